Background: an optimization exercise with open tools, aiming at small area and a short achievable clock period. Do not read the settings as production practice. The RTL was checked by simulation tests, not by an equivalence proof against the original design. Order is by start time. A run may have started before the one above it ended, and the first run may already hold edits. The series may have gaps, and a smaller design here may also do less where the tests do not look. Power and IR drop assume default switching activity.

==> flow/design.v <==
module mac_unit_simd #(
   parameter int DATA_W   = 32,
   parameter int LANES    = 1,
   parameter int ACC_W    = 2*DATA_W+8,
   parameter bit SATURATE = 1'b1
) (
   input  logic                    clk,
   input  logic                    rst,
   input  logic                    en,
   input  logic                    mul_mac_signal,
   input  logic                    clr,
   input  logic [LANES*DATA_W-1:0] a,
   input  logic [LANES*DATA_W-1:0] b,
   output logic [LANES*DATA_W-1:0] o,
   output logic                    out_valid,
   output logic [LANES-1:0]        ovf
);
   localparam int PW = 2*DATA_W;
   localparam logic [DATA_W-1:0] SMAX = {1'b0, {(DATA_W-1){1'b1}}};
   localparam logic [DATA_W-1:0] SMIN = ~SMAX;
   logic [LANES-1:0][PW-1:0]    prod_q;
   logic [LANES-1:0][PW-1:0]    prod_d;
   logic                        en_s1_q, mode_s1_q, clr_s1_q;
   logic [LANES-1:0][ACC_W-1:0] acc_q;
   logic [LANES-1:0][ACC_W-1:0] acc_d;
   logic [LANES-1:0][ACC_W-1:0] pext;
   logic [LANES-1:0]            fits;
   logic [LANES-1:0][DATA_W-1:0] fitv;
   logic [LANES*DATA_W-1:0]     o_q, o_d;
   logic [LANES-1:0]            ovf_q, ovf_d;
   logic                        out_valid_q;
   logic                        upd;
   always_comb begin
      for (int l = 0; l < LANES; l++)
         prod_d[l] = PW'($signed(a[l*DATA_W +: DATA_W])) * PW'($signed(b[l*DATA_W +: DATA_W]));
   end
   always_ff @(posedge clk) begin
      if (!rst) begin
         prod_q    <= '0;
         en_s1_q   <= 1'b0;
         mode_s1_q <= 1'b0;
         clr_s1_q  <= 1'b0;
      end else begin
         en_s1_q  <= en;
         clr_s1_q <= clr;
         if (en) begin
            prod_q    <= prod_d;
            mode_s1_q <= mul_mac_signal;
         end
      end
   end
   always_comb begin
      upd   = en_s1_q | clr_s1_q;
      o_d   = o_q;
      ovf_d = ovf_q;
      for (int l = 0; l < LANES; l++) begin
         pext[l]  = ACC_W'($signed(prod_q[l]));
         acc_d[l] = clr_s1_q ? (en_s1_q ? pext[l] : '0)
                  : en_s1_q  ? (mode_s1_q ? acc_q[l] + pext[l] : pext[l])
                  : acc_q[l];
         fits[l]  = (acc_d[l][ACC_W-1:DATA_W-1] == '0) || (acc_d[l][ACC_W-1:DATA_W-1] == '1);
         fitv[l]  = (SATURATE && !fits[l]) ? (acc_d[l][ACC_W-1] ? SMIN : SMAX) : acc_d[l][DATA_W-1:0];
         o_d[l*DATA_W +: DATA_W] = upd ? fitv[l] : o_q[l*DATA_W +: DATA_W];
         ovf_d[l] = (~clr_s1_q & ovf_q[l]) | (upd & ~fits[l]);
      end
   end
   always_ff @(posedge clk) begin
      if (!rst) begin
         acc_q       <= '0;
         o_q         <= '0;
         ovf_q       <= '0;
         out_valid_q <= 1'b0;
      end else begin
         acc_q       <= acc_d;
         o_q         <= o_d;
         ovf_q       <= ovf_d;
         out_valid_q <= en_s1_q;
      end
   end
   assign o         = o_q;
   assign ovf       = ovf_q;
   assign out_valid = out_valid_q;
endmodule
module mac_simd (
   input  logic        clk,
   input  logic        rst,
   input  logic        en,
   input  logic        mul_mac_signal,
   input  logic        clr,
   input  logic [63:0] a,
   input  logic [63:0] b,
   output logic [63:0] o,
   output logic        out_valid,
   output logic [1:0]  ovf
);
   mac_unit_simd #(.DATA_W(32), .LANES(2), .SATURATE(1'b1)) u_mac (
      .clk(clk), .rst(rst), .en(en), .mul_mac_signal(mul_mac_signal), .clr(clr),
      .a(a), .b(b), .o(o), .out_valid(out_valid), .ovf(ovf)
   );
endmodule
==> flow/run.sh <==
#!/bin/bash
# synth_recipe.tcl (not shown) runs the flow's synth.tcl, then flattens the netlist and writes it again
# the make line also repeats each setting of config.mk as NAME=value (left out here)
make -C /OpenROAD-flow-scripts/flow DESIGN_CONFIG=/design/flow/config.mk WORK_HOME=/design/flow/orfs CLKGATE_MAP_FILE= SYNTH_SCRIPT=/design/flow/synth_recipe.tcl finish
==> flow/config.mk <==
export PLATFORM = sky130hd
export DESIGN_NAME = mac_simd
export DESIGN_NICKNAME = mac_simd
export VERILOG_FILES = /design/flow/design.v
export SDC_FILE = /design/flow/constraint.sdc
export NUM_CORES = 4
export LEC_CHECK = 0
export CAP_MARGIN = 20
export CORE_MARGIN = 2
export CORE_UTILIZATION = 40
export SLEW_MARGIN = 20
==> flow/constraint.sdc <==
create_clock -name core_clock -period 10.5 [get_ports {clk}]
set_input_delay 2.1000 -clock core_clock [delete_from_list [all_inputs] [get_ports {clk}]]
set_output_delay 2.1000 -clock core_clock [all_outputs]
set_load 0.01 [all_outputs]
==> key figures, run 1 <==
Synthesis
  – Synthesized-area fraction occupied by adder cells: 52.3%
  – Post-synth design cell area: 95100 um^2
  – Most used standard cells in the synthesized netlist: 2166 x sky130_fd_sc_hd__fa_1, 1997 x sky130_fd_sc_hd__inv_1, 1298 x sky130_fd_sc_hd__nand2_1, 1099 x sky130_fd_sc_hd__and2_1, 552 x sky130_fd_sc_hd__clkbuf_1
  – Share of async-settable or async-resettable flops after synthesis: 0%
  – Post-synthesis instance total: 10.7k
  – Ranking of synthesized cells by area: sky130_fd_sc_hd__fa_1 46%, sky130_fd_sc_hd__inv_1 7.9%, sky130_fd_sc_hd__and2_1 7.2%
  – Combinational family with the most area after synthesis: adder cells
  – Top FF cell, synth: sky130_fd_sc_hd__dfxtp_1
  – Share of synthesized area occupied by flip-flops and latches: 7.20%
  – Cell with the most instances after synthesis: sky130_fd_sc_hd__fa_1
  – Share of cell area taken by muxes after synthesis: 1.16%
  – Post-synthesis simple-gate area fraction: 17.1%
  – Post-synthesis net count: 13.5k
  – Number of synthesized flops with an enable pin: 0
  – Top cell type by total area after synthesis: sky130_fd_sc_hd__fa_1
  – Number of warnings issued by yosys: 1
  – Avg Synthesized Cell Area: 8.91 um^2
  – Synth top area share: 45.6%
  – Synthesized-area fraction occupied by ao, oa, aoi and oai cells: 9.58%
  – Unique masters post-synth: 99
  – Flops & latches, synth: 342
  – XOR/XNOR share of the synthesized area: 2.34%

Clock network
  – CTS H-Tree Depth: 2
  – Total clock buffers created by CTS: 43
  – CTS tree: done
  – Post-CTS sizing: 0
  – Post-CTS setup buffer count: 0
  – CTS hold repair buffers: 0
  – Clock transition at the register clock pins on the worst setup and hold paths after CTS: 0.06 ns
  – Clock Latency Late Sink: 0.60 ns
  – Sinks on the clock net: 342
  – Root buffer cell: sky130_fd_sc_hd__clkbuf_16
  – Max Buffers Root-to-Sink: 3

Floorplanning
  – Die width: 492 um
  – Number of cell rows: 179
  – Die Span Y: 492 um
  – Starting Density: 40.1%
  – Die area: 242000 um^2
  – Core box area: 237000 um^2
  – Num ports: 200

Critical path
  – Path type of the worst setup path: input port to flip-flop
  – Max FO, Critical Path: 10
  – Critical Path Most Common Cell: sky130_fd_sc_hd__fa_1
  – Critical-path top delay cell: sky130_fd_sc_hd__clkdlybuf4s50_1
  – Crit. End Element: flip-flop
  – Worst stage delay on the critical path: 0.66 ns
  – Arr. time, crit path: 10.63 ns
  – Req. time, crit path: 10.93 ns
  – FF-to-FF setup slack: 4.44 ns
  – Startpoint of the most critical register-to-register path: u_mac.en_s1_q
  – Sort of element at the start of the critical path: input port
  – Worst r2r dst: u_mac.o_q[39]
  – R2R depth: 16

STA
  – Pin slew with the least headroom to its limit: 1.07 ns
  – Relative max-transition margin: 28.5%
  – Maximum clock rate: 98.1 MHz
  – Unrepaired setup endpoints after global routing: yes
  – Setup-failing EPs final: 0
  – Worst Clk Skew: 0.0221 ns
  – Final Hold Vio Count: 0
  – Final Cycle Share: 97.1%
  – Worst hold slack after final layout: 0.464 ns
  – Post-route minimum period: 10.19 ns
  – Number of max-slew violations in the final report: 0

Run status
  – Status: no timing/DRC/antenna violations

Finish
  – Final net count: 13.6k
  – Area delta synth->final: 11.0%
  – Final core utilization: 44.5%
  – Proportion of layout cells with a drive suffix above 1: 6.16%

Min path
  – Number of cells traversed by the worst hold path: 2
  – Hold Path Origin: u_mac.o_q[63]
  – Path class of the lowest-slack min-delay path: flip-flop to flip-flop
  – Hold worst-path end: u_mac.o_q[63]

Routing
  – Vias/cell: 5.27
  – Count of routing violations after the opening detailed-route iteration: 4517
  – DR pass1 iterations: 6
  – Antenna Nets Post-Route: 0
  – Number of vias in the routed layout: 73.9k
  – Remaining DRCs: 0
  – Detailed-route wire length: 284000 um
  – Routed length per instance: 20.3 um

Global routing
  – Global-route total usage across every layer: 24.1%
  – Antenna violations before repair: 3
  – Leftover overflow at the end of global routing: 0
  – Global-route wire length before repair: 460000 um
  – Pin count of the biggest net entering global routing: 112
  – Via count of the first global-routing pass: 80.9k

Place
  – Final GP Congestion: 0.934
  – Buffers added on ports: 199
  – Total half-perimeter wirelength after legalization and detailed placement: 242000 um

Job
  – Max-cap viol count: 0
## cell usage in the layout (no fill, tap or decap), drive strengths merged, types with 22 or more instances in the layout
cell type      count
fa              2166
inv             1998
nand2           1298
and2            1100
buf              513
ha               510
nor2             470
a21oi            396
dfxtp            342
o21ai            309
clkdlybuf4s50    197
xnor2            167
a21o             129
mux2i            105
nand4             96
xor2              87
nand3             75
a22oi             75
a211oi            75
clkbuf            58
nor3              52
o21a              48
o21bai            47
nand2b            47
a221o             46
a31oi             45
and3              41
nor4              27
o31ai             26
nor2b             23
o211ai            22
## sequential cells by signal (all words and copies together) (netlist names)
register / count
u_mac.mode_s1_q: 1
u_mac.out_valid_q: 1
u_mac.acc_q: 144
u_mac.clr_s1_q: 1
u_mac.ovf_q: 2
u_mac.prod_q: 128
u_mac.en_s1_q: 1
u_mac.o_q: 64
## stage by stage
stage	std cells	area, um^2	setup slack (ns)	setup TNS [ns]
floorplan	10700	95100	0.717	0
global placement	13900	104000	-0.126	-0.975
detailed placement	13900	104000	-0.291	-1.48
CTS	14000	106000	0.311	0
global route	14000	106000	-0.0569	-0.0569
finish	14000	106000	0.306	0
## layer usage
layer	vias to the layer above	share of wire, %	routed length, um	GRT usage, %
li1	33000	-	-	-
met1	38400	42	120000	31.7
met2	2028	48	137000	40.5
met3	459	5.0	14100	2.60
met4	0	4.8	13800	9.77
met5	-	0	0	0.0992
## worst max path at each step
| stage | startpoint | endpoint | slack, ns | cells past startpoint |
|---|---|---|---|---|
| floorplan | a[63] | u_mac.prod_q[127] | 0.72 | 27 |
| global placement | b[12] | u_mac.prod_q[59] | -0.13 | 33 |
| detailed placement | b[12] | u_mac.prod_q[62] | -0.29 | 31 |
| CTS | b[12] | u_mac.prod_q[62] | 0.31 | 31 |
| global route | a[13] | u_mac.prod_q[62] | -0.06 | 32 |
| finish | b[12] | u_mac.prod_q[62] | 0.31 | 31 |
## layout make-up
class	instances	area, um^2
Clock inverter	19	283
Timing Repair Buffer	710	7290
Clock buffer	58	1200
Inverter	1997	7500
Multi-Input combinational cell	7733	78500
Tap cell	3167	3960
Sequential cell	342	6850
Antenna cell	4	10.0
Fill cell	22900	132000
## critical path: cells and delay by family
family                   cells  cell delay [ns]
AND/OR/NAND/NOR              2             0.22
adder cells (fa/ha/maj)      9             4.17
XOR/XNOR                     1             0.16
AO/OA/AOI/OAI               12             2.70
buffers and inverters        7             1.28
## cell families (layout without fill, tap and decap cells)
logic type / count (synthesis) / count (layout)
AND/OR/NAND/NOR: 3309 / 3309
adder cells (fa/ha/maj): 2676 / 2676
buffers and inverters: 2600 / 2784
AO/OA/AOI/OAI: 1384 / 1384
flip-flops: 342 / 342
XOR/XNOR: 254 / 254
multiplexers: 110 / 110
other: 0 / 4
Power of run 1 is left out: the tool's default activity adds up to more than one toggle a clock period on the data nets, which glitch-free logic cannot reach.
==> run 2: changes to the inputs <==
==> flow/design.v (replaced) <==
module mac_unit_simd #(
   parameter int DATA_W   = 32,
   parameter int LANES    = 2,
   parameter int ACC_W    = 2*DATA_W+8,
   parameter bit SATURATE = 1'b1
) (
   input  logic                    clk,
   input  logic                    rst,
   input  logic                    en,
   input  logic                    mul_mac_signal,
   input  logic                    clr,
   input  logic [LANES*DATA_W-1:0] a,
   input  logic [LANES*DATA_W-1:0] b,
   output logic [LANES*DATA_W-1:0] o,
   output logic                    out_valid,
   output logic [LANES-1:0]        ovf
);
   localparam int ND = DATA_W/2;
   localparam logic [DATA_W-1:0] SMAX = {1'b0, {(DATA_W-1){1'b1}}};
   localparam logic [DATA_W-1:0] SMIN = ~SMAX;
   logic                        go;
   logic                        en_s1_q, clr_s1_q, keep_q, out_valid_q;
   logic [LANES*DATA_W-1:0]     a_q;
   logic [LANES-1:0][ND-1:0]    neg_d, one_d, two_d, neg_q, one_q, two_q;
   logic [LANES-1:0][ACC_W-1:0] acc_s_q, acc_c_q, acc_s_d, acc_c_d, in_s, in_c;
   logic [LANES-1:0]            sticky_q;
   logic [LANES-1:0]            fits;
   assign go = en & rst;
   for (genvar l = 0; l < LANES; l++) begin : g_enc
      logic [DATA_W:0] bx;
      assign bx = {b[l*DATA_W +: DATA_W], 1'b0};
      for (genvar i = 0; i < ND; i++) begin : g_dig
         assign neg_d[l][i] = go & bx[2*i+2] & ~(bx[2*i+1] & bx[2*i]);
         assign one_d[l][i] = go & (bx[2*i+1] ^ bx[2*i]);
         assign two_d[l][i] = go & ((bx[2*i+2] & ~bx[2*i+1] & ~bx[2*i]) | (~bx[2*i+2] & bx[2*i+1] & bx[2*i]));
      end
   end
   always_ff @(posedge clk) begin
      en_s1_q  <= go;
      clr_s1_q <= clr & rst;
      keep_q   <= ~(clr & rst) & (mul_mac_signal | ~go);
      a_q      <= a;
      neg_q    <= neg_d;
      one_q    <= one_d;
      two_q    <= two_d;
   end
   for (genvar l = 0; l < LANES; l++) begin : g_lane
      assign in_s[l] = acc_s_q[l] & {ACC_W{keep_q}};
      assign in_c[l] = acc_c_q[l] & {ACC_W{keep_q}};
      mac_simd_lane u_lane (
         .a(a_q[l*DATA_W +: DATA_W]), .neg(neg_q[l]), .one(one_q[l]), .two(two_q[l]),
         .as(in_s[l]), .ac(in_c[l]), .ss(acc_s_d[l]), .sc(acc_c_d[l]));
      mac_simd_fit u_fit (
         .s(acc_s_q[l]), .c(acc_c_q[l]), .o(o[l*DATA_W +: DATA_W]), .fits(fits[l]));
      assign ovf[l] = sticky_q[l] | ~fits[l];
   end
   always_ff @(posedge clk) begin
      if (!rst) begin
         acc_s_q     <= '0;
         acc_c_q     <= '0;
         sticky_q    <= '0;
         out_valid_q <= 1'b0;
      end else begin
         acc_s_q     <= acc_s_d;
         acc_c_q     <= acc_c_d;
         sticky_q    <= ovf & {LANES{~clr_s1_q}};
         out_valid_q <= en_s1_q;
      end
   end
   assign out_valid = out_valid_q;
endmodule
module mac_simd_fit (
   input  logic [71:0] s,
   input  logic [71:0] c,
   output logic [31:0] o,
   output logic        fits
);
   logic [31:0] lo;
   logic [71:0] p;
   logic [71:0] full;
   logic        z0, z1, sgn;
   assign lo  = s[31:0] + c[31:0];
   assign p   = s ^ c;
   assign z0  = &(p[71:32] ~^ (s[70:31] | c[70:31]));
   assign z1  = &(p[71:32] ^ (s[70:31] & c[70:31]));
   assign fits = lo[31] ? z1 : z0;
   assign full = s + c;
   assign sgn  = full[71];
   assign o    = fits ? lo : (sgn ? 32'h8000_0000 : 32'h7FFF_FFFF);
endmodule
module mac_simd_lane (
   input  logic [31:0] a,
   input  logic [15:0] neg, one, two,
   input  logic [71:0] as, ac,
   output logic [71:0] ss, sc
);
   logic [33:0] ax;
   assign ax = {a[31], a, 1'b0};
   logic [32:0] x0;
   logic [32:0] x1;
   logic [32:0] x2;
   logic [32:0] x3;
   logic [32:0] x4;
   logic [32:0] x5;
   logic [32:0] x6;
   logic [32:0] x7;
   logic [32:0] x8;
   logic [32:0] x9;
   logic [32:0] x10;
   logic [32:0] x11;
   logic [32:0] x12;
   logic [32:0] x13;
   logic [32:0] x14;
   logic [32:0] x15;
   assign x0 = ({33{one[0]}} & ax[33:1] | {33{two[0]}} & ax[32:0]) ^ {33{neg[0]}};
   assign x1 = ({33{one[1]}} & ax[33:1] | {33{two[1]}} & ax[32:0]) ^ {33{neg[1]}};
   assign x2 = ({33{one[2]}} & ax[33:1] | {33{two[2]}} & ax[32:0]) ^ {33{neg[2]}};
   assign x3 = ({33{one[3]}} & ax[33:1] | {33{two[3]}} & ax[32:0]) ^ {33{neg[3]}};
   assign x4 = ({33{one[4]}} & ax[33:1] | {33{two[4]}} & ax[32:0]) ^ {33{neg[4]}};
   assign x5 = ({33{one[5]}} & ax[33:1] | {33{two[5]}} & ax[32:0]) ^ {33{neg[5]}};
   assign x6 = ({33{one[6]}} & ax[33:1] | {33{two[6]}} & ax[32:0]) ^ {33{neg[6]}};
   assign x7 = ({33{one[7]}} & ax[33:1] | {33{two[7]}} & ax[32:0]) ^ {33{neg[7]}};
   assign x8 = ({33{one[8]}} & ax[33:1] | {33{two[8]}} & ax[32:0]) ^ {33{neg[8]}};
   assign x9 = ({33{one[9]}} & ax[33:1] | {33{two[9]}} & ax[32:0]) ^ {33{neg[9]}};
   assign x10 = ({33{one[10]}} & ax[33:1] | {33{two[10]}} & ax[32:0]) ^ {33{neg[10]}};
   assign x11 = ({33{one[11]}} & ax[33:1] | {33{two[11]}} & ax[32:0]) ^ {33{neg[11]}};
   assign x12 = ({33{one[12]}} & ax[33:1] | {33{two[12]}} & ax[32:0]) ^ {33{neg[12]}};
   assign x13 = ({33{one[13]}} & ax[33:1] | {33{two[13]}} & ax[32:0]) ^ {33{neg[13]}};
   assign x14 = ({33{one[14]}} & ax[33:1] | {33{two[14]}} & ax[32:0]) ^ {33{neg[14]}};
   assign x15 = ({33{one[15]}} & ax[33:1] | {33{two[15]}} & ax[32:0]) ^ {33{neg[15]}};
   wire t0 = neg[10] ^ as[20];
   wire t1 = neg[10] & as[20];
   wire t2 = as[21] ^ ac[21];
   wire t3 = as[21] & ac[21];
   wire t4 = neg[11] ^ as[22] ^ ac[22];
   wire t5 = (neg[11] & as[22]) | (neg[11] & ac[22]) | (as[22] & ac[22]);
   wire t6 = x0[22] ^ x1[20];
   wire t7 = x0[22] & x1[20];
   wire t8 = as[23] ^ ac[23] ^ x0[23];
   wire t9 = (as[23] & ac[23]) | (as[23] & x0[23]) | (ac[23] & x0[23]);
   wire t10 = x1[21] ^ x2[19];
   wire t11 = x1[21] & x2[19];
   wire t12 = neg[12] ^ as[24] ^ ac[24];
   wire t13 = (neg[12] & as[24]) | (neg[12] & ac[24]) | (as[24] & ac[24]);
   wire t14 = x0[24] ^ x1[22] ^ x2[20];
   wire t15 = (x0[24] & x1[22]) | (x0[24] & x2[20]) | (x1[22] & x2[20]);
   wire t16 = x3[18] ^ x4[16];
   wire t17 = x3[18] & x4[16];
   wire t18 = as[25] ^ ac[25] ^ x0[25];
   wire t19 = (as[25] & ac[25]) | (as[25] & x0[25]) | (ac[25] & x0[25]);
   wire t20 = x1[23] ^ x2[21] ^ x3[19];
   wire t21 = (x1[23] & x2[21]) | (x1[23] & x3[19]) | (x2[21] & x3[19]);
   wire t22 = x4[17] ^ x5[15];
   wire t23 = x4[17] & x5[15];
   wire t24 = neg[13] ^ as[26] ^ ac[26];
   wire t25 = (neg[13] & as[26]) | (neg[13] & ac[26]) | (as[26] & ac[26]);
   wire t26 = x0[26] ^ x1[24] ^ x2[22];
   wire t27 = (x0[26] & x1[24]) | (x0[26] & x2[22]) | (x1[24] & x2[22]);
   wire t28 = x3[20] ^ x4[18] ^ x5[16];
   wire t29 = (x3[20] & x4[18]) | (x3[20] & x5[16]) | (x4[18] & x5[16]);
   wire t30 = x6[14] ^ x7[12];
   wire t31 = x6[14] & x7[12];
   wire t32 = as[27] ^ ac[27] ^ x0[27];
   wire t33 = (as[27] & ac[27]) | (as[27] & x0[27]) | (ac[27] & x0[27]);
   wire t34 = x1[25] ^ x2[23] ^ x3[21];
   wire t35 = (x1[25] & x2[23]) | (x1[25] & x3[21]) | (x2[23] & x3[21]);
   wire t36 = x4[19] ^ x5[17] ^ x6[15];
   wire t37 = (x4[19] & x5[17]) | (x4[19] & x6[15]) | (x5[17] & x6[15]);
   wire t38 = x7[13] ^ x8[11];
   wire t39 = x7[13] & x8[11];
   wire t40 = neg[14] ^ as[28] ^ ac[28];
   wire t41 = (neg[14] & as[28]) | (neg[14] & ac[28]) | (as[28] & ac[28]);
   wire t42 = x0[28] ^ x1[26] ^ x2[24];
   wire t43 = (x0[28] & x1[26]) | (x0[28] & x2[24]) | (x1[26] & x2[24]);
   wire t44 = x3[22] ^ x4[20] ^ x5[18];
   wire t45 = (x3[22] & x4[20]) | (x3[22] & x5[18]) | (x4[20] & x5[18]);
   wire t46 = x6[16] ^ x7[14] ^ x8[12];
   wire t47 = (x6[16] & x7[14]) | (x6[16] & x8[12]) | (x7[14] & x8[12]);
   wire t48 = x9[10] ^ x10[8];
   wire t49 = x9[10] & x10[8];
   wire t50 = as[29] ^ ac[29] ^ x0[29];
   wire t51 = (as[29] & ac[29]) | (as[29] & x0[29]) | (ac[29] & x0[29]);
   wire t52 = x1[27] ^ x2[25] ^ x3[23];
   wire t53 = (x1[27] & x2[25]) | (x1[27] & x3[23]) | (x2[25] & x3[23]);
   wire t54 = x4[21] ^ x5[19] ^ x6[17];
   wire t55 = (x4[21] & x5[19]) | (x4[21] & x6[17]) | (x5[19] & x6[17]);
   wire t56 = x7[15] ^ x8[13] ^ x9[11];
   wire t57 = (x7[15] & x8[13]) | (x7[15] & x9[11]) | (x8[13] & x9[11]);
   wire t58 = x10[9] ^ x11[7];
   wire t59 = x10[9] & x11[7];
   wire t60 = neg[15] ^ as[30] ^ ac[30];
   wire t61 = (neg[15] & as[30]) | (neg[15] & ac[30]) | (as[30] & ac[30]);
   wire t62 = x0[30] ^ x1[28] ^ x2[26];
   wire t63 = (x0[30] & x1[28]) | (x0[30] & x2[26]) | (x1[28] & x2[26]);
   wire t64 = x3[24] ^ x4[22] ^ x5[20];
   wire t65 = (x3[24] & x4[22]) | (x3[24] & x5[20]) | (x4[22] & x5[20]);
   wire t66 = x6[18] ^ x7[16] ^ x8[14];
   wire t67 = (x6[18] & x7[16]) | (x6[18] & x8[14]) | (x7[16] & x8[14]);
   wire t68 = x9[12] ^ x10[10] ^ x11[8];
   wire t69 = (x9[12] & x10[10]) | (x9[12] & x11[8]) | (x10[10] & x11[8]);
   wire t70 = x12[6] ^ x13[4];
   wire t71 = x12[6] & x13[4];
   wire t72 = as[31] ^ ac[31] ^ x0[31];
   wire t73 = (as[31] & ac[31]) | (as[31] & x0[31]) | (ac[31] & x0[31]);
   wire t74 = x1[29] ^ x2[27] ^ x3[25];
   wire t75 = (x1[29] & x2[27]) | (x1[29] & x3[25]) | (x2[27] & x3[25]);
   wire t76 = x4[23] ^ x5[21] ^ x6[19];
   wire t77 = (x4[23] & x5[21]) | (x4[23] & x6[19]) | (x5[21] & x6[19]);
   wire t78 = x7[17] ^ x8[15] ^ x9[13];
   wire t79 = (x7[17] & x8[15]) | (x7[17] & x9[13]) | (x8[15] & x9[13]);
   wire t80 = x10[11] ^ x11[9] ^ x12[7];
   wire t81 = (x10[11] & x11[9]) | (x10[11] & x12[7]) | (x11[9] & x12[7]);
   wire t82 = x13[5] ^ x14[3];
   wire t83 = x13[5] & x14[3];
   wire t84 = ~(as[32] ^ ac[32]);
   wire t85 = as[32] | ac[32];
   wire t86 = ~x0[32] ^ x1[30] ^ x2[28];
   wire t87 = (~x0[32] & x1[30]) | (~x0[32] & x2[28]) | (x1[30] & x2[28]);
   wire t88 = x3[26] ^ x4[24] ^ x5[22];
   wire t89 = (x3[26] & x4[24]) | (x3[26] & x5[22]) | (x4[24] & x5[22]);
   wire t90 = x6[20] ^ x7[18] ^ x8[16];
   wire t91 = (x6[20] & x7[18]) | (x6[20] & x8[16]) | (x7[18] & x8[16]);
   wire t92 = x9[14] ^ x10[12] ^ x11[10];
   wire t93 = (x9[14] & x10[12]) | (x9[14] & x11[10]) | (x10[12] & x11[10]);
   wire t94 = x12[8] ^ x13[6] ^ x14[4];
   wire t95 = (x12[8] & x13[6]) | (x12[8] & x14[4]) | (x13[6] & x14[4]);
   wire t96 = ~(as[33] ^ ac[33]);
   wire t97 = as[33] | ac[33];
   wire t98 = x1[31] ^ x2[29] ^ x3[27];
   wire t99 = (x1[31] & x2[29]) | (x1[31] & x3[27]) | (x2[29] & x3[27]);
   wire t100 = x4[25] ^ x5[23] ^ x6[21];
   wire t101 = (x4[25] & x5[23]) | (x4[25] & x6[21]) | (x5[23] & x6[21]);
   wire t102 = x7[19] ^ x8[17] ^ x9[15];
   wire t103 = (x7[19] & x8[17]) | (x7[19] & x9[15]) | (x8[17] & x9[15]);
   wire t104 = x10[13] ^ x11[11] ^ x12[9];
   wire t105 = (x10[13] & x11[11]) | (x10[13] & x12[9]) | (x11[11] & x12[9]);
   wire t106 = x13[7] ^ x14[5];
   wire t107 = x13[7] & x14[5];
   wire t108 = as[34] ^ ac[34] ^ ~x1[32];
   wire t109 = (as[34] & ac[34]) | (as[34] & ~x1[32]) | (ac[34] & ~x1[32]);
   wire t110 = x2[30] ^ x3[28] ^ x4[26];
   wire t111 = (x2[30] & x3[28]) | (x2[30] & x4[26]) | (x3[28] & x4[26]);
   wire t112 = x5[24] ^ x6[22] ^ x7[20];
   wire t113 = (x5[24] & x6[22]) | (x5[24] & x7[20]) | (x6[22] & x7[20]);
   wire t114 = x8[18] ^ x9[16] ^ x10[14];
   wire t115 = (x8[18] & x9[16]) | (x8[18] & x10[14]) | (x9[16] & x10[14]);
   wire t116 = x11[12] ^ x12[10] ^ x13[8];
   wire t117 = (x11[12] & x12[10]) | (x11[12] & x13[8]) | (x12[10] & x13[8]);
   wire t118 = ~(as[35] ^ ac[35]);
   wire t119 = as[35] | ac[35];
   wire t120 = x2[31] ^ x3[29] ^ x4[27];
   wire t121 = (x2[31] & x3[29]) | (x2[31] & x4[27]) | (x3[29] & x4[27]);
   wire t122 = x5[25] ^ x6[23] ^ x7[21];
   wire t123 = (x5[25] & x6[23]) | (x5[25] & x7[21]) | (x6[23] & x7[21]);
   wire t124 = x8[19] ^ x9[17] ^ x10[15];
   wire t125 = (x8[19] & x9[17]) | (x8[19] & x10[15]) | (x9[17] & x10[15]);
   wire t126 = x11[13] ^ x12[11];
   wire t127 = x11[13] & x12[11];
   wire t128 = as[36] ^ ac[36] ^ ~x2[32];
   wire t129 = (as[36] & ac[36]) | (as[36] & ~x2[32]) | (ac[36] & ~x2[32]);
   wire t130 = x3[30] ^ x4[28] ^ x5[26];
   wire t131 = (x3[30] & x4[28]) | (x3[30] & x5[26]) | (x4[28] & x5[26]);
   wire t132 = x6[24] ^ x7[22] ^ x8[20];
   wire t133 = (x6[24] & x7[22]) | (x6[24] & x8[20]) | (x7[22] & x8[20]);
   wire t134 = x9[18] ^ x10[16] ^ x11[14];
   wire t135 = (x9[18] & x10[16]) | (x9[18] & x11[14]) | (x10[16] & x11[14]);
   wire t136 = ~(as[37] ^ ac[37]);
   wire t137 = as[37] | ac[37];
   wire t138 = x3[31] ^ x4[29] ^ x5[27];
   wire t139 = (x3[31] & x4[29]) | (x3[31] & x5[27]) | (x4[29] & x5[27]);
   wire t140 = x6[25] ^ x7[23] ^ x8[21];
   wire t141 = (x6[25] & x7[23]) | (x6[25] & x8[21]) | (x7[23] & x8[21]);
   wire t142 = x9[19] ^ x10[17];
   wire t143 = x9[19] & x10[17];
   wire t144 = as[38] ^ ac[38] ^ ~x3[32];
   wire t145 = (as[38] & ac[38]) | (as[38] & ~x3[32]) | (ac[38] & ~x3[32]);
   wire t146 = x4[30] ^ x5[28] ^ x6[26];
   wire t147 = (x4[30] & x5[28]) | (x4[30] & x6[26]) | (x5[28] & x6[26]);
   wire t148 = x7[24] ^ x8[22] ^ x9[20];
   wire t149 = (x7[24] & x8[22]) | (x7[24] & x9[20]) | (x8[22] & x9[20]);
   wire t150 = ~(as[39] ^ ac[39]);
   wire t151 = as[39] | ac[39];
   wire t152 = x4[31] ^ x5[29] ^ x6[27];
   wire t153 = (x4[31] & x5[29]) | (x4[31] & x6[27]) | (x5[29] & x6[27]);
   wire t154 = x7[25] ^ x8[23];
   wire t155 = x7[25] & x8[23];
   wire t156 = as[40] ^ ac[40] ^ ~x4[32];
   wire t157 = (as[40] & ac[40]) | (as[40] & ~x4[32]) | (ac[40] & ~x4[32]);
   wire t158 = x5[30] ^ x6[28] ^ x7[26];
   wire t159 = (x5[30] & x6[28]) | (x5[30] & x7[26]) | (x6[28] & x7[26]);
   wire t160 = ~(as[41] ^ ac[41]);
   wire t161 = as[41] | ac[41];
   wire t162 = x5[31] ^ x6[29];
   wire t163 = x5[31] & x6[29];
   wire t164 = as[42] ^ ac[42] ^ ~x5[32];
   wire t165 = (as[42] & ac[42]) | (as[42] & ~x5[32]) | (ac[42] & ~x5[32]);
   wire t166 = ~as[43];
   wire t167 = neg[6] ^ as[12];
   wire t168 = neg[6] & as[12];
   wire t169 = as[13] ^ ac[13];
   wire t170 = as[13] & ac[13];
   wire t171 = neg[7] ^ as[14] ^ ac[14];
   wire t172 = (neg[7] & as[14]) | (neg[7] & ac[14]) | (as[14] & ac[14]);
   wire t173 = x0[14] ^ x1[12];
   wire t174 = x0[14] & x1[12];
   wire t175 = as[15] ^ ac[15] ^ x0[15];
   wire t176 = (as[15] & ac[15]) | (as[15] & x0[15]) | (ac[15] & x0[15]);
   wire t177 = x1[13] ^ x2[11];
   wire t178 = x1[13] & x2[11];
   wire t179 = neg[8] ^ as[16] ^ ac[16];
   wire t180 = (neg[8] & as[16]) | (neg[8] & ac[16]) | (as[16] & ac[16]);
   wire t181 = x0[16] ^ x1[14] ^ x2[12];
   wire t182 = (x0[16] & x1[14]) | (x0[16] & x2[12]) | (x1[14] & x2[12]);
   wire t183 = x3[10] ^ x4[8];
   wire t184 = x3[10] & x4[8];
   wire t185 = as[17] ^ ac[17] ^ x0[17];
   wire t186 = (as[17] & ac[17]) | (as[17] & x0[17]) | (ac[17] & x0[17]);
   wire t187 = x1[15] ^ x2[13] ^ x3[11];
   wire t188 = (x1[15] & x2[13]) | (x1[15] & x3[11]) | (x2[13] & x3[11]);
   wire t189 = x4[9] ^ x5[7];
   wire t190 = x4[9] & x5[7];
   wire t191 = neg[9] ^ as[18] ^ ac[18];
   wire t192 = (neg[9] & as[18]) | (neg[9] & ac[18]) | (as[18] & ac[18]);
   wire t193 = x0[18] ^ x1[16] ^ x2[14];
   wire t194 = (x0[18] & x1[16]) | (x0[18] & x2[14]) | (x1[16] & x2[14]);
   wire t195 = x3[12] ^ x4[10] ^ x5[8];
   wire t196 = (x3[12] & x4[10]) | (x3[12] & x5[8]) | (x4[10] & x5[8]);
   wire t197 = x6[6] ^ x7[4];
   wire t198 = x6[6] & x7[4];
   wire t199 = as[19] ^ ac[19] ^ x0[19];
   wire t200 = (as[19] & ac[19]) | (as[19] & x0[19]) | (ac[19] & x0[19]);
   wire t201 = x1[17] ^ x2[15] ^ x3[13];
   wire t202 = (x1[17] & x2[15]) | (x1[17] & x3[13]) | (x2[15] & x3[13]);
   wire t203 = x4[11] ^ x5[9] ^ x6[7];
   wire t204 = (x4[11] & x5[9]) | (x4[11] & x6[7]) | (x5[9] & x6[7]);
   wire t205 = x7[5] ^ x8[3];
   wire t206 = x7[5] & x8[3];
   wire t207 = ac[20] ^ x0[20] ^ x1[18];
   wire t208 = (ac[20] & x0[20]) | (ac[20] & x1[18]) | (x0[20] & x1[18]);
   wire t209 = x2[16] ^ x3[14] ^ x4[12];
   wire t210 = (x2[16] & x3[14]) | (x2[16] & x4[12]) | (x3[14] & x4[12]);
   wire t211 = x5[10] ^ x6[8] ^ x7[6];
   wire t212 = (x5[10] & x6[8]) | (x5[10] & x7[6]) | (x6[8] & x7[6]);
   wire t213 = x8[4] ^ x9[2] ^ x10[0];
   wire t214 = (x8[4] & x9[2]) | (x8[4] & x10[0]) | (x9[2] & x10[0]);
   wire t215 = x0[21] ^ x1[19] ^ x2[17];
   wire t216 = (x0[21] & x1[19]) | (x0[21] & x2[17]) | (x1[19] & x2[17]);
   wire t217 = x3[15] ^ x4[13] ^ x5[11];
   wire t218 = (x3[15] & x4[13]) | (x3[15] & x5[11]) | (x4[13] & x5[11]);
   wire t219 = x6[9] ^ x7[7] ^ x8[5];
   wire t220 = (x6[9] & x7[7]) | (x6[9] & x8[5]) | (x7[7] & x8[5]);
   wire t221 = x9[3] ^ x10[1] ^ t1;
   wire t222 = (x9[3] & x10[1]) | (x9[3] & t1) | (x10[1] & t1);
   wire t223 = x2[18] ^ x3[16] ^ x4[14];
   wire t224 = (x2[18] & x3[16]) | (x2[18] & x4[14]) | (x3[16] & x4[14]);
   wire t225 = x5[12] ^ x6[10] ^ x7[8];
   wire t226 = (x5[12] & x6[10]) | (x5[12] & x7[8]) | (x6[10] & x7[8]);
   wire t227 = x8[6] ^ x9[4] ^ x10[2];
   wire t228 = (x8[6] & x9[4]) | (x8[6] & x10[2]) | (x9[4] & x10[2]);
   wire t229 = x11[0] ^ t3 ^ t4;
   wire t230 = (x11[0] & t3) | (x11[0] & t4) | (t3 & t4);
   wire t231 = x3[17] ^ x4[15] ^ x5[13];
   wire t232 = (x3[17] & x4[15]) | (x3[17] & x5[13]) | (x4[15] & x5[13]);
   wire t233 = x6[11] ^ x7[9] ^ x8[7];
   wire t234 = (x6[11] & x7[9]) | (x6[11] & x8[7]) | (x7[9] & x8[7]);
   wire t235 = x9[5] ^ x10[3] ^ x11[1];
   wire t236 = (x9[5] & x10[3]) | (x9[5] & x11[1]) | (x10[3] & x11[1]);
   wire t237 = t5 ^ t7 ^ t8;
   wire t238 = (t5 & t7) | (t5 & t8) | (t7 & t8);
   wire t239 = x5[14] ^ x6[12] ^ x7[10];
   wire t240 = (x5[14] & x6[12]) | (x5[14] & x7[10]) | (x6[12] & x7[10]);
   wire t241 = x8[8] ^ x9[6] ^ x10[4];
   wire t242 = (x8[8] & x9[6]) | (x8[8] & x10[4]) | (x9[6] & x10[4]);
   wire t243 = x11[2] ^ x12[0] ^ t12;
   wire t244 = (x11[2] & x12[0]) | (x11[2] & t12) | (x12[0] & t12);
   wire t245 = t9 ^ t11 ^ t14;
   wire t246 = (t9 & t11) | (t9 & t14) | (t11 & t14);
   wire t247 = x6[13] ^ x7[11] ^ x8[9];
   wire t248 = (x6[13] & x7[11]) | (x6[13] & x8[9]) | (x7[11] & x8[9]);
   wire t249 = x9[7] ^ x10[5] ^ x11[3];
   wire t250 = (x9[7] & x10[5]) | (x9[7] & x11[3]) | (x10[5] & x11[3]);
   wire t251 = x12[1] ^ t13 ^ t15;
   wire t252 = (x12[1] & t13) | (x12[1] & t15) | (t13 & t15);
   wire t253 = t17 ^ t18 ^ t20;
   wire t254 = (t17 & t18) | (t17 & t20) | (t18 & t20);
   wire t255 = x8[10] ^ x9[8] ^ x10[6];
   wire t256 = (x8[10] & x9[8]) | (x8[10] & x10[6]) | (x9[8] & x10[6]);
   wire t257 = x11[4] ^ x12[2] ^ x13[0];
   wire t258 = (x11[4] & x12[2]) | (x11[4] & x13[0]) | (x12[2] & x13[0]);
   wire t259 = t24 ^ t19 ^ t21;
   wire t260 = (t24 & t19) | (t24 & t21) | (t19 & t21);
   wire t261 = t23 ^ t26 ^ t28;
   wire t262 = (t23 & t26) | (t23 & t28) | (t26 & t28);
   wire t263 = x9[9] ^ x10[7] ^ x11[5];
   wire t264 = (x9[9] & x10[7]) | (x9[9] & x11[5]) | (x10[7] & x11[5]);
   wire t265 = x12[3] ^ x13[1] ^ t25;
   wire t266 = (x12[3] & x13[1]) | (x12[3] & t25) | (x13[1] & t25);
   wire t267 = t27 ^ t29 ^ t31;
   wire t268 = (t27 & t29) | (t27 & t31) | (t29 & t31);
   wire t269 = t32 ^ t34 ^ t36;
   wire t270 = (t32 & t34) | (t32 & t36) | (t34 & t36);
   wire t271 = x11[6] ^ x12[4] ^ x13[2];
   wire t272 = (x11[6] & x12[4]) | (x11[6] & x13[2]) | (x12[4] & x13[2]);
   wire t273 = x14[0] ^ t40 ^ t33;
   wire t274 = (x14[0] & t40) | (x14[0] & t33) | (t40 & t33);
   wire t275 = t35 ^ t37 ^ t39;
   wire t276 = (t35 & t37) | (t35 & t39) | (t37 & t39);
   wire t277 = t42 ^ t44 ^ t46;
   wire t278 = (t42 & t44) | (t42 & t46) | (t44 & t46);
   wire t279 = x12[5] ^ x13[3] ^ x14[1];
   wire t280 = (x12[5] & x13[3]) | (x12[5] & x14[1]) | (x13[3] & x14[1]);
   wire t281 = t41 ^ t43 ^ t45;
   wire t282 = (t41 & t43) | (t41 & t45) | (t43 & t45);
   wire t283 = t47 ^ t49 ^ t50;
   wire t284 = (t47 & t49) | (t47 & t50) | (t49 & t50);
   wire t285 = t52 ^ t54 ^ t56;
   wire t286 = (t52 & t54) | (t52 & t56) | (t54 & t56);
   wire t287 = x14[2] ^ x15[0] ^ t60;
   wire t288 = (x14[2] & x15[0]) | (x14[2] & t60) | (x15[0] & t60);
   wire t289 = t51 ^ t53 ^ t55;
   wire t290 = (t51 & t53) | (t51 & t55) | (t53 & t55);
   wire t291 = t57 ^ t59 ^ t62;
   wire t292 = (t57 & t59) | (t57 & t62) | (t59 & t62);
   wire t293 = t64 ^ t66 ^ t68;
   wire t294 = (t64 & t66) | (t64 & t68) | (t66 & t68);
   wire t295 = x15[1] ^ t61 ^ t63;
   wire t296 = (x15[1] & t61) | (x15[1] & t63) | (t61 & t63);
   wire t297 = t65 ^ t67 ^ t69;
   wire t298 = (t65 & t67) | (t65 & t69) | (t67 & t69);
   wire t299 = t71 ^ t72 ^ t74;
   wire t300 = (t71 & t72) | (t71 & t74) | (t72 & t74);
   wire t301 = t76 ^ t78 ^ t80;
   wire t302 = (t76 & t78) | (t76 & t80) | (t78 & t80);
   wire t303 = x15[2] ^ t84 ^ t73;
   wire t304 = (x15[2] & t84) | (x15[2] & t73) | (t84 & t73);
   wire t305 = t75 ^ t77 ^ t79;
   wire t306 = (t75 & t77) | (t75 & t79) | (t77 & t79);
   wire t307 = t81 ^ t83 ^ t86;
   wire t308 = (t81 & t83) | (t81 & t86) | (t83 & t86);
   wire t309 = t88 ^ t90 ^ t92;
   wire t310 = (t88 & t90) | (t88 & t92) | (t90 & t92);
   wire t311 = x15[3] ^ t85 ^ t96;
   wire t312 = (x15[3] & t85) | (x15[3] & t96) | (t85 & t96);
   wire t313 = t87 ^ t89 ^ t91;
   wire t314 = (t87 & t89) | (t87 & t91) | (t89 & t91);
   wire t315 = t93 ^ t95 ^ t98;
   wire t316 = (t93 & t95) | (t93 & t98) | (t95 & t98);
   wire t317 = t100 ^ t102 ^ t104;
   wire t318 = (t100 & t102) | (t100 & t104) | (t102 & t104);
   wire t319 = x14[6] ^ x15[4] ^ t97;
   wire t320 = (x14[6] & x15[4]) | (x14[6] & t97) | (x15[4] & t97);
   wire t321 = t99 ^ t101 ^ t103;
   wire t322 = (t99 & t101) | (t99 & t103) | (t101 & t103);
   wire t323 = t105 ^ t107 ^ t108;
   wire t324 = (t105 & t107) | (t105 & t108) | (t107 & t108);
   wire t325 = t110 ^ t112 ^ t114;
   wire t326 = (t110 & t112) | (t110 & t114) | (t112 & t114);
   wire t327 = x13[9] ^ x14[7] ^ x15[5];
   wire t328 = (x13[9] & x14[7]) | (x13[9] & x15[5]) | (x14[7] & x15[5]);
   wire t329 = t118 ^ t109 ^ t111;
   wire t330 = (t118 & t109) | (t118 & t111) | (t109 & t111);
   wire t331 = t113 ^ t115 ^ t117;
   wire t332 = (t113 & t115) | (t113 & t117) | (t115 & t117);
   wire t333 = t120 ^ t122 ^ t124;
   wire t334 = (t120 & t122) | (t120 & t124) | (t122 & t124);
   wire t335 = x12[12] ^ x13[10] ^ x14[8];
   wire t336 = (x12[12] & x13[10]) | (x12[12] & x14[8]) | (x13[10] & x14[8]);
   wire t337 = x15[6] ^ t119 ^ t121;
   wire t338 = (x15[6] & t119) | (x15[6] & t121) | (t119 & t121);
   wire t339 = t123 ^ t125 ^ t127;
   wire t340 = (t123 & t125) | (t123 & t127) | (t125 & t127);
   wire t341 = t128 ^ t130 ^ t132;
   wire t342 = (t128 & t130) | (t128 & t132) | (t130 & t132);
   wire t343 = x11[15] ^ x12[13] ^ x13[11];
   wire t344 = (x11[15] & x12[13]) | (x11[15] & x13[11]) | (x12[13] & x13[11]);
   wire t345 = x14[9] ^ x15[7] ^ t136;
   wire t346 = (x14[9] & x15[7]) | (x14[9] & t136) | (x15[7] & t136);
   wire t347 = t129 ^ t131 ^ t133;
   wire t348 = (t129 & t131) | (t129 & t133) | (t131 & t133);
   wire t349 = t135 ^ t138 ^ t140;
   wire t350 = (t135 & t138) | (t135 & t140) | (t138 & t140);
   wire t351 = x10[18] ^ x11[16] ^ x12[14];
   wire t352 = (x10[18] & x11[16]) | (x10[18] & x12[14]) | (x11[16] & x12[14]);
   wire t353 = x13[12] ^ x14[10] ^ x15[8];
   wire t354 = (x13[12] & x14[10]) | (x13[12] & x15[8]) | (x14[10] & x15[8]);
   wire t355 = t137 ^ t139 ^ t141;
   wire t356 = (t137 & t139) | (t137 & t141) | (t139 & t141);
   wire t357 = t143 ^ t144 ^ t146;
   wire t358 = (t143 & t144) | (t143 & t146) | (t144 & t146);
   wire t359 = x9[21] ^ x10[19] ^ x11[17];
   wire t360 = (x9[21] & x10[19]) | (x9[21] & x11[17]) | (x10[19] & x11[17]);
   wire t361 = x12[15] ^ x13[13] ^ x14[11];
   wire t362 = (x12[15] & x13[13]) | (x12[15] & x14[11]) | (x13[13] & x14[11]);
   wire t363 = x15[9] ^ t150 ^ t145;
   wire t364 = (x15[9] & t150) | (x15[9] & t145) | (t150 & t145);
   wire t365 = t147 ^ t149 ^ t152;
   wire t366 = (t147 & t149) | (t147 & t152) | (t149 & t152);
   wire t367 = x8[24] ^ x9[22] ^ x10[20];
   wire t368 = (x8[24] & x9[22]) | (x8[24] & x10[20]) | (x9[22] & x10[20]);
   wire t369 = x11[18] ^ x12[16] ^ x13[14];
   wire t370 = (x11[18] & x12[16]) | (x11[18] & x13[14]) | (x12[16] & x13[14]);
   wire t371 = x14[12] ^ x15[10] ^ t151;
   wire t372 = (x14[12] & x15[10]) | (x14[12] & t151) | (x15[10] & t151);
   wire t373 = t153 ^ t155 ^ t156;
   wire t374 = (t153 & t155) | (t153 & t156) | (t155 & t156);
   wire t375 = x7[27] ^ x8[25] ^ x9[23];
   wire t376 = (x7[27] & x8[25]) | (x7[27] & x9[23]) | (x8[25] & x9[23]);
   wire t377 = x10[21] ^ x11[19] ^ x12[17];
   wire t378 = (x10[21] & x11[19]) | (x10[21] & x12[17]) | (x11[19] & x12[17]);
   wire t379 = x13[15] ^ x14[13] ^ x15[11];
   wire t380 = (x13[15] & x14[13]) | (x13[15] & x15[11]) | (x14[13] & x15[11]);
   wire t381 = t160 ^ t157 ^ t159;
   wire t382 = (t160 & t157) | (t160 & t159) | (t157 & t159);
   wire t383 = x6[30] ^ x7[28] ^ x8[26];
   wire t384 = (x6[30] & x7[28]) | (x6[30] & x8[26]) | (x7[28] & x8[26]);
   wire t385 = x9[24] ^ x10[22] ^ x11[20];
   wire t386 = (x9[24] & x10[22]) | (x9[24] & x11[20]) | (x10[22] & x11[20]);
   wire t387 = x12[18] ^ x13[16] ^ x14[14];
   wire t388 = (x12[18] & x13[16]) | (x12[18] & x14[14]) | (x13[16] & x14[14]);
   wire t389 = x15[12] ^ t161 ^ t163;
   wire t390 = (x15[12] & t161) | (x15[12] & t163) | (t161 & t163);
   wire t391 = ac[43] ^ x6[31] ^ x7[29];
   wire t392 = (ac[43] & x6[31]) | (ac[43] & x7[29]) | (x6[31] & x7[29]);
   wire t393 = x8[27] ^ x9[25] ^ x10[23];
   wire t394 = (x8[27] & x9[25]) | (x8[27] & x10[23]) | (x9[25] & x10[23]);
   wire t395 = x11[21] ^ x12[19] ^ x13[17];
   wire t396 = (x11[21] & x12[19]) | (x11[21] & x13[17]) | (x12[19] & x13[17]);
   wire t397 = x14[15] ^ x15[13] ^ t166;
   wire t398 = (x14[15] & x15[13]) | (x14[15] & t166) | (x15[13] & t166);
   wire t399 = as[44] ^ ac[44] ^ ~x6[32];
   wire t400 = (as[44] & ac[44]) | (as[44] & ~x6[32]) | (ac[44] & ~x6[32]);
   wire t401 = x7[30] ^ x8[28] ^ x9[26];
   wire t402 = (x7[30] & x8[28]) | (x7[30] & x9[26]) | (x8[28] & x9[26]);
   wire t403 = x10[24] ^ x11[22] ^ x12[20];
   wire t404 = (x10[24] & x11[22]) | (x10[24] & x12[20]) | (x11[22] & x12[20]);
   wire t405 = x13[18] ^ x14[16] ^ x15[14];
   wire t406 = (x13[18] & x14[16]) | (x13[18] & x15[14]) | (x14[16] & x15[14]);
   wire t407 = ~(as[45] ^ ac[45]);
   wire t408 = as[45] | ac[45];
   wire t409 = x7[31] ^ x8[29] ^ x9[27];
   wire t410 = (x7[31] & x8[29]) | (x7[31] & x9[27]) | (x8[29] & x9[27]);
   wire t411 = x10[25] ^ x11[23] ^ x12[21];
   wire t412 = (x10[25] & x11[23]) | (x10[25] & x12[21]) | (x11[23] & x12[21]);
   wire t413 = x13[19] ^ x14[17];
   wire t414 = x13[19] & x14[17];
   wire t415 = as[46] ^ ac[46] ^ ~x7[32];
   wire t416 = (as[46] & ac[46]) | (as[46] & ~x7[32]) | (ac[46] & ~x7[32]);
   wire t417 = x8[30] ^ x9[28] ^ x10[26];
   wire t418 = (x8[30] & x9[28]) | (x8[30] & x10[26]) | (x9[28] & x10[26]);
   wire t419 = x11[24] ^ x12[22] ^ x13[20];
   wire t420 = (x11[24] & x12[22]) | (x11[24] & x13[20]) | (x12[22] & x13[20]);
   wire t421 = ~(as[47] ^ ac[47]);
   wire t422 = as[47] | ac[47];
   wire t423 = x8[31] ^ x9[29] ^ x10[27];
   wire t424 = (x8[31] & x9[29]) | (x8[31] & x10[27]) | (x9[29] & x10[27]);
   wire t425 = x11[25] ^ x12[23];
   wire t426 = x11[25] & x12[23];
   wire t427 = as[48] ^ ac[48] ^ ~x8[32];
   wire t428 = (as[48] & ac[48]) | (as[48] & ~x8[32]) | (ac[48] & ~x8[32]);
   wire t429 = x9[30] ^ x10[28] ^ x11[26];
   wire t430 = (x9[30] & x10[28]) | (x9[30] & x11[26]) | (x10[28] & x11[26]);
   wire t431 = ~(as[49] ^ ac[49]);
   wire t432 = as[49] | ac[49];
   wire t433 = x9[31] ^ x10[29];
   wire t434 = x9[31] & x10[29];
   wire t435 = as[50] ^ ac[50] ^ ~x9[32];
   wire t436 = (as[50] & ac[50]) | (as[50] & ~x9[32]) | (ac[50] & ~x9[32]);
   wire t437 = ~as[51];
   wire t438 = neg[3] ^ as[6];
   wire t439 = neg[3] & as[6];
   wire t440 = as[7] ^ ac[7];
   wire t441 = as[7] & ac[7];
   wire t442 = neg[4] ^ as[8] ^ ac[8];
   wire t443 = (neg[4] & as[8]) | (neg[4] & ac[8]) | (as[8] & ac[8]);
   wire t444 = x0[8] ^ x1[6];
   wire t445 = x0[8] & x1[6];
   wire t446 = as[9] ^ ac[9] ^ x0[9];
   wire t447 = (as[9] & ac[9]) | (as[9] & x0[9]) | (ac[9] & x0[9]);
   wire t448 = x1[7] ^ x2[5];
   wire t449 = x1[7] & x2[5];
   wire t450 = neg[5] ^ as[10] ^ ac[10];
   wire t451 = (neg[5] & as[10]) | (neg[5] & ac[10]) | (as[10] & ac[10]);
   wire t452 = x0[10] ^ x1[8] ^ x2[6];
   wire t453 = (x0[10] & x1[8]) | (x0[10] & x2[6]) | (x1[8] & x2[6]);
   wire t454 = x3[4] ^ x4[2];
   wire t455 = x3[4] & x4[2];
   wire t456 = as[11] ^ ac[11] ^ x0[11];
   wire t457 = (as[11] & ac[11]) | (as[11] & x0[11]) | (ac[11] & x0[11]);
   wire t458 = x1[9] ^ x2[7] ^ x3[5];
   wire t459 = (x1[9] & x2[7]) | (x1[9] & x3[5]) | (x2[7] & x3[5]);
   wire t460 = x4[3] ^ x5[1];
   wire t461 = x4[3] & x5[1];
   wire t462 = ac[12] ^ x0[12] ^ x1[10];
   wire t463 = (ac[12] & x0[12]) | (ac[12] & x1[10]) | (x0[12] & x1[10]);
   wire t464 = x2[8] ^ x3[6] ^ x4[4];
   wire t465 = (x2[8] & x3[6]) | (x2[8] & x4[4]) | (x3[6] & x4[4]);
   wire t466 = x5[2] ^ x6[0] ^ t167;
   wire t467 = (x5[2] & x6[0]) | (x5[2] & t167) | (x6[0] & t167);
   wire t468 = x0[13] ^ x1[11] ^ x2[9];
   wire t469 = (x0[13] & x1[11]) | (x0[13] & x2[9]) | (x1[11] & x2[9]);
   wire t470 = x3[7] ^ x4[5] ^ x5[3];
   wire t471 = (x3[7] & x4[5]) | (x3[7] & x5[3]) | (x4[5] & x5[3]);
   wire t472 = x6[1] ^ t168 ^ t169;
   wire t473 = (x6[1] & t168) | (x6[1] & t169) | (t168 & t169);
   wire t474 = x2[10] ^ x3[8] ^ x4[6];
   wire t475 = (x2[10] & x3[8]) | (x2[10] & x4[6]) | (x3[8] & x4[6]);
   wire t476 = x5[4] ^ x6[2] ^ x7[0];
   wire t477 = (x5[4] & x6[2]) | (x5[4] & x7[0]) | (x6[2] & x7[0]);
   wire t478 = t170 ^ t171 ^ t173;
   wire t479 = (t170 & t171) | (t170 & t173) | (t171 & t173);
   wire t480 = x3[9] ^ x4[7] ^ x5[5];
   wire t481 = (x3[9] & x4[7]) | (x3[9] & x5[5]) | (x4[7] & x5[5]);
   wire t482 = x6[3] ^ x7[1] ^ t172;
   wire t483 = (x6[3] & x7[1]) | (x6[3] & t172) | (x7[1] & t172);
   wire t484 = t174 ^ t175 ^ t177;
   wire t485 = (t174 & t175) | (t174 & t177) | (t175 & t177);
   wire t486 = x5[6] ^ x6[4] ^ x7[2];
   wire t487 = (x5[6] & x6[4]) | (x5[6] & x7[2]) | (x6[4] & x7[2]);
   wire t488 = x8[0] ^ t179 ^ t176;
   wire t489 = (x8[0] & t179) | (x8[0] & t176) | (t179 & t176);
   wire t490 = t178 ^ t181 ^ t183;
   wire t491 = (t178 & t181) | (t178 & t183) | (t181 & t183);
   wire t492 = x6[5] ^ x7[3] ^ x8[1];
   wire t493 = (x6[5] & x7[3]) | (x6[5] & x8[1]) | (x7[3] & x8[1]);
   wire t494 = t180 ^ t182 ^ t184;
   wire t495 = (t180 & t182) | (t180 & t184) | (t182 & t184);
   wire t496 = t185 ^ t187 ^ t189;
   wire t497 = (t185 & t187) | (t185 & t189) | (t187 & t189);
   wire t498 = x8[2] ^ x9[0] ^ t191;
   wire t499 = (x8[2] & x9[0]) | (x8[2] & t191) | (x9[0] & t191);
   wire t500 = t186 ^ t188 ^ t190;
   wire t501 = (t186 & t188) | (t186 & t190) | (t188 & t190);
   wire t502 = t193 ^ t195 ^ t197;
   wire t503 = (t193 & t195) | (t193 & t197) | (t195 & t197);
   wire t504 = x9[1] ^ t192 ^ t194;
   wire t505 = (x9[1] & t192) | (x9[1] & t194) | (t192 & t194);
   wire t506 = t196 ^ t198 ^ t199;
   wire t507 = (t196 & t198) | (t196 & t199) | (t198 & t199);
   wire t508 = t201 ^ t203 ^ t205;
   wire t509 = (t201 & t203) | (t201 & t205) | (t203 & t205);
   wire t510 = t0 ^ t200 ^ t202;
   wire t511 = (t0 & t200) | (t0 & t202) | (t200 & t202);
   wire t512 = t204 ^ t206 ^ t207;
   wire t513 = (t204 & t206) | (t204 & t207) | (t206 & t207);
   wire t514 = t209 ^ t211 ^ t213;
   wire t515 = (t209 & t211) | (t209 & t213) | (t211 & t213);
   wire t516 = t2 ^ t208 ^ t210;
   wire t517 = (t2 & t208) | (t2 & t210) | (t208 & t210);
   wire t518 = t212 ^ t214 ^ t215;
   wire t519 = (t212 & t214) | (t212 & t215) | (t214 & t215);
   wire t520 = t217 ^ t219 ^ t221;
   wire t521 = (t217 & t219) | (t217 & t221) | (t219 & t221);
   wire t522 = t216 ^ t218 ^ t220;
   wire t523 = (t216 & t218) | (t216 & t220) | (t218 & t220);
   wire t524 = t223 ^ t225 ^ t227;
   wire t525 = (t223 & t225) | (t223 & t227) | (t225 & t227);
   wire t526 = t6 ^ t222 ^ t229;
   wire t527 = (t6 & t222) | (t6 & t229) | (t222 & t229);
   wire t528 = t224 ^ t226 ^ t228;
   wire t529 = (t224 & t226) | (t224 & t228) | (t226 & t228);
   wire t530 = t231 ^ t233 ^ t235;
   wire t531 = (t231 & t233) | (t231 & t235) | (t233 & t235);
   wire t532 = t10 ^ t230 ^ t237;
   wire t533 = (t10 & t230) | (t10 & t237) | (t230 & t237);
   wire t534 = t232 ^ t234 ^ t236;
   wire t535 = (t232 & t234) | (t232 & t236) | (t234 & t236);
   wire t536 = t239 ^ t241 ^ t16;
   wire t537 = (t239 & t241) | (t239 & t16) | (t241 & t16);
   wire t538 = t243 ^ t238 ^ t245;
   wire t539 = (t243 & t238) | (t243 & t245) | (t238 & t245);
   wire t540 = t240 ^ t242 ^ t247;
   wire t541 = (t240 & t242) | (t240 & t247) | (t242 & t247);
   wire t542 = t249 ^ t22 ^ t244;
   wire t543 = (t249 & t22) | (t249 & t244) | (t22 & t244);
   wire t544 = t246 ^ t251 ^ t253;
   wire t545 = (t246 & t251) | (t246 & t253) | (t251 & t253);
   wire t546 = t248 ^ t250 ^ t255;
   wire t547 = (t248 & t250) | (t248 & t255) | (t250 & t255);
   wire t548 = t257 ^ t30 ^ t252;
   wire t549 = (t257 & t30) | (t257 & t252) | (t30 & t252);
   wire t550 = t254 ^ t259 ^ t261;
   wire t551 = (t254 & t259) | (t254 & t261) | (t259 & t261);
   wire t552 = t256 ^ t258 ^ t263;
   wire t553 = (t256 & t258) | (t256 & t263) | (t258 & t263);
   wire t554 = t38 ^ t265 ^ t260;
   wire t555 = (t38 & t265) | (t38 & t260) | (t265 & t260);
   wire t556 = t262 ^ t267 ^ t269;
   wire t557 = (t262 & t267) | (t262 & t269) | (t267 & t269);
   wire t558 = t264 ^ t271 ^ t48;
   wire t559 = (t264 & t271) | (t264 & t48) | (t271 & t48);
   wire t560 = t266 ^ t268 ^ t270;
   wire t561 = (t266 & t268) | (t266 & t270) | (t268 & t270);
   wire t562 = t273 ^ t275 ^ t277;
   wire t563 = (t273 & t275) | (t273 & t277) | (t275 & t277);
   wire t564 = t272 ^ t279 ^ t58;
   wire t565 = (t272 & t279) | (t272 & t58) | (t279 & t58);
   wire t566 = t274 ^ t276 ^ t278;
   wire t567 = (t274 & t276) | (t274 & t278) | (t276 & t278);
   wire t568 = t281 ^ t283 ^ t285;
   wire t569 = (t281 & t283) | (t281 & t285) | (t283 & t285);
   wire t570 = t280 ^ t70 ^ t287;
   wire t571 = (t280 & t70) | (t280 & t287) | (t70 & t287);
   wire t572 = t282 ^ t284 ^ t286;
   wire t573 = (t282 & t284) | (t282 & t286) | (t284 & t286);
   wire t574 = t289 ^ t291 ^ t293;
   wire t575 = (t289 & t291) | (t289 & t293) | (t291 & t293);
   wire t576 = t82 ^ t288 ^ t290;
   wire t577 = (t82 & t288) | (t82 & t290) | (t288 & t290);
   wire t578 = t292 ^ t294 ^ t295;
   wire t579 = (t292 & t294) | (t292 & t295) | (t294 & t295);
   wire t580 = t297 ^ t299 ^ t301;
   wire t581 = (t297 & t299) | (t297 & t301) | (t299 & t301);
   wire t582 = t94 ^ t296 ^ t298;
   wire t583 = (t94 & t296) | (t94 & t298) | (t296 & t298);
   wire t584 = t300 ^ t302 ^ t303;
   wire t585 = (t300 & t302) | (t300 & t303) | (t302 & t303);
   wire t586 = t305 ^ t307 ^ t309;
   wire t587 = (t305 & t307) | (t305 & t309) | (t307 & t309);
   wire t588 = t106 ^ t311 ^ t304;
   wire t589 = (t106 & t311) | (t106 & t304) | (t311 & t304);
   wire t590 = t306 ^ t308 ^ t310;
   wire t591 = (t306 & t308) | (t306 & t310) | (t308 & t310);
   wire t592 = t313 ^ t315 ^ t317;
   wire t593 = (t313 & t315) | (t313 & t317) | (t315 & t317);
   wire t594 = t116 ^ t312 ^ t319;
   wire t595 = (t116 & t312) | (t116 & t319) | (t312 & t319);
   wire t596 = t314 ^ t316 ^ t318;
   wire t597 = (t314 & t316) | (t314 & t318) | (t316 & t318);
   wire t598 = t321 ^ t323 ^ t325;
   wire t599 = (t321 & t323) | (t321 & t325) | (t323 & t325);
   wire t600 = t327 ^ t126 ^ t320;
   wire t601 = (t327 & t126) | (t327 & t320) | (t126 & t320);
   wire t602 = t322 ^ t324 ^ t326;
   wire t603 = (t322 & t324) | (t322 & t326) | (t324 & t326);
   wire t604 = t329 ^ t331 ^ t333;
   wire t605 = (t329 & t331) | (t329 & t333) | (t331 & t333);
   wire t606 = t328 ^ t335 ^ t134;
   wire t607 = (t328 & t335) | (t328 & t134) | (t335 & t134);
   wire t608 = t330 ^ t332 ^ t334;
   wire t609 = (t330 & t332) | (t330 & t334) | (t332 & t334);
   wire t610 = t337 ^ t339 ^ t341;
   wire t611 = (t337 & t339) | (t337 & t341) | (t339 & t341);
   wire t612 = t336 ^ t343 ^ t142;
   wire t613 = (t336 & t343) | (t336 & t142) | (t343 & t142);
   wire t614 = t345 ^ t338 ^ t340;
   wire t615 = (t345 & t338) | (t345 & t340) | (t338 & t340);
   wire t616 = t342 ^ t347 ^ t349;
   wire t617 = (t342 & t347) | (t342 & t349) | (t347 & t349);
   wire t618 = t344 ^ t351 ^ t353;
   wire t619 = (t344 & t351) | (t344 & t353) | (t351 & t353);
   wire t620 = t148 ^ t346 ^ t348;
   wire t621 = (t148 & t346) | (t148 & t348) | (t346 & t348);
   wire t622 = t350 ^ t355 ^ t357;
   wire t623 = (t350 & t355) | (t350 & t357) | (t355 & t357);
   wire t624 = t352 ^ t354 ^ t359;
   wire t625 = (t352 & t354) | (t352 & t359) | (t354 & t359);
   wire t626 = t361 ^ t154 ^ t356;
   wire t627 = (t361 & t154) | (t361 & t356) | (t154 & t356);
   wire t628 = t358 ^ t363 ^ t365;
   wire t629 = (t358 & t363) | (t358 & t365) | (t363 & t365);
   wire t630 = t360 ^ t362 ^ t367;
   wire t631 = (t360 & t362) | (t360 & t367) | (t362 & t367);
   wire t632 = t369 ^ t158 ^ t371;
   wire t633 = (t369 & t158) | (t369 & t371) | (t158 & t371);
   wire t634 = t364 ^ t366 ^ t373;
   wire t635 = (t364 & t366) | (t364 & t373) | (t366 & t373);
   wire t636 = t368 ^ t370 ^ t375;
   wire t637 = (t368 & t370) | (t368 & t375) | (t370 & t375);
   wire t638 = t377 ^ t379 ^ t162;
   wire t639 = (t377 & t379) | (t377 & t162) | (t379 & t162);
   wire t640 = t372 ^ t374 ^ t381;
   wire t641 = (t372 & t374) | (t372 & t381) | (t374 & t381);
   wire t642 = t376 ^ t378 ^ t380;
   wire t643 = (t376 & t378) | (t376 & t380) | (t378 & t380);
   wire t644 = t383 ^ t385 ^ t387;
   wire t645 = (t383 & t385) | (t383 & t387) | (t385 & t387);
   wire t646 = t164 ^ t382 ^ t389;
   wire t647 = (t164 & t382) | (t164 & t389) | (t382 & t389);
   wire t648 = t384 ^ t386 ^ t388;
   wire t649 = (t384 & t386) | (t384 & t388) | (t386 & t388);
   wire t650 = t165 ^ t391 ^ t393;
   wire t651 = (t165 & t391) | (t165 & t393) | (t391 & t393);
   wire t652 = t395 ^ t397 ^ t390;
   wire t653 = (t395 & t397) | (t395 & t390) | (t397 & t390);
   wire t654 = as[43] ^ t392 ^ t394;
   wire t655 = (as[43] & t392) | (as[43] & t394) | (t392 & t394);
   wire t656 = t396 ^ t399 ^ t401;
   wire t657 = (t396 & t399) | (t396 & t401) | (t399 & t401);
   wire t658 = t403 ^ t405 ^ t398;
   wire t659 = (t403 & t405) | (t403 & t398) | (t405 & t398);
   wire t660 = x15[15] ^ t407 ^ t400;
   wire t661 = (x15[15] & t407) | (x15[15] & t400) | (t407 & t400);
   wire t662 = t402 ^ t404 ^ t406;
   wire t663 = (t402 & t404) | (t402 & t406) | (t404 & t406);
   wire t664 = t409 ^ t411 ^ t413;
   wire t665 = (t409 & t411) | (t409 & t413) | (t411 & t413);
   wire t666 = x14[18] ^ x15[16] ^ t408;
   wire t667 = (x14[18] & x15[16]) | (x14[18] & t408) | (x15[16] & t408);
   wire t668 = t410 ^ t412 ^ t414;
   wire t669 = (t410 & t412) | (t410 & t414) | (t412 & t414);
   wire t670 = t415 ^ t417 ^ t419;
   wire t671 = (t415 & t417) | (t415 & t419) | (t417 & t419);
   wire t672 = x13[21] ^ x14[19] ^ x15[17];
   wire t673 = (x13[21] & x14[19]) | (x13[21] & x15[17]) | (x14[19] & x15[17]);
   wire t674 = t421 ^ t416 ^ t418;
   wire t675 = (t421 & t416) | (t421 & t418) | (t416 & t418);
   wire t676 = t420 ^ t423 ^ t425;
   wire t677 = (t420 & t423) | (t420 & t425) | (t423 & t425);
   wire t678 = x12[24] ^ x13[22] ^ x14[20];
   wire t679 = (x12[24] & x13[22]) | (x12[24] & x14[20]) | (x13[22] & x14[20]);
   wire t680 = x15[18] ^ t422 ^ t424;
   wire t681 = (x15[18] & t422) | (x15[18] & t424) | (t422 & t424);
   wire t682 = t426 ^ t427 ^ t429;
   wire t683 = (t426 & t427) | (t426 & t429) | (t427 & t429);
   wire t684 = x11[27] ^ x12[25] ^ x13[23];
   wire t685 = (x11[27] & x12[25]) | (x11[27] & x13[23]) | (x12[25] & x13[23]);
   wire t686 = x14[21] ^ x15[19] ^ t431;
   wire t687 = (x14[21] & x15[19]) | (x14[21] & t431) | (x15[19] & t431);
   wire t688 = t428 ^ t430 ^ t433;
   wire t689 = (t428 & t430) | (t428 & t433) | (t430 & t433);
   wire t690 = x10[30] ^ x11[28] ^ x12[26];
   wire t691 = (x10[30] & x11[28]) | (x10[30] & x12[26]) | (x11[28] & x12[26]);
   wire t692 = x13[24] ^ x14[22] ^ x15[20];
   wire t693 = (x13[24] & x14[22]) | (x13[24] & x15[20]) | (x14[22] & x15[20]);
   wire t694 = t432 ^ t434 ^ t435;
   wire t695 = (t432 & t434) | (t432 & t435) | (t434 & t435);
   wire t696 = ac[51] ^ x10[31] ^ x11[29];
   wire t697 = (ac[51] & x10[31]) | (ac[51] & x11[29]) | (x10[31] & x11[29]);
   wire t698 = x12[27] ^ x13[25] ^ x14[23];
   wire t699 = (x12[27] & x13[25]) | (x12[27] & x14[23]) | (x13[25] & x14[23]);
   wire t700 = x15[21] ^ t437 ^ t436;
   wire t701 = (x15[21] & t437) | (x15[21] & t436) | (t437 & t436);
   wire t702 = as[52] ^ ac[52] ^ ~x10[32];
   wire t703 = (as[52] & ac[52]) | (as[52] & ~x10[32]) | (ac[52] & ~x10[32]);
   wire t704 = x11[30] ^ x12[28] ^ x13[26];
   wire t705 = (x11[30] & x12[28]) | (x11[30] & x13[26]) | (x12[28] & x13[26]);
   wire t706 = x14[24] ^ x15[22] ^ as[51];
   wire t707 = (x14[24] & x15[22]) | (x14[24] & as[51]) | (x15[22] & as[51]);
   wire t708 = ~(as[53] ^ ac[53]);
   wire t709 = as[53] | ac[53];
   wire t710 = x11[31] ^ x12[29] ^ x13[27];
   wire t711 = (x11[31] & x12[29]) | (x11[31] & x13[27]) | (x12[29] & x13[27]);
   wire t712 = x14[25] ^ x15[23];
   wire t713 = x14[25] & x15[23];
   wire t714 = as[54] ^ ac[54] ^ ~x11[32];
   wire t715 = (as[54] & ac[54]) | (as[54] & ~x11[32]) | (ac[54] & ~x11[32]);
   wire t716 = x12[30] ^ x13[28] ^ x14[26];
   wire t717 = (x12[30] & x13[28]) | (x12[30] & x14[26]) | (x13[28] & x14[26]);
   wire t718 = ~(as[55] ^ ac[55]);
   wire t719 = as[55] | ac[55];
   wire t720 = x12[31] ^ x13[29];
   wire t721 = x12[31] & x13[29];
   wire t722 = as[56] ^ ac[56] ^ ~x12[32];
   wire t723 = (as[56] & ac[56]) | (as[56] & ~x12[32]) | (ac[56] & ~x12[32]);
   wire t724 = ~as[57];
   wire t725 = neg[1] ^ as[2];
   wire t726 = neg[1] & as[2];
   wire t727 = as[3] ^ ac[3];
   wire t728 = as[3] & ac[3];
   wire t729 = neg[2] ^ as[4] ^ ac[4];
   wire t730 = (neg[2] & as[4]) | (neg[2] & ac[4]) | (as[4] & ac[4]);
   wire t731 = x0[4] ^ x1[2];
   wire t732 = x0[4] & x1[2];
   wire t733 = as[5] ^ ac[5] ^ x0[5];
   wire t734 = (as[5] & ac[5]) | (as[5] & x0[5]) | (ac[5] & x0[5]);
   wire t735 = x1[3] ^ x2[1];
   wire t736 = x1[3] & x2[1];
   wire t737 = ac[6] ^ x0[6] ^ x1[4];
   wire t738 = (ac[6] & x0[6]) | (ac[6] & x1[4]) | (x0[6] & x1[4]);
   wire t739 = x2[2] ^ x3[0] ^ t438;
   wire t740 = (x2[2] & x3[0]) | (x2[2] & t438) | (x3[0] & t438);
   wire t741 = x0[7] ^ x1[5] ^ x2[3];
   wire t742 = (x0[7] & x1[5]) | (x0[7] & x2[3]) | (x1[5] & x2[3]);
   wire t743 = x3[1] ^ t439 ^ t440;
   wire t744 = (x3[1] & t439) | (x3[1] & t440) | (t439 & t440);
   wire t745 = x2[4] ^ x3[2] ^ x4[0];
   wire t746 = (x2[4] & x3[2]) | (x2[4] & x4[0]) | (x3[2] & x4[0]);
   wire t747 = t441 ^ t442 ^ t444;
   wire t748 = (t441 & t442) | (t441 & t444) | (t442 & t444);
   wire t749 = x3[3] ^ x4[1] ^ t443;
   wire t750 = (x3[3] & x4[1]) | (x3[3] & t443) | (x4[1] & t443);
   wire t751 = t445 ^ t446 ^ t448;
   wire t752 = (t445 & t446) | (t445 & t448) | (t446 & t448);
   wire t753 = x5[0] ^ t450 ^ t447;
   wire t754 = (x5[0] & t450) | (x5[0] & t447) | (t450 & t447);
   wire t755 = t449 ^ t452 ^ t454;
   wire t756 = (t449 & t452) | (t449 & t454) | (t452 & t454);
   wire t757 = t451 ^ t453 ^ t455;
   wire t758 = (t451 & t453) | (t451 & t455) | (t453 & t455);
   wire t759 = t456 ^ t458 ^ t460;
   wire t760 = (t456 & t458) | (t456 & t460) | (t458 & t460);
   wire t761 = t457 ^ t459 ^ t461;
   wire t762 = (t457 & t459) | (t457 & t461) | (t459 & t461);
   wire t763 = t462 ^ t464 ^ t466;
   wire t764 = (t462 & t464) | (t462 & t466) | (t464 & t466);
   wire t765 = t463 ^ t465 ^ t468;
   wire t766 = (t463 & t465) | (t463 & t468) | (t465 & t468);
   wire t767 = t470 ^ t467 ^ t472;
   wire t768 = (t470 & t467) | (t470 & t472) | (t467 & t472);
   wire t769 = t469 ^ t471 ^ t474;
   wire t770 = (t469 & t471) | (t469 & t474) | (t471 & t474);
   wire t771 = t476 ^ t473 ^ t478;
   wire t772 = (t476 & t473) | (t476 & t478) | (t473 & t478);
   wire t773 = t475 ^ t477 ^ t480;
   wire t774 = (t475 & t477) | (t475 & t480) | (t477 & t480);
   wire t775 = t482 ^ t479 ^ t484;
   wire t776 = (t482 & t479) | (t482 & t484) | (t479 & t484);
   wire t777 = t481 ^ t486 ^ t483;
   wire t778 = (t481 & t486) | (t481 & t483) | (t486 & t483);
   wire t779 = t485 ^ t488 ^ t490;
   wire t780 = (t485 & t488) | (t485 & t490) | (t488 & t490);
   wire t781 = t487 ^ t492 ^ t489;
   wire t782 = (t487 & t492) | (t487 & t489) | (t492 & t489);
   wire t783 = t491 ^ t494 ^ t496;
   wire t784 = (t491 & t494) | (t491 & t496) | (t494 & t496);
   wire t785 = t493 ^ t498 ^ t495;
   wire t786 = (t493 & t498) | (t493 & t495) | (t498 & t495);
   wire t787 = t497 ^ t500 ^ t502;
   wire t788 = (t497 & t500) | (t497 & t502) | (t500 & t502);
   wire t789 = t499 ^ t501 ^ t503;
   wire t790 = (t499 & t501) | (t499 & t503) | (t501 & t503);
   wire t791 = t504 ^ t506 ^ t508;
   wire t792 = (t504 & t506) | (t504 & t508) | (t506 & t508);
   wire t793 = t505 ^ t507 ^ t509;
   wire t794 = (t505 & t507) | (t505 & t509) | (t507 & t509);
   wire t795 = t510 ^ t512 ^ t514;
   wire t796 = (t510 & t512) | (t510 & t514) | (t512 & t514);
   wire t797 = t511 ^ t513 ^ t515;
   wire t798 = (t511 & t513) | (t511 & t515) | (t513 & t515);
   wire t799 = t516 ^ t518 ^ t520;
   wire t800 = (t516 & t518) | (t516 & t520) | (t518 & t520);
   wire t801 = t517 ^ t519 ^ t522;
   wire t802 = (t517 & t519) | (t517 & t522) | (t519 & t522);
   wire t803 = t524 ^ t521 ^ t526;
   wire t804 = (t524 & t521) | (t524 & t526) | (t521 & t526);
   wire t805 = t523 ^ t525 ^ t528;
   wire t806 = (t523 & t525) | (t523 & t528) | (t525 & t528);
   wire t807 = t530 ^ t527 ^ t532;
   wire t808 = (t530 & t527) | (t530 & t532) | (t527 & t532);
   wire t809 = t529 ^ t531 ^ t534;
   wire t810 = (t529 & t531) | (t529 & t534) | (t531 & t534);
   wire t811 = t536 ^ t533 ^ t538;
   wire t812 = (t536 & t533) | (t536 & t538) | (t533 & t538);
   wire t813 = t535 ^ t537 ^ t540;
   wire t814 = (t535 & t537) | (t535 & t540) | (t537 & t540);
   wire t815 = t542 ^ t539 ^ t544;
   wire t816 = (t542 & t539) | (t542 & t544) | (t539 & t544);
   wire t817 = t541 ^ t546 ^ t543;
   wire t818 = (t541 & t546) | (t541 & t543) | (t546 & t543);
   wire t819 = t548 ^ t545 ^ t550;
   wire t820 = (t548 & t545) | (t548 & t550) | (t545 & t550);
   wire t821 = t547 ^ t552 ^ t549;
   wire t822 = (t547 & t552) | (t547 & t549) | (t552 & t549);
   wire t823 = t554 ^ t551 ^ t556;
   wire t824 = (t554 & t551) | (t554 & t556) | (t551 & t556);
   wire t825 = t553 ^ t558 ^ t555;
   wire t826 = (t553 & t558) | (t553 & t555) | (t558 & t555);
   wire t827 = t557 ^ t560 ^ t562;
   wire t828 = (t557 & t560) | (t557 & t562) | (t560 & t562);
   wire t829 = t559 ^ t564 ^ t561;
   wire t830 = (t559 & t564) | (t559 & t561) | (t564 & t561);
   wire t831 = t563 ^ t566 ^ t568;
   wire t832 = (t563 & t566) | (t563 & t568) | (t566 & t568);
   wire t833 = t565 ^ t570 ^ t567;
   wire t834 = (t565 & t570) | (t565 & t567) | (t570 & t567);
   wire t835 = t569 ^ t572 ^ t574;
   wire t836 = (t569 & t572) | (t569 & t574) | (t572 & t574);
   wire t837 = t571 ^ t573 ^ t576;
   wire t838 = (t571 & t573) | (t571 & t576) | (t573 & t576);
   wire t839 = t575 ^ t578 ^ t580;
   wire t840 = (t575 & t578) | (t575 & t580) | (t578 & t580);
   wire t841 = t577 ^ t579 ^ t582;
   wire t842 = (t577 & t579) | (t577 & t582) | (t579 & t582);
   wire t843 = t581 ^ t584 ^ t586;
   wire t844 = (t581 & t584) | (t581 & t586) | (t584 & t586);
   wire t845 = t583 ^ t585 ^ t588;
   wire t846 = (t583 & t585) | (t583 & t588) | (t585 & t588);
   wire t847 = t587 ^ t590 ^ t592;
   wire t848 = (t587 & t590) | (t587 & t592) | (t590 & t592);
   wire t849 = t594 ^ t589 ^ t591;
   wire t850 = (t594 & t589) | (t594 & t591) | (t589 & t591);
   wire t851 = t593 ^ t596 ^ t598;
   wire t852 = (t593 & t596) | (t593 & t598) | (t596 & t598);
   wire t853 = t595 ^ t600 ^ t597;
   wire t854 = (t595 & t600) | (t595 & t597) | (t600 & t597);
   wire t855 = t599 ^ t602 ^ t604;
   wire t856 = (t599 & t602) | (t599 & t604) | (t602 & t604);
   wire t857 = t601 ^ t606 ^ t603;
   wire t858 = (t601 & t606) | (t601 & t603) | (t606 & t603);
   wire t859 = t605 ^ t608 ^ t610;
   wire t860 = (t605 & t608) | (t605 & t610) | (t608 & t610);
   wire t861 = t607 ^ t612 ^ t609;
   wire t862 = (t607 & t612) | (t607 & t609) | (t612 & t609);
   wire t863 = t614 ^ t611 ^ t616;
   wire t864 = (t614 & t611) | (t614 & t616) | (t611 & t616);
   wire t865 = t613 ^ t618 ^ t615;
   wire t866 = (t613 & t618) | (t613 & t615) | (t618 & t615);
   wire t867 = t620 ^ t617 ^ t622;
   wire t868 = (t620 & t617) | (t620 & t622) | (t617 & t622);
   wire t869 = t619 ^ t624 ^ t621;
   wire t870 = (t619 & t624) | (t619 & t621) | (t624 & t621);
   wire t871 = t626 ^ t623 ^ t628;
   wire t872 = (t626 & t623) | (t626 & t628) | (t623 & t628);
   wire t873 = t625 ^ t630 ^ t632;
   wire t874 = (t625 & t630) | (t625 & t632) | (t630 & t632);
   wire t875 = t627 ^ t629 ^ t634;
   wire t876 = (t627 & t629) | (t627 & t634) | (t629 & t634);
   wire t877 = t631 ^ t636 ^ t638;
   wire t878 = (t631 & t636) | (t631 & t638) | (t636 & t638);
   wire t879 = t633 ^ t635 ^ t640;
   wire t880 = (t633 & t635) | (t633 & t640) | (t635 & t640);
   wire t881 = t637 ^ t639 ^ t642;
   wire t882 = (t637 & t639) | (t637 & t642) | (t639 & t642);
   wire t883 = t644 ^ t641 ^ t646;
   wire t884 = (t644 & t641) | (t644 & t646) | (t641 & t646);
   wire t885 = t643 ^ t645 ^ t648;
   wire t886 = (t643 & t645) | (t643 & t648) | (t645 & t648);
   wire t887 = t650 ^ t647 ^ t652;
   wire t888 = (t650 & t647) | (t650 & t652) | (t647 & t652);
   wire t889 = t649 ^ t651 ^ t654;
   wire t890 = (t649 & t651) | (t649 & t654) | (t651 & t654);
   wire t891 = t656 ^ t658 ^ t653;
   wire t892 = (t656 & t658) | (t656 & t653) | (t658 & t653);
   wire t893 = t655 ^ t657 ^ t660;
   wire t894 = (t655 & t657) | (t655 & t660) | (t657 & t660);
   wire t895 = t662 ^ t664 ^ t659;
   wire t896 = (t662 & t664) | (t662 & t659) | (t664 & t659);
   wire t897 = t666 ^ t661 ^ t663;
   wire t898 = (t666 & t661) | (t666 & t663) | (t661 & t663);
   wire t899 = t665 ^ t668 ^ t670;
   wire t900 = (t665 & t668) | (t665 & t670) | (t668 & t670);
   wire t901 = t672 ^ t667 ^ t669;
   wire t902 = (t672 & t667) | (t672 & t669) | (t667 & t669);
   wire t903 = t671 ^ t674 ^ t676;
   wire t904 = (t671 & t674) | (t671 & t676) | (t674 & t676);
   wire t905 = t673 ^ t678 ^ t675;
   wire t906 = (t673 & t678) | (t673 & t675) | (t678 & t675);
   wire t907 = t677 ^ t680 ^ t682;
   wire t908 = (t677 & t680) | (t677 & t682) | (t680 & t682);
   wire t909 = t679 ^ t684 ^ t686;
   wire t910 = (t679 & t684) | (t679 & t686) | (t684 & t686);
   wire t911 = t681 ^ t683 ^ t688;
   wire t912 = (t681 & t683) | (t681 & t688) | (t683 & t688);
   wire t913 = t685 ^ t690 ^ t692;
   wire t914 = (t685 & t690) | (t685 & t692) | (t690 & t692);
   wire t915 = t687 ^ t689 ^ t694;
   wire t916 = (t687 & t689) | (t687 & t694) | (t689 & t694);
   wire t917 = t691 ^ t693 ^ t696;
   wire t918 = (t691 & t693) | (t691 & t696) | (t693 & t696);
   wire t919 = t698 ^ t695 ^ t700;
   wire t920 = (t698 & t695) | (t698 & t700) | (t695 & t700);
   wire t921 = t697 ^ t699 ^ t702;
   wire t922 = (t697 & t699) | (t697 & t702) | (t699 & t702);
   wire t923 = t704 ^ t706 ^ t701;
   wire t924 = (t704 & t706) | (t704 & t701) | (t706 & t701);
   wire t925 = t708 ^ t703 ^ t705;
   wire t926 = (t708 & t703) | (t708 & t705) | (t703 & t705);
   wire t927 = t710 ^ t712 ^ t707;
   wire t928 = (t710 & t712) | (t710 & t707) | (t712 & t707);
   wire t929 = x15[24] ^ t709 ^ t711;
   wire t930 = (x15[24] & t709) | (x15[24] & t711) | (t709 & t711);
   wire t931 = t713 ^ t714 ^ t716;
   wire t932 = (t713 & t714) | (t713 & t716) | (t714 & t716);
   wire t933 = x14[27] ^ x15[25] ^ t718;
   wire t934 = (x14[27] & x15[25]) | (x14[27] & t718) | (x15[25] & t718);
   wire t935 = t715 ^ t717 ^ t720;
   wire t936 = (t715 & t717) | (t715 & t720) | (t717 & t720);
   wire t937 = x13[30] ^ x14[28] ^ x15[26];
   wire t938 = (x13[30] & x14[28]) | (x13[30] & x15[26]) | (x14[28] & x15[26]);
   wire t939 = t719 ^ t721 ^ t722;
   wire t940 = (t719 & t721) | (t719 & t722) | (t721 & t722);
   wire t941 = ac[57] ^ x13[31] ^ x14[29];
   wire t942 = (ac[57] & x13[31]) | (ac[57] & x14[29]) | (x13[31] & x14[29]);
   wire t943 = x15[27] ^ t724 ^ t723;
   wire t944 = (x15[27] & t724) | (x15[27] & t723) | (t724 & t723);
   wire t945 = as[58] ^ ac[58] ^ ~x13[32];
   wire t946 = (as[58] & ac[58]) | (as[58] & ~x13[32]) | (ac[58] & ~x13[32]);
   wire t947 = x14[30] ^ x15[28] ^ as[57];
   wire t948 = (x14[30] & x15[28]) | (x14[30] & as[57]) | (x15[28] & as[57]);
   wire t949 = ~(as[59] ^ ac[59]);
   wire t950 = as[59] | ac[59];
   wire t951 = x14[31] ^ x15[29];
   wire t952 = x14[31] & x15[29];
   wire t953 = as[60] ^ ac[60] ^ ~x14[32];
   wire t954 = (as[60] & ac[60]) | (as[60] & ~x14[32]) | (ac[60] & ~x14[32]);
   wire t955 = ~as[61];
   wire t956 = neg[0] ^ as[0];
   wire t957 = neg[0] & as[0];
   wire t958 = as[1] ^ ac[1];
   wire t959 = as[1] & ac[1];
   wire t960 = ac[2] ^ x0[2] ^ x1[0];
   wire t961 = (ac[2] & x0[2]) | (ac[2] & x1[0]) | (x0[2] & x1[0]);
   wire t962 = x0[3] ^ x1[1] ^ t726;
   wire t963 = (x0[3] & x1[1]) | (x0[3] & t726) | (x1[1] & t726);
   wire t964 = x2[0] ^ t728 ^ t729;
   wire t965 = (x2[0] & t728) | (x2[0] & t729) | (t728 & t729);
   wire t966 = t730 ^ t732 ^ t733;
   wire t967 = (t730 & t732) | (t730 & t733) | (t732 & t733);
   wire t968 = t734 ^ t736 ^ t737;
   wire t969 = (t734 & t736) | (t734 & t737) | (t736 & t737);
   wire t970 = t738 ^ t741 ^ t740;
   wire t971 = (t738 & t741) | (t738 & t740) | (t741 & t740);
   wire t972 = t742 ^ t745 ^ t744;
   wire t973 = (t742 & t745) | (t742 & t744) | (t745 & t744);
   wire t974 = t746 ^ t749 ^ t748;
   wire t975 = (t746 & t749) | (t746 & t748) | (t749 & t748);
   wire t976 = t750 ^ t752 ^ t753;
   wire t977 = (t750 & t752) | (t750 & t753) | (t752 & t753);
   wire t978 = t754 ^ t756 ^ t757;
   wire t979 = (t754 & t756) | (t754 & t757) | (t756 & t757);
   wire t980 = t758 ^ t760 ^ t761;
   wire t981 = (t758 & t760) | (t758 & t761) | (t760 & t761);
   wire t982 = t762 ^ t765 ^ t764;
   wire t983 = (t762 & t765) | (t762 & t764) | (t765 & t764);
   wire t984 = t766 ^ t769 ^ t768;
   wire t985 = (t766 & t769) | (t766 & t768) | (t769 & t768);
   wire t986 = t770 ^ t773 ^ t772;
   wire t987 = (t770 & t773) | (t770 & t772) | (t773 & t772);
   wire t988 = t774 ^ t777 ^ t776;
   wire t989 = (t774 & t777) | (t774 & t776) | (t777 & t776);
   wire t990 = t778 ^ t781 ^ t780;
   wire t991 = (t778 & t781) | (t778 & t780) | (t781 & t780);
   wire t992 = t782 ^ t785 ^ t784;
   wire t993 = (t782 & t785) | (t782 & t784) | (t785 & t784);
   wire t994 = t786 ^ t788 ^ t789;
   wire t995 = (t786 & t788) | (t786 & t789) | (t788 & t789);
   wire t996 = t790 ^ t792 ^ t793;
   wire t997 = (t790 & t792) | (t790 & t793) | (t792 & t793);
   wire t998 = t794 ^ t796 ^ t797;
   wire t999 = (t794 & t796) | (t794 & t797) | (t796 & t797);
   wire t1000 = t798 ^ t801 ^ t800;
   wire t1001 = (t798 & t801) | (t798 & t800) | (t801 & t800);
   wire t1002 = t802 ^ t805 ^ t804;
   wire t1003 = (t802 & t805) | (t802 & t804) | (t805 & t804);
   wire t1004 = t806 ^ t809 ^ t808;
   wire t1005 = (t806 & t809) | (t806 & t808) | (t809 & t808);
   wire t1006 = t810 ^ t813 ^ t812;
   wire t1007 = (t810 & t813) | (t810 & t812) | (t813 & t812);
   wire t1008 = t814 ^ t817 ^ t816;
   wire t1009 = (t814 & t817) | (t814 & t816) | (t817 & t816);
   wire t1010 = t818 ^ t821 ^ t820;
   wire t1011 = (t818 & t821) | (t818 & t820) | (t821 & t820);
   wire t1012 = t822 ^ t825 ^ t824;
   wire t1013 = (t822 & t825) | (t822 & t824) | (t825 & t824);
   wire t1014 = t826 ^ t829 ^ t828;
   wire t1015 = (t826 & t829) | (t826 & t828) | (t829 & t828);
   wire t1016 = t830 ^ t833 ^ t832;
   wire t1017 = (t830 & t833) | (t830 & t832) | (t833 & t832);
   wire t1018 = t834 ^ t837 ^ t836;
   wire t1019 = (t834 & t837) | (t834 & t836) | (t837 & t836);
   wire t1020 = t838 ^ t841 ^ t840;
   wire t1021 = (t838 & t841) | (t838 & t840) | (t841 & t840);
   wire t1022 = t842 ^ t845 ^ t844;
   wire t1023 = (t842 & t845) | (t842 & t844) | (t845 & t844);
   wire t1024 = t846 ^ t849 ^ t848;
   wire t1025 = (t846 & t849) | (t846 & t848) | (t849 & t848);
   wire t1026 = t850 ^ t853 ^ t852;
   wire t1027 = (t850 & t853) | (t850 & t852) | (t853 & t852);
   wire t1028 = t854 ^ t857 ^ t856;
   wire t1029 = (t854 & t857) | (t854 & t856) | (t857 & t856);
   wire t1030 = t858 ^ t861 ^ t860;
   wire t1031 = (t858 & t861) | (t858 & t860) | (t861 & t860);
   wire t1032 = t862 ^ t865 ^ t864;
   wire t1033 = (t862 & t865) | (t862 & t864) | (t865 & t864);
   wire t1034 = t866 ^ t869 ^ t868;
   wire t1035 = (t866 & t869) | (t866 & t868) | (t869 & t868);
   wire t1036 = t873 ^ t870 ^ t872;
   wire t1037 = (t873 & t870) | (t873 & t872) | (t870 & t872);
   wire t1038 = t877 ^ t874 ^ t876;
   wire t1039 = (t877 & t874) | (t877 & t876) | (t874 & t876);
   wire t1040 = t878 ^ t881 ^ t880;
   wire t1041 = (t878 & t881) | (t878 & t880) | (t881 & t880);
   wire t1042 = t882 ^ t885 ^ t884;
   wire t1043 = (t882 & t885) | (t882 & t884) | (t885 & t884);
   wire t1044 = t886 ^ t889 ^ t888;
   wire t1045 = (t886 & t889) | (t886 & t888) | (t889 & t888);
   wire t1046 = t890 ^ t893 ^ t895;
   wire t1047 = (t890 & t893) | (t890 & t895) | (t893 & t895);
   wire t1048 = t894 ^ t897 ^ t896;
   wire t1049 = (t894 & t897) | (t894 & t896) | (t897 & t896);
   wire t1050 = t898 ^ t901 ^ t900;
   wire t1051 = (t898 & t901) | (t898 & t900) | (t901 & t900);
   wire t1052 = t902 ^ t905 ^ t904;
   wire t1053 = (t902 & t905) | (t902 & t904) | (t905 & t904);
   wire t1054 = t909 ^ t906 ^ t908;
   wire t1055 = (t909 & t906) | (t909 & t908) | (t906 & t908);
   wire t1056 = t913 ^ t910 ^ t912;
   wire t1057 = (t913 & t910) | (t913 & t912) | (t910 & t912);
   wire t1058 = t914 ^ t917 ^ t916;
   wire t1059 = (t914 & t917) | (t914 & t916) | (t917 & t916);
   wire t1060 = t918 ^ t921 ^ t920;
   wire t1061 = (t918 & t921) | (t918 & t920) | (t921 & t920);
   wire t1062 = t922 ^ t925 ^ t927;
   wire t1063 = (t922 & t925) | (t922 & t927) | (t925 & t927);
   wire t1064 = t926 ^ t929 ^ t928;
   wire t1065 = (t926 & t929) | (t926 & t928) | (t929 & t928);
   wire t1066 = t933 ^ t930 ^ t932;
   wire t1067 = (t933 & t930) | (t933 & t932) | (t930 & t932);
   wire t1068 = t937 ^ t934 ^ t936;
   wire t1069 = (t937 & t934) | (t937 & t936) | (t934 & t936);
   wire t1070 = t938 ^ t941 ^ t940;
   wire t1071 = (t938 & t941) | (t938 & t940) | (t941 & t940);
   wire t1072 = t942 ^ t945 ^ t947;
   wire t1073 = (t942 & t945) | (t942 & t947) | (t945 & t947);
   wire t1074 = t949 ^ t946 ^ t951;
   wire t1075 = (t949 & t946) | (t949 & t951) | (t946 & t951);
   wire t1076 = x15[30] ^ t950 ^ t952;
   wire t1077 = (x15[30] & t950) | (x15[30] & t952) | (t950 & t952);
   wire t1078 = ac[61] ^ x15[31] ^ t955;
   wire t1079 = (ac[61] & x15[31]) | (ac[61] & t955) | (x15[31] & t955);
   wire t1080 = as[62] ^ ac[62] ^ ~x15[32];
   wire t1081 = (as[62] & ac[62]) | (as[62] & ~x15[32]) | (ac[62] & ~x15[32]);
   wire t1082 = ~as[63];
   wire t1083 = ~as[64];
   wire t1084 = ~as[65];
   wire t1085 = ~as[66];
   wire t1086 = ~as[67];
   wire t1087 = ~as[68];
   wire t1088 = ~as[69];
   wire t1089 = ~as[70];
   wire t1090 = ~as[71];
   wire t1091 = ac[0] ^ x0[0];
   wire t1092 = ac[0] & x0[0];
   wire t1093 = x0[1] ^ t957 ^ t958;
   wire t1094 = (x0[1] & t957) | (x0[1] & t958) | (t957 & t958);
   wire t1095 = t959 ^ t725 ^ t960;
   wire t1096 = (t959 & t725) | (t959 & t960) | (t725 & t960);
   wire t1097 = t727 ^ t961 ^ t962;
   wire t1098 = (t727 & t961) | (t727 & t962) | (t961 & t962);
   wire t1099 = t731 ^ t963 ^ t964;
   wire t1100 = (t731 & t963) | (t731 & t964) | (t963 & t964);
   wire t1101 = t735 ^ t965 ^ t966;
   wire t1102 = (t735 & t965) | (t735 & t966) | (t965 & t966);
   wire t1103 = t739 ^ t967 ^ t968;
   wire t1104 = (t739 & t967) | (t739 & t968) | (t967 & t968);
   wire t1105 = t743 ^ t969 ^ t970;
   wire t1106 = (t743 & t969) | (t743 & t970) | (t969 & t970);
   wire t1107 = t747 ^ t971 ^ t972;
   wire t1108 = (t747 & t971) | (t747 & t972) | (t971 & t972);
   wire t1109 = t751 ^ t973 ^ t974;
   wire t1110 = (t751 & t973) | (t751 & t974) | (t973 & t974);
   wire t1111 = t755 ^ t975 ^ t976;
   wire t1112 = (t755 & t975) | (t755 & t976) | (t975 & t976);
   wire t1113 = t759 ^ t977 ^ t978;
   wire t1114 = (t759 & t977) | (t759 & t978) | (t977 & t978);
   wire t1115 = t763 ^ t979 ^ t980;
   wire t1116 = (t763 & t979) | (t763 & t980) | (t979 & t980);
   wire t1117 = t767 ^ t981 ^ t982;
   wire t1118 = (t767 & t981) | (t767 & t982) | (t981 & t982);
   wire t1119 = t771 ^ t983 ^ t984;
   wire t1120 = (t771 & t983) | (t771 & t984) | (t983 & t984);
   wire t1121 = t775 ^ t985 ^ t986;
   wire t1122 = (t775 & t985) | (t775 & t986) | (t985 & t986);
   wire t1123 = t779 ^ t987 ^ t988;
   wire t1124 = (t779 & t987) | (t779 & t988) | (t987 & t988);
   wire t1125 = t783 ^ t989 ^ t990;
   wire t1126 = (t783 & t989) | (t783 & t990) | (t989 & t990);
   wire t1127 = t787 ^ t991 ^ t992;
   wire t1128 = (t787 & t991) | (t787 & t992) | (t991 & t992);
   wire t1129 = t791 ^ t993 ^ t994;
   wire t1130 = (t791 & t993) | (t791 & t994) | (t993 & t994);
   wire t1131 = t795 ^ t995 ^ t996;
   wire t1132 = (t795 & t995) | (t795 & t996) | (t995 & t996);
   wire t1133 = t799 ^ t997 ^ t998;
   wire t1134 = (t799 & t997) | (t799 & t998) | (t997 & t998);
   wire t1135 = t803 ^ t999 ^ t1000;
   wire t1136 = (t803 & t999) | (t803 & t1000) | (t999 & t1000);
   wire t1137 = t1001 ^ t807 ^ t1002;
   wire t1138 = (t1001 & t807) | (t1001 & t1002) | (t807 & t1002);
   wire t1139 = t811 ^ t1003 ^ t1004;
   wire t1140 = (t811 & t1003) | (t811 & t1004) | (t1003 & t1004);
   wire t1141 = t815 ^ t1005 ^ t1006;
   wire t1142 = (t815 & t1005) | (t815 & t1006) | (t1005 & t1006);
   wire t1143 = t819 ^ t1007 ^ t1008;
   wire t1144 = (t819 & t1007) | (t819 & t1008) | (t1007 & t1008);
   wire t1145 = t823 ^ t1009 ^ t1010;
   wire t1146 = (t823 & t1009) | (t823 & t1010) | (t1009 & t1010);
   wire t1147 = t827 ^ t1011 ^ t1012;
   wire t1148 = (t827 & t1011) | (t827 & t1012) | (t1011 & t1012);
   wire t1149 = t831 ^ t1013 ^ t1014;
   wire t1150 = (t831 & t1013) | (t831 & t1014) | (t1013 & t1014);
   wire t1151 = t835 ^ t1015 ^ t1016;
   wire t1152 = (t835 & t1015) | (t835 & t1016) | (t1015 & t1016);
   wire t1153 = t839 ^ t1017 ^ t1018;
   wire t1154 = (t839 & t1017) | (t839 & t1018) | (t1017 & t1018);
   wire t1155 = t843 ^ t1019 ^ t1020;
   wire t1156 = (t843 & t1019) | (t843 & t1020) | (t1019 & t1020);
   wire t1157 = t847 ^ t1021 ^ t1022;
   wire t1158 = (t847 & t1021) | (t847 & t1022) | (t1021 & t1022);
   wire t1159 = t851 ^ t1023 ^ t1024;
   wire t1160 = (t851 & t1023) | (t851 & t1024) | (t1023 & t1024);
   wire t1161 = t855 ^ t1025 ^ t1026;
   wire t1162 = (t855 & t1025) | (t855 & t1026) | (t1025 & t1026);
   wire t1163 = t859 ^ t1027 ^ t1028;
   wire t1164 = (t859 & t1027) | (t859 & t1028) | (t1027 & t1028);
   wire t1165 = t863 ^ t1029 ^ t1030;
   wire t1166 = (t863 & t1029) | (t863 & t1030) | (t1029 & t1030);
   wire t1167 = t867 ^ t1031 ^ t1032;
   wire t1168 = (t867 & t1031) | (t867 & t1032) | (t1031 & t1032);
   wire t1169 = t871 ^ t1033 ^ t1034;
   wire t1170 = (t871 & t1033) | (t871 & t1034) | (t1033 & t1034);
   wire t1171 = t875 ^ t1035 ^ t1036;
   wire t1172 = (t875 & t1035) | (t875 & t1036) | (t1035 & t1036);
   wire t1173 = t879 ^ t1037 ^ t1038;
   wire t1174 = (t879 & t1037) | (t879 & t1038) | (t1037 & t1038);
   wire t1175 = t883 ^ t1039 ^ t1040;
   wire t1176 = (t883 & t1039) | (t883 & t1040) | (t1039 & t1040);
   wire t1177 = t887 ^ t1041 ^ t1042;
   wire t1178 = (t887 & t1041) | (t887 & t1042) | (t1041 & t1042);
   wire t1179 = t891 ^ t1043 ^ t1044;
   wire t1180 = (t891 & t1043) | (t891 & t1044) | (t1043 & t1044);
   wire t1181 = t892 ^ t1046 ^ t1045;
   wire t1182 = (t892 & t1046) | (t892 & t1045) | (t1046 & t1045);
   wire t1183 = t899 ^ t1047 ^ t1048;
   wire t1184 = (t899 & t1047) | (t899 & t1048) | (t1047 & t1048);
   wire t1185 = t903 ^ t1049 ^ t1050;
   wire t1186 = (t903 & t1049) | (t903 & t1050) | (t1049 & t1050);
   wire t1187 = t907 ^ t1051 ^ t1052;
   wire t1188 = (t907 & t1051) | (t907 & t1052) | (t1051 & t1052);
   wire t1189 = t911 ^ t1053 ^ t1054;
   wire t1190 = (t911 & t1053) | (t911 & t1054) | (t1053 & t1054);
   wire t1191 = t915 ^ t1055 ^ t1056;
   wire t1192 = (t915 & t1055) | (t915 & t1056) | (t1055 & t1056);
   wire t1193 = t919 ^ t1057 ^ t1058;
   wire t1194 = (t919 & t1057) | (t919 & t1058) | (t1057 & t1058);
   wire t1195 = t923 ^ t1059 ^ t1060;
   wire t1196 = (t923 & t1059) | (t923 & t1060) | (t1059 & t1060);
   wire t1197 = t924 ^ t1062 ^ t1061;
   wire t1198 = (t924 & t1062) | (t924 & t1061) | (t1062 & t1061);
   wire t1199 = t931 ^ t1063 ^ t1064;
   wire t1200 = (t931 & t1063) | (t931 & t1064) | (t1063 & t1064);
   wire t1201 = t935 ^ t1065 ^ t1066;
   wire t1202 = (t935 & t1065) | (t935 & t1066) | (t1065 & t1066);
   wire t1203 = t939 ^ t1067 ^ t1068;
   wire t1204 = (t939 & t1067) | (t939 & t1068) | (t1067 & t1068);
   wire t1205 = t943 ^ t1069 ^ t1070;
   wire t1206 = (t943 & t1069) | (t943 & t1070) | (t1069 & t1070);
   wire t1207 = t944 ^ t1072 ^ t1071;
   wire t1208 = (t944 & t1072) | (t944 & t1071) | (t1072 & t1071);
   wire t1209 = t948 ^ t1074 ^ t1073;
   wire t1210 = (t948 & t1074) | (t948 & t1073) | (t1074 & t1073);
   wire t1211 = t953 ^ t1075 ^ t1076;
   wire t1212 = (t953 & t1075) | (t953 & t1076) | (t1075 & t1076);
   wire t1213 = t954 ^ t1078 ^ t1077;
   wire t1214 = (t954 & t1078) | (t954 & t1077) | (t1078 & t1077);
   wire t1215 = as[61] ^ t1080 ^ t1079;
   wire t1216 = (as[61] & t1080) | (as[61] & t1079) | (t1080 & t1079);
   wire t1217 = ac[63] ^ t1082 ^ t1081;
   wire t1218 = (ac[63] & t1082) | (ac[63] & t1081) | (t1082 & t1081);
   wire t1219 = ac[64] ^ as[63] ^ t1083;
   wire t1220 = (ac[64] & as[63]) | (ac[64] & t1083) | (as[63] & t1083);
   wire t1221 = ac[65] ^ as[64] ^ t1084;
   wire t1222 = (ac[65] & as[64]) | (ac[65] & t1084) | (as[64] & t1084);
   wire t1223 = ac[66] ^ as[65] ^ t1085;
   wire t1224 = (ac[66] & as[65]) | (ac[66] & t1085) | (as[65] & t1085);
   wire t1225 = ac[67] ^ as[66] ^ t1086;
   wire t1226 = (ac[67] & as[66]) | (ac[67] & t1086) | (as[66] & t1086);
   wire t1227 = ac[68] ^ as[67] ^ t1087;
   wire t1228 = (ac[68] & as[67]) | (ac[68] & t1087) | (as[67] & t1087);
   wire t1229 = ac[69] ^ as[68] ^ t1088;
   wire t1230 = (ac[69] & as[68]) | (ac[69] & t1088) | (as[68] & t1088);
   wire t1231 = ac[70] ^ as[69] ^ t1089;
   wire t1232 = (ac[70] & as[69]) | (ac[70] & t1089) | (as[69] & t1089);
   wire t1233 = ac[71] ^ as[70] ^ t1090;
   wire t1234 = (ac[71] & as[70]) | (ac[71] & t1090) | (as[70] & t1090);
   assign ss = {t1232, t1230, t1228, t1226, t1224, t1222, t1220, t1218, t1216, t1214, t1212, t1210, t1208, t1206, t1204, t1202, t1200, t1198, t1196, t1194, t1192, t1190, t1188, t1186, t1184, t1182, t1180, t1178, t1176, t1174, t1172, t1170, t1168, t1166, t1164, t1162, t1160, t1158, t1156, t1154, t1152, t1150, t1148, t1146, t1144, t1142, t1140, t1138, t1136, t1134, t1132, t1130, t1128, t1126, t1124, t1122, t1120, t1118, t1116, t1114, t1112, t1110, t1108, t1106, t1104, t1102, t1100, t1098, t1096, t1094, t1092, t1091};
   assign sc = {t1233, t1231, t1229, t1227, t1225, t1223, t1221, t1219, t1217, t1215, t1213, t1211, t1209, t1207, t1205, t1203, t1201, t1199, t1197, t1195, t1193, t1191, t1189, t1187, t1185, t1183, t1181, t1179, t1177, t1175, t1173, t1171, t1169, t1167, t1165, t1163, t1161, t1159, t1157, t1155, t1153, t1151, t1149, t1147, t1145, t1143, t1141, t1139, t1137, t1135, t1133, t1131, t1129, t1127, t1125, t1123, t1121, t1119, t1117, t1115, t1113, t1111, t1109, t1107, t1105, t1103, t1101, t1099, t1097, t1095, t1093, t956};
endmodule
module mac_simd (
   input  logic        clk,
   input  logic        rst,
   input  logic        en,
   input  logic        mul_mac_signal,
   input  logic        clr,
   input  logic [63:0] a,
   input  logic [63:0] b,
   output logic [63:0] o,
   output logic        out_valid,
   output logic [1:0]  ovf
);
   mac_unit_simd #(.DATA_W(32), .LANES(2), .SATURATE(1'b1)) u_mac (
      .clk(clk), .rst(rst), .en(en), .mul_mac_signal(mul_mac_signal), .clr(clr),
      .a(a), .b(b), .o(o), .out_valid(out_valid), .ovf(ovf)
   );
endmodule
==> key figures, run 2 <==
STA
  – Maximum clock rate: 127 MHz (was 98.1 MHz)
  – Final Cycle Share: 75.0% (was 97.1%)
  – Pin slew with the least headroom to its limit: 1.12 ns (was 1.07 ns)
  – Unrepaired setup endpoints after global routing: no (was yes)
  – Worst Clk Skew: 0.0235 ns (was 0.0221 ns)
  – Sum of negative setup slack: 0 ns (unchanged)
  – Post-route minimum period: 7.87 ns (was 10.19 ns)
  – Setup-failing EPs final: 0 (unchanged)
  – Final Hold Vio Count: 0 (unchanged)
  – Relative max-transition margin: 25.0% (was 28.5%)
  – Number of max-slew violations in the final report: 0 (unchanged)

Power
  – IR Drop Worst-Case VDD: 0.000125 V
  – Pwr/cell area: 228 nW/um^2
  – Static Leakage: 32.4 nW
  – Design Power: 17.5 mW

Synthesis
  – Share of cell area taken by muxes after synthesis: 0.0425% (was 1.16%)
  – Post-synth design cell area: 70600 um^2 (was 95100 um^2)
  – Post-synthesis net count: 9313 (was 13.5k)
  – Synthesized-area fraction occupied by ao, oa, aoi and oai cells: 13.7% (was 9.58%)
  – Post-synthesis instance total: 7666 (was 10.7k)
  – Top cell type by total area after synthesis: sky130_fd_sc_hd__fa_1 (unchanged)
  – Cell with the most instances after synthesis: sky130_fd_sc_hd__inv_1 (was sky130_fd_sc_hd__fa_1)
  – Post-synthesis simple-gate area fraction: 8.20% (was 17.1%)
  – Top FF cell, synth: sky130_fd_sc_hd__dfxtp_1 (unchanged)
  – Flops & latches, synth: 454 (was 342)
  – Avg Synthesized Cell Area: 9.21 um^2 (was 8.91 um^2)
  – Share of async-settable or async-resettable flops after synthesis: 0% (unchanged)
  – XOR/XNOR share of the synthesized area: 15.3% (was 2.34%)
  – Number of synthesized flops with an enable pin: 0 (unchanged)
  – Most used standard cells in the synthesized netlist: 1390 x sky130_fd_sc_hd__inv_1, 1150 x sky130_fd_sc_hd__fa_1, 992 x sky130_fd_sc_hd__a22oi_1, 778 x sky130_fd_sc_hd__xnor2_1, 553 x sky130_fd_sc_hd__clkbuf_1 (was 2166 x sky130_fd_sc_hd__fa_1, 1997 x sky130_fd_sc_hd__inv_1, 1298 x sky130_fd_sc_hd__nand2_1, 1099 x sky130_fd_sc_hd__and2_1, 552 x sky130_fd_sc_hd__clkbuf_1)
  – Combinational family with the most area after synthesis: adder cells (unchanged)
  – Synth top area share: 32.6% (was 45.6%)
  – Number of warnings issued by yosys: 1 (unchanged)
  – Share of synthesized area occupied by flip-flops and latches: 12.9% (was 7.20%)
  – Synthesized-area fraction occupied by adder cells: 39.1% (was 52.3%)
  – Unique masters post-synth: 70 (was 99)
  – Ranking of synthesized cells by area: sky130_fd_sc_hd__fa_1 33%, sky130_fd_sc_hd__dfxtp_1 13%, sky130_fd_sc_hd__a22oi_1 11% (was sky130_fd_sc_hd__fa_1 46%, sky130_fd_sc_hd__inv_1 7.9%, sky130_fd_sc_hd__and2_1 7.2%)

Routing
  – Count of routing violations after the opening detailed-route iteration: 6130 (was 4517)
  – Remaining DRCs: 0 (unchanged)
  – Detailed-route wire length: 257000 um (was 284000 um)
  – Antenna Nets Post-Route: 0 (unchanged)
  – DR pass1 iterations: 7 (was 6)
  – Number of vias in the routed layout: 56.8k (was 73.9k)
  – Vias/cell: 5.75 (was 5.27)
  – Routed length per instance: 26.0 um (was 20.3 um)

Floorplanning
  – Core box area: 176000 um^2 (was 237000 um^2)
  – Die width: 424 um (was 492 um)
  – Number of cell rows: 154 (was 179)
  – Num ports: 200 (unchanged)
  – Die area: 180000 um^2 (was 242000 um^2)
  – Die Span Y: 424 um (was 492 um)
  – Starting Density: 40.2% (was 40.1%)

Critical path
  – Startpoint of the most critical register-to-register path: u_mac.keep_q (was u_mac.en_s1_q)
  – Worst r2r dst: u_mac.acc_s_q[103] (was u_mac.o_q[39])
  – Arr. time, crit path: 5.77 ns (was 10.63 ns)
  – Crit. Startpoint: u_mac.acc_c_q[103] (was b[12])
  – Crit. End Element: output port (was flip-flop)
  – Path type of the worst setup path: flip-flop to output port (was input port to flip-flop)
  – Capturing element of the worst setup path: o[55] (was u_mac.prod_q[62])
  – Req. time, crit path: 8.40 ns (was 10.93 ns)
  – Sort of element at the start of the critical path: flip-flop (was input port)
  – Worst stage delay on the critical path: 0.83 ns (was 0.66 ns)
  – FF-to-FF setup slack: 5.08 ns (was 4.44 ns)
  – Critical Path Most Common Cell: sky130_fd_sc_hd__o21ai_0 (was sky130_fd_sc_hd__fa_1)
  – Max FO, Critical Path: 26 (was 10)
  – R2R depth: 12 (was 16)
  – Sequence of cells on the critical path: ha_1, fa_1, a31oi_1, nor2_1, a311oi_1, o311ai_0, a21oi_1, o21ai_0, xnor2_2, nand2_4, o21ai_0, clkdlybuf4s50_1
  – Critical-path top delay cell: sky130_fd_sc_hd__a311oi_1 (was sky130_fd_sc_hd__clkdlybuf4s50_1)

Run status
  – Status: no timing/DRC/antenna violations (unchanged)

Finish
  – Proportion of layout cells with a drive suffix above 1: 4.85% (was 6.16%)
  – Registers with the most flip-flops: u_mac.acc_c_q (144), u_mac.acc_s_q (144), u_mac.a_q (64) (was u_mac.acc_q (144), u_mac.prod_q (128), u_mac.o_q (64))
  – Count of fill cells added during filler insertion: 17.1k (was 22.9k)
  – Area delta synth->final: 8.78% (was 11.0%)
  – Most frequent cells in the layout: 1390 x sky130_fd_sc_hd__inv_1, 1150 x sky130_fd_sc_hd__fa_1, 992 x sky130_fd_sc_hd__a22oi_1, 777 x sky130_fd_sc_hd__xnor2_1, 457 x sky130_fd_sc_hd__xor2_1 (was 2166 x sky130_fd_sc_hd__fa_1, 1994 x sky130_fd_sc_hd__inv_1, 1296 x sky130_fd_sc_hd__nand2_1, 1099 x sky130_fd_sc_hd__and2_1, 510 x sky130_fd_sc_hd__ha_1)
  – Multi-input logic area: 53900 um^2 (was 78500 um^2)
  – FF/Latch Area: 9130 um^2 (was 6850 um^2)
  – Final net count: 9127 (was 13.6k)
  – Most common cell after layout, fill and taps aside: sky130_fd_sc_hd__inv_1 (was sky130_fd_sc_hd__fa_1)

Clock network
  – Post-CTS sizing: 0 (unchanged)
  – CTS hold repair buffers: 0 (unchanged)
  – Max Buffers Root-to-Sink: 3 (unchanged)
  – Clock transition at the register clock pins on the worst setup and hold paths after CTS: 0.06 ns (about the same)
  – Clock Latency Late Sink: 0.68 ns (was 0.60 ns)
  – CTS tree: done (unchanged)
  – Total clock buffers created by CTS: 66 (was 43)
  – Root buffer cell: sky130_fd_sc_hd__clkbuf_16 (unchanged)
  – Post-CTS setup buffer count: 0 (unchanged)
  – Sinks on the clock net: 454 (was 342)
  – CTS H-Tree Depth: 3 (was 2)

Global routing
  – Global-route total usage across every layer: 28.5% (was 24.1%)
  – Leftover overflow at the end of global routing: 0 (unchanged)
  – Antenna violations before repair: 11 (was 3)
  – Pin count of the biggest net entering global routing: 128 (was 112)
  – Via count of the first global-routing pass: 60.3k (was 80.9k)
  – Global-route wire length before repair: 387000 um (was 460000 um)

Place
  – Total half-perimeter wirelength after legalization and detailed placement: 165000 um (was 242000 um)
  – Buffers added on ports: 199 (unchanged)
  – Final GP Congestion: 0.941 (was 0.934)

Job
  – Max-cap viol count: 0 (unchanged)

Min path
  – Path class of the lowest-slack min-delay path: flip-flop to flip-flop (unchanged)
[run 2: changes by cell type after synthesis, moves of 298 or more]
cell	previous run	this run
sky130_fd_sc_hd__xor2_1	87	457
sky130_fd_sc_hd__inv_1	1997	1390
sky130_fd_sc_hd__nor2_1	470	138
sky130_fd_sc_hd__and2_1	1099	401
sky130_fd_sc_hd__nand2_1	1298	278
sky130_fd_sc_hd__a22oi_1	75	992
sky130_fd_sc_hd__a21oi_1	395	97
sky130_fd_sc_hd__fa_1	2166	1150
sky130_fd_sc_hd__xnor2_1	167	778
[run 2: worst max-delay path: cells and delay by family, from the launching register on]
kind                       cells  cell delay (ns)
DFF                            1             0.32
AOI/OAI and AO/OA              6             2.31
buffers and inverters          1             0.57
xor gates and xnor gates       1             0.72
adders and majority gates      2             0.66
and+or+nand+nor                2             0.49
[run 2: how the worst min path moves through the flow]
stage / startpoint / endpoint / slack (ns) / cells after the start
after floorplan: u_mac.en_s1_q / u_mac.out_valid_q / 0.41 / 1
after CTS: u_mac.en_s1_q / u_mac.out_valid_q / 0.46 / 1
final: u_mac.en_s1_q / u_mac.out_valid_q / 0.45 / 1
after global routing: u_mac.en_s1_q / u_mac.out_valid_q / 0.47 / 1
after detailed placement: u_mac.en_s1_q / u_mac.out_valid_q / 0.44 / 1
after global placement: u_mac.en_s1_q / u_mac.out_valid_q / 0.42 / 1
[run 2: stage by stage]
stage               hold WS (ns)  cell area [um^2]  instances  utilization, %  setup slack, ns
detailed placement         0.443             74600       9752            42.4             3.43
finish                     0.450             76800       9878            43.7             2.63
global placement           0.416             74500       9751            42.4             3.06
CTS                        0.456             76800       9868            43.7             2.64
global route               0.472             76800       9875            43.7             2.61
floorplan                  0.412             70600       7666               -             5.65
[run 2: area by class of cell]
type	count	area share (%)
Clock inverter	32	0.484
Sequential cell	454	11.9
Multi-Input combinational cell	5184	70.2
Clock buffer	84	2.38
Timing Repair Buffer	378	4.39
Antenna cell	10	0.0326
Tap cell	2340	3.81
Inverter	1396	6.82
[run 2: power by group]
part | leakage (nW) | internal, mW | switching, mW
Clock | 1.07 | 1.37 | 0.950
Combinational | 27.6 | 5.43 | 7.21
Sequential | 3.77 | 2.23 | 0.355
Total | 32.4 | 9.02 | 8.51
[run 2: layer usage]
| metal | vias to the layer above | track usage (%) | wire [um] | part of all wire, % |
|---|---|---|---|---|
| li1 | 23800 | - | - | - |
| met2 | 3535 | 43.8 | 113000 | 44 |
| met1 | 28500 | 37.0 | 100000 | 39 |
| met5 | - | 0.106 | 0 | 0 |
| met3 | 901 | 7.54 | 28400 | 11 |
| met4 | 0 | 14.5 | 15000 | 5.9 |
[run 2: kinds of logic after synthesis]
| kind of cell | Yosys count |
|---|---|
| AO/OA/AOI/OAI | 1348 |
| XOR/XNOR | 1236 |
| adder cells (fa/ha/maj) | 1514 |
| buffers and inverters | 2028 |
| flip-flops | 454 |
| multiplexers | 3 |
| AND/OR/NAND/NOR | 1083 |
==> run 3: changes to the inputs <==
--- a/flow/config.mk
+++ b/flow/config.mk
@@ -7,2 +7,3 @@
 export LEC_CHECK = 0
+export ABC_CLOCK_PERIOD_IN_PS = 5000
 export CAP_MARGIN = 20
@@ -10,2 +11,3 @@
 export CORE_UTILIZATION = 40
+export SETUP_SLACK_MARGIN = 5
 export SLEW_MARGIN = 20
==> key figures, run 3 <==
Critical path
  – Sort of element at the start of the critical path: flip-flop (unchanged)
  – Max FO, Critical Path: 7 (was 26)
  – Startpoint of the most critical register-to-register path: u_mac.keep_q (unchanged)
  – Path type of the worst setup path: flip-flop to output port (unchanged)
  – Crit. Startpoint: u_mac.acc_s_q[76] (was u_mac.acc_c_q[103])
  – Req. time, crit path: 8.40 ns (about the same)
  – R2R depth: 12 (unchanged)
  – Crit. End Element: output port (unchanged)
  – Arr. time, crit path: 3.95 ns (was 5.77 ns)

Finish
  – Count of fill cells added during filler insertion: 16.9k (was 17.1k)
  – Proportion of layout cells with a drive suffix above 1: 9.93% (was 4.85%)
  – Fin area: 79000 um^2 (was 76800 um^2)
  – Most frequent cells in the layout: 1389 x sky130_fd_sc_hd__inv_1, 1147 x sky130_fd_sc_hd__fa_1, 992 x sky130_fd_sc_hd__a22oi_1, 773 x sky130_fd_sc_hd__xnor2_1, 442 x sky130_fd_sc_hd__xor2_1 (was 1390 x sky130_fd_sc_hd__inv_1, 1150 x sky130_fd_sc_hd__fa_1, 992 x sky130_fd_sc_hd__a22oi_1, 777 x sky130_fd_sc_hd__xnor2_1, 457 x sky130_fd_sc_hd__xor2_1)
  – Final net count: 9221 (was 9127)
  – Area delta synth->final: 11.9% (was 8.78%)
  – Most common cell after layout, fill and taps aside: sky130_fd_sc_hd__inv_1 (unchanged)
  – Registers with the most flip-flops: u_mac.acc_c_q (144), u_mac.acc_s_q (144), u_mac.a_q (64) (unchanged)
  – Final core utilization: 45.0% (was 43.7%)

Synthesis
  – Share of synthesized area occupied by flip-flops and latches: 12.9% (unchanged)
  – Share of async-settable or async-resettable flops after synthesis: 0% (unchanged)
  – Most used standard cells in the synthesized netlist: 1390 x sky130_fd_sc_hd__inv_1, 1150 x sky130_fd_sc_hd__fa_1, 992 x sky130_fd_sc_hd__a22oi_1, 778 x sky130_fd_sc_hd__xnor2_1, 553 x sky130_fd_sc_hd__clkbuf_1 (unchanged)
  – Ranking of synthesized cells by area: sky130_fd_sc_hd__fa_1 33%, sky130_fd_sc_hd__dfxtp_1 13%, sky130_fd_sc_hd__a22oi_1 11% (unchanged)
  – Top FF cell, synth: sky130_fd_sc_hd__dfxtp_1 (unchanged)
  – Post-synthesis instance total: 7666 (unchanged)
  – Cell with the most instances after synthesis: sky130_fd_sc_hd__inv_1 (unchanged)
  – Flops & latches, synth: 454 (unchanged)
  – Post-synthesis net count: 9313 (unchanged)
  – Avg Synthesized Cell Area: 9.21 um^2 (unchanged)
  – Top cell type by total area after synthesis: sky130_fd_sc_hd__fa_1 (unchanged)
  – Synth top area share: 32.6% (unchanged)
  – Number of warnings issued by yosys: 1 (unchanged)
  – Post-synth design cell area: 70600 um^2 (unchanged)
  – Number of synthesized flops with an enable pin: 0 (unchanged)
  – Unique masters post-synth: 70 (unchanged)

Global routing
  – Global-route wire length before repair: 392000 um (was 387000 um)
  – Global-route total usage across every layer: 28.9% (was 28.5%)
  – Leftover overflow at the end of global routing: 0 (unchanged)
  – Via count of the first global-routing pass: 61.1k (was 60.3k)
  – Antenna violations before repair: 10 (was 11)
  – Pin count of the biggest net entering global routing: 128 (unchanged)

Routing
  – Antenna Nets Post-Route: 0 (unchanged)
  – Vias/cell: 5.77 (was 5.75)
  – Count of routing violations after the opening detailed-route iteration: 6266 (was 6130)
  – DR pass1 iterations: 6 (was 7)
  – Remaining DRCs: 0 (unchanged)
  – Routed length per instance: 26.2 um (was 26.0 um)
  – Detailed-route wire length: 261000 um (was 257000 um)
  – Number of vias in the routed layout: 57.6k (was 56.8k)

Min path
  – Path class of the lowest-slack min-delay path: flip-flop to flip-flop (unchanged)
  – Hold Path Origin: u_mac.en_s1_q (unchanged)
  – Number of cells traversed by the worst hold path: 1 (unchanged)

Place
  – Buffers added on ports: 199 (unchanged)
  – Final GP Congestion: 0.941 (unchanged)
  – Total half-perimeter wirelength after legalization and detailed placement: 165000 um (unchanged)
  – Placed Instance Area: 74600 um^2 (unchanged)

Floorplanning
  – Number of cell rows: 154 (unchanged)
  – Core box area: 176000 um^2 (unchanged)
  – Die area: 180000 um^2 (unchanged)
  – Starting Density: 40.2% (unchanged)
  – Die width: 424 um (unchanged)
  – Die Span Y: 424 um (unchanged)
  – Num ports: 200 (unchanged)

Clock network
  – Root buffer cell: sky130_fd_sc_hd__clkbuf_16 (unchanged)
  – Clock transition at the register clock pins on the worst setup and hold paths after CTS: 0.06 ns (about the same)
  – Total clock buffers created by CTS: 66 (unchanged)
  – Max Buffers Root-to-Sink: 3 (unchanged)
  – Sinks on the clock net: 454 (unchanged)
  – CTS hold repair buffers: 0 (unchanged)
  – CTS tree: done (unchanged)
  – CTS H-Tree Depth: 3 (unchanged)
  – Clock Latency Late Sink: 0.68 ns (about the same)

STA
  – Unrepaired setup endpoints after global routing: yes (was no)
  – Final Hold Vio Count: 0 (unchanged)
  – Worst hold slack after final layout: 0.451 ns (was 0.450 ns)
  – Final Cycle Share: 57.7% (was 75.0%)
  – Maximum clock rate: 165 MHz (was 127 MHz)
  – Post-route minimum period: 6.05 ns (was 7.87 ns)
  – Relative max-transition margin: 23.9% (was 25.0%)
  – Sum of negative setup slack: 0 ns (unchanged)
  – Setup-failing EPs final: 0 (unchanged)
  – Worst Clk Skew: 0.0213 ns (was 0.0235 ns)
  – Pin slew with the least headroom to its limit: 1.14 ns (was 1.12 ns)
  – Number of max-slew violations in the final report: 0 (unchanged)

Power
  – Pwr/cell area: 230 nW/um^2 (was 228 nW/um^2)
  – IR Drop Worst-Case VDD: 0.000127 V (was 0.000125 V)
  – Static Leakage: 33.2 nW (was 32.4 nW)

Job
  – Max-cap viol count: 0 (unchanged)

Run status
  – Status: no timing/DRC/antenna violations (unchanged)
[run 3: cell counts after synthesis]
No cell type changed its count.
[run 3: worst max-delay path: stages, from the launching register on]
cell and delay (ns):
sky130_fd_sc_hd__dfxtp_2 0.33, sky130_fd_sc_hd__ha_4 0.23, sky130_fd_sc_hd__or4_4 0.50, sky130_fd_sc_hd__o211a_1 0.17
sky130_fd_sc_hd__nand2_2 0.12, sky130_fd_sc_hd__o31ai_4 0.12, sky130_fd_sc_hd__a211oi_4 0.55, sky130_fd_sc_hd__xnor2_4 0.20
sky130_fd_sc_hd__mux2i_4 0.29, sky130_fd_sc_hd__buf_12 0.21, sky130_fd_sc_hd__buf_8 0.11, sky130_fd_sc_hd__and2b_2 0.23
sky130_fd_sc_hd__a21oi_2 0.05, sky130_fd_sc_hd__buf_2 0.16
[run 3: kinds of logic (layout without fill, tap and decap cells)]
kind of cell,count (synthesis),after routing,share of synthesized area (%)
buf+inv,2028,1981,10.8
compound gates,1348,1348,13.7
other cells,0,9,0
mux,3,3,0.0425
xor+xnor,1236,1236,15.3
simple gates,1083,1086,8.20
fa+ha+maj,1514,1514,39.1
flops,454,454,12.9
[run 3: final timing paths]
path | end | slack [ns]
worst min-delay path | u_mac.out_valid_q | 0.45
worst max-delay path | o[60] | 4.45
worst max register to register | u_mac.acc_s_q[103] | 5.31
worst min register to register | u_mac.out_valid_q | 0.45
[run 3: timing repair]
| item | 4_1_cts | 5_1_grt |
|---|---|---|
| cloned | 9 | 0 |
| gates resized for setup | 537 | 111 |
| setup endpoints to repair | 66 | 71 |
| setup buffers | 61 | 24 |
| pin swaps | 72 | 51 |
[run 3: per-layer routing]
layer | GRT usage, % | share of wire [%]
met2 | 44.5 | 44
met4 | 14.9 | 6.0
met3 | 7.58 | 11
met1 | 37.4 | 39
met5 | 0.185 | 0.016
[run 3: power by group]
part	internal [mW]	leakage, nW	switching, mW
registers	2.24	3.79	0.393
clock network	1.37	1.07	0.951
logic	5.74	28.3	7.48
total	9.35	33.2	8.83
[run 3: area by class of cell]
type	count	area (um^2)	area share, %
sequential	454	9200	11.6
inverter	1396	5240	6.63
tap	2340	2930	3.70
multi-input combinational	5187	55300	70.0
clock buffer	84	1830	2.31
clock inverter	32	372	0.470
antenna	9	22.5	0.0285
timing repair buffer	469	4110	5.20
[run 3: through the flow]
stage / cells / total power [mW] / worst slack [ns]
3_3_place_gp: 9751 / 14.9 / 3.06
3_5_place_dp: 9752 / 15.1 / 3.43
5_1_grt: 9969 / 20.1 / 4.34
6_report: 9971 / 18.2 / 4.45
2_1_floorplan: 7666 / 11.0 / 5.65
4_1_cts: 9938 / 18.0 / 4.40

re-timing with driven ports:
Ports are ideal in the flow. The routed layouts listed here were re-timed in OpenROAD. Step 1 assumes that a clkbuf_16 drives the clock port and a buf_2 every other input. Step 2, shift: input delay + t, output delay - t, t = (earliest + latest rising clock arrival at the registers) / 2. This alone moves slack from input paths to output paths. Three values: no drivers, after step 1, after step 2; two values: the first two.
run	shift t [ns]	setup WS [ns]	hold slack, ns
run 1	0.658	0.306 / 0.349 / -0.309	0.464 / 0.464 / 0.464
run 2	0.746	2.629 / 2.549 / 3.295	0.450 / 0.450 / 0.450
run 3	0.746	4.445 / 4.364 / 5.110	0.451 / 0.451 / 0.451
With both steps, setup timing fails in run 1, where it was met with ideal ports. The setup slack of run 1, which loses most, moves by +0.043 ns with the drivers and by -0.615 ns with both steps.
